From an optimization exercise on the open Yosys and OpenROAD flow, aimed at small area, a short achievable clock period and few clock cycles per item; shortcuts taken in it are not production practice.
In this exercise RTL edits were held to simulation tests only and were not proved equivalent to the original.
Order is by start time. A run may have started before the one above it ended, and the first run may already hold edits.
The series may have gaps, and a smaller design here may also do less where the tests do not look.
Power and IR drop assume default switching activity.

`flow/run.sh`:
```
#!/bin/bash
# synth_recipe.tcl (not shown) runs the flow's synth.tcl, then flattens the netlist and writes it again
# the make line also repeats each setting of config.mk as NAME=value (left out here)
make -C /OpenROAD-flow-scripts/flow DESIGN_CONFIG=/design/flow/config.mk WORK_HOME=/design/flow/orfs CLKGATE_MAP_FILE= SYNTH_SCRIPT=/design/flow/synth_recipe.tcl finish
```
`flow/config.mk`:
```
export PLATFORM = sky130hd
export DESIGN_NAME = bounded_ordered_list_engine
export DESIGN_NICKNAME = bounded_ordered_list_engine
export VERILOG_FILES = /design/flow/design.v
export SDC_FILE = /design/flow/constraint.sdc
export NUM_CORES = 4
export LEC_CHECK = 0
export CAP_MARGIN = 20
export CORE_MARGIN = 2
export CORE_UTILIZATION = 40
export SLEW_MARGIN = 20
```
`flow/constraint.sdc`:
```
create_clock -name core_clock -period 5.0 [get_ports {clk_i}]
set_input_delay 1.0000 -clock core_clock [delete_from_list [all_inputs] [get_ports {clk_i}]]
set_output_delay 1.0000 -clock core_clock [all_outputs]
set_load 0.01 [all_outputs]
```
`flow/design.v`:
```
`default_nettype none
package bole_pkg;
  localparam int unsigned DataW      = 32;
  localparam int unsigned CntW       = 5;
  localparam int unsigned StoreDepth = 16;
  localparam int unsigned CmdW       = 3;
  localparam int unsigned StatusW    = 3;
  localparam int unsigned InTdataW   = 72;   
  localparam int unsigned OutTdataW  = 40;
  localparam int unsigned CapacityDef = 16;
  typedef enum logic [CmdW-1:0] {
    CMD_INS_FRONT = 3'd0,
    CMD_INS_BACK  = 3'd1,
    CMD_INS_KEY   = 3'd2,
    CMD_DEL_FRONT = 3'd3,
    CMD_DEL_BACK  = 3'd4,
    CMD_LIST      = 3'd5
  } cmd_e;
  typedef enum logic [StatusW-1:0] {
    STAT_DONE  = 3'd0,
    STAT_EMPTY = 3'd1,
    STAT_NOKEY = 3'd2,
    STAT_FULL  = 3'd3,
    STAT_ELEM  = 3'd4
  } status_e;
  typedef enum logic [2:0] {
    CELL_IDLE,
    CELL_MATCH,
    CELL_INSERT,
    CELL_SHIFT_LEFT,
    CELL_ROTATE
  } cell_op_e;
  typedef enum logic [1:0] {
    INS_NONE,
    INS_FRONT,
    INS_BACK,
    INS_KEY
  } ins_mode_e;
  typedef enum logic [1:0] {
    ST_IDLE,
    ST_SEARCH,
    ST_EDIT,
    ST_LIST
  } state_e;
  typedef struct packed {
    cell_op_e         op;
    ins_mode_e        mode;
    logic [CntW-1:0]  occ;
    logic [DataW-1:0] value;
    logic [DataW-1:0] key;
  } cell_ctrl_t;
endpackage
`default_nettype wire
`default_nettype none
import bole_pkg::*;
module bole_cell #(
  parameter int unsigned Idx = 0
) (
  input  wire logic                      clk_i,
  input  wire logic                      rst_ni,
  input  wire bole_pkg::cell_ctrl_t      ctrl_i,
  input  wire logic [bole_pkg::DataW-1:0] left_i,
  input  wire logic [bole_pkg::DataW-1:0] right_i,
  input  wire logic [bole_pkg::DataW-1:0] head_i,
  input  wire logic                      seen_i,
  output logic      [bole_pkg::DataW-1:0] val_o,
  output logic                           seen_o
);
  localparam logic [CntW-1:0] IdxC = CntW'(Idx);
  logic [DataW-1:0] val_q, val_d;
  logic             match_q, match_d;
  logic             here;
  always_comb begin
    case (ctrl_i.mode)
      INS_FRONT: here = (IdxC == '0);
      INS_BACK:  here = (IdxC == ctrl_i.occ);
      INS_KEY:   here = match_q;
      default:   here = 1'b0;
    endcase
  end
  assign seen_o = seen_i | here;
  assign val_o  = val_q;
  always_comb begin
    val_d   = val_q;
    match_d = match_q;
    case (ctrl_i.op)
      CELL_MATCH: match_d = (IdxC < ctrl_i.occ) && (val_q == ctrl_i.key);
      CELL_INSERT: begin
        if (seen_i) begin
          val_d = left_i;
        end else if (here) begin
          val_d = ctrl_i.value;
        end
      end
      CELL_SHIFT_LEFT: val_d = right_i;
      CELL_ROTATE: begin
        if ((IdxC + 1'b1) < ctrl_i.occ) begin
          val_d = right_i;
        end else if ((IdxC + 1'b1) == ctrl_i.occ) begin
          val_d = head_i;
        end
      end
      default: ;
    endcase
  end
  always_ff @(posedge clk_i or negedge rst_ni) begin
    if (!rst_ni) begin
      match_q <= 1'b0;
    end else begin
      match_q <= match_d;
    end
  end
  always_ff @(posedge clk_i) begin
    val_q <= val_d;
  end
endmodule
`default_nettype wire
`default_nettype none
import bole_pkg::*;
module bounded_ordered_list_engine #(
  parameter int unsigned CAPACITY = bole_pkg::CapacityDef
) (
  input  wire logic                          clk_i,
  input  wire logic                          rst_ni,
  input  wire logic                          s_axis_tvalid_i,
  output logic                               s_axis_tready_o,
  input  wire logic [bole_pkg::InTdataW-1:0] s_axis_tdata_i,
  output logic                               m_axis_tvalid_o,
  input  wire logic                          m_axis_tready_i,
  output logic      [bole_pkg::OutTdataW-1:0] m_axis_tdata_o,
  output logic                               m_axis_tlast_o
);
  localparam int unsigned Held = (CAPACITY < StoreDepth) ? CAPACITY : StoreDepth;
  localparam logic [CntW-1:0] HeldC = CntW'(Held);
  bole_pkg::state_e state_q, state_d;
  bole_pkg::cmd_e             cmd_q;
  logic [DataW-1:0] value_q, key_q;
  logic [CntW-1:0]  occ_q, occ_d;
  logic [CntW-1:0]  list_q, list_d;
  logic                 out_valid_q;
  logic [OutTdataW-1:0] out_data_q;
  logic                 out_last_q;
  logic             slot_free, accept, full, empty, found, list_last;
  logic             res_load, res_last;
  bole_pkg::status_e          res_status;
  logic [DataW-1:0] res_elem;
  bole_pkg::cell_ctrl_t       ctrl;
  bole_pkg::cell_op_e         cell_op;
  bole_pkg::ins_mode_e        mode;
  logic [DataW-1:0] val   [Held];
  logic             seen  [Held+1];
  assign slot_free = !out_valid_q || m_axis_tready_i;
  assign accept    = s_axis_tvalid_i && s_axis_tready_o;
  assign full      = (occ_q >= HeldC);
  assign empty     = (occ_q == '0);
  assign found     = seen[Held];
  assign list_last = ((list_q + 1'b1) == occ_q);
  always_comb begin
    case (cmd_q)
      CMD_INS_FRONT: mode = INS_FRONT;
      CMD_INS_BACK:  mode = INS_BACK;
      CMD_INS_KEY:   mode = INS_KEY;
      default:       mode = INS_NONE;
    endcase
  end
  assign ctrl.op    = cell_op;
  assign ctrl.mode  = mode;
  assign ctrl.occ   = occ_q;
  assign ctrl.value = value_q;
  assign ctrl.key   = key_q;
  assign seen[0] = 1'b0;
  for (genvar i = 0; i < Held; i++) begin : g_cell
    logic [DataW-1:0] left_w, right_w;
    if (i == 0) begin : g_first
      assign left_w = val[i];
    end else begin : g_mid_l
      assign left_w = val[i-1];
    end
    if (i == Held - 1) begin : g_last
      assign right_w = val[i];
    end else begin : g_mid_r
      assign right_w = val[i+1];
    end
    bole_cell #(
      .Idx(i)
    ) u_cell (
      .clk_i  (clk_i),
      .rst_ni (rst_ni),
      .ctrl_i (ctrl),
      .left_i (left_w),
      .right_i(right_w),
      .head_i (val[0]),
      .seen_i (seen[i]),
      .val_o  (val[i]),
      .seen_o (seen[i+1])
    );
  end
  always_comb begin
    state_d = state_q;
    case (state_q)
      ST_IDLE: begin
        if (s_axis_tvalid_i) begin
          case (s_axis_tdata_i[CmdW-1:0])
            CMD_INS_KEY: state_d = ST_SEARCH;
            CMD_INS_FRONT, CMD_INS_BACK, CMD_DEL_FRONT, CMD_DEL_BACK,
            CMD_LIST: state_d = ST_EDIT;
            default: state_d = ST_IDLE;   
          endcase
        end
      end
      ST_SEARCH: state_d = ST_EDIT;
      ST_EDIT: begin
        if (slot_free) begin
          state_d = (cmd_q == CMD_LIST && !empty) ? ST_LIST : ST_IDLE;
        end
      end
      ST_LIST: begin
        if (slot_free && list_last) begin
          state_d = ST_IDLE;
        end
      end
      default: state_d = ST_IDLE;
    endcase
  end
  always_comb begin
    s_axis_tready_o = 1'b0;
    cell_op         = CELL_IDLE;
    occ_d           = occ_q;
    list_d          = list_q;
    res_load        = 1'b0;
    res_status      = STAT_DONE;
    res_elem        = '0;
    res_last        = 1'b1;
    case (state_q)
      ST_IDLE:   s_axis_tready_o = 1'b1;
      ST_SEARCH: cell_op = CELL_MATCH;
      ST_EDIT: begin
        if (slot_free) begin
          res_load = 1'b1;
          case (cmd_q)
            CMD_INS_FRONT, CMD_INS_BACK: begin
              if (full) begin
                res_status = STAT_FULL;
              end else begin
                cell_op = CELL_INSERT;
                occ_d   = occ_q + 1'b1;
              end
            end
            CMD_INS_KEY: begin
              if (empty) begin
                res_status = STAT_EMPTY;
              end else if (!found) begin
                res_status = STAT_NOKEY;
              end else if (full) begin
                res_status = STAT_FULL;
              end else begin
                cell_op = CELL_INSERT;
                occ_d   = occ_q + 1'b1;
              end
            end
            CMD_DEL_FRONT: begin
              if (empty) begin
                res_status = STAT_EMPTY;
              end else begin
                cell_op = CELL_SHIFT_LEFT;
                occ_d   = occ_q - 1'b1;
              end
            end
            CMD_DEL_BACK: begin
              if (empty) begin
                res_status = STAT_EMPTY;
              end else begin
                occ_d = occ_q - 1'b1;
              end
            end
            CMD_LIST: begin
              if (empty) begin
                res_status = STAT_EMPTY;
              end else begin
                res_load = 1'b0;
                list_d   = '0;
              end
            end
            default: res_load = 1'b0;
          endcase
        end
      end
      ST_LIST: begin
        if (slot_free) begin
          res_load   = 1'b1;
          res_status = STAT_ELEM;
          res_elem   = val[0];
          res_last   = list_last;
          cell_op    = CELL_ROTATE;
          list_d     = list_q + 1'b1;
        end
      end
      default: ;
    endcase
  end
  always_ff @(posedge clk_i or negedge rst_ni) begin
    if (!rst_ni) begin
      state_q     <= ST_IDLE;
      occ_q       <= '0;
      list_q      <= '0;
      out_valid_q <= 1'b0;
    end else begin
      state_q <= state_d;
      occ_q   <= occ_d;
      list_q  <= list_d;
      if (res_load) begin
        out_valid_q <= 1'b1;
      end else if (m_axis_tready_i) begin
        out_valid_q <= 1'b0;
      end
    end
  end
  always_ff @(posedge clk_i) begin
    if (accept) begin
      cmd_q   <= bole_pkg::cmd_e'(s_axis_tdata_i[CmdW-1:0]);
      value_q <= s_axis_tdata_i[CmdW +: DataW];
      key_q   <= s_axis_tdata_i[CmdW+DataW +: DataW];
    end
    if (res_load) begin
      out_data_q <= {occ_d, res_elem, res_status};
      out_last_q <= res_last;
    end
  end
  assign m_axis_tvalid_o = out_valid_q;
  assign m_axis_tdata_o  = out_data_q;
  assign m_axis_tlast_o  = out_last_q;
endmodule
`default_nettype wire
```
==> results of run 1 <==
[state kept, by name, summed over array words and instances, names as in the netlist, 2 cells and up]
register               cells
value_q                   32
out_data_q                40
state_q                    2
key_q                     32
occ_q                      5
list_q                     5
cmd_q                      3
g_cell.u_cell.match_q     16
g_cell.u_cell.val_q      512
[logic make-up after synthesis]
| family | share of synthesized area (%) |
|---|---|
| buffers and inverters | 4.13 |
| AND/OR/NAND/NOR | 6.76 |
| flip-flops | 49.1 |
| adder cells (fa/ha/maj) | 0.190 |
| multiplexers | 12.3 |
| XOR/XNOR | 11.6 |
| AO/OA/AOI/OAI | 16.0 |
[placed cells by master (no fill, tap or decap), types with 8 or more instances in the layout]
cell and n:
a21oi_1 22, a221o_1 31, a221oi_4 8, a22oi_1 323
and2_1 9, buf_12 13, buf_4 133, clkbuf_1 17
clkbuf_16 78, clkdlybuf4s50_1 112, clkinv_1 12, clkinv_2 15
dfrtp_1 28, edfxtp_1 620, inv_1 41, mux2_2 32
mux2i_1 450, nand2_1 184, nand3_1 18, nand4_1 91
nor2_1 30, nor2b_1 39, nor3_1 29, nor4_1 66
o21ai_0 338, o21ai_1 55, o21ai_2 10, o221ai_1 99
xnor2_1 293, xor2_1 228
[worst min-delay path, stage by stage (launching register included)]
cell and delay [ps]:
dfrtp_1 350, nand2_1 50, o21ai_0 60
[report_power, final]
part           switching, W  internal, W  total (W)
combinational       0.00821      0.00442     0.0126
clock               0.00247      0.00319    0.00566
sequential          0.00251      0.00925     0.0118
total                0.0132       0.0169     0.0301
[per-stage QoR]
step / area (µm²) / cells / total power (W) / setup WS (ps)
5_1_grt: 44700 / 4844 / 0.0311 / 542
2_1_floorplan: 39500 / 3522 / 0.0185 / -792
3_5_place_dp: 42300 / 4705 / 0.0239 / 852
6_report: 44700 / 4844 / 0.0301 / 757
4_1_cts: 44700 / 4844 / 0.0296 / 834
3_3_place_gp: 42300 / 4705 / 0.0238 / 887
[cell type report]
cell class                      count  area, µm²  share of cell area, %
Multi-Input combinational cell   2468      18800                   42.0
Clock inverter                     43        390                  0.873
Tap cell                         1287       1610                   3.60
Sequential cell                   649      19300                   43.3
Clock buffer                       96       2030                   4.54
Inverter                           42        158                  0.353
Timing Repair Buffer              259       2380                   5.33
[worst paths after layout]
kind / from / end / cells after the start
min in group asynchronous: rst_ni / g_cell[14].u_cell.match_q$_DFFE_PN0N_ / 1
min: g_cell[2].u_cell.match_q$_DFFE_PN0N_ / g_cell[2].u_cell.match_q$_DFFE_PN0N_ / 2
max: occ_q[0]$_DFF_PN0_ / g_cell[10].u_cell.val_q[20]$_DFFE_PP_ / 10
max reg2reg: occ_q[0]$_DFF_PN0_ / g_cell[10].u_cell.val_q[20]$_DFFE_PP_ / 10
min reg2reg: g_cell[2].u_cell.match_q$_DFFE_PN0N_ / g_cell[2].u_cell.match_q$_DFFE_PN0N_ / 2
max in group asynchronous: rst_ni / occ_q[4]$_DFF_PN0_ / 1
[metal layers]
| layer | up-vias | part of all wire [%] | GRT usage (%) |
|---|---|---|---|
| li1 | 13400 | - | - |
| met1 | 16000 | 41 | 40.9 |
| met2 | 1867 | 45 | 44.8 |
| met3 | 229 | 12 | 9.36 |
| met4 | 4 | 2.1 | 6.14 |
| met5 | - | 0.020 | 0 |
==> flow_metrics.py, run 1 <==
metrics = {
    "detailed_routing": {
        "drt_wl_total_um": 153000,
        "drc": 0,
        "drt_iter0_drc": 4727,
        "detail_route.first_pass.iterations": 6,
        "vias": 31500,
        "viasPerCell": 6.50,
        "wl_per_cell_um": 31.6,
        "ant_nets": 0,
    },
    "placed_design": {
        "gp_congestion": 1.00,
        "hpwlAfterDp_um": 110000,
        "place.port_buffers": 113,
    },
    "grt": {
        "grt_overflow": 0,
        "grt_max_degree": 118,
        "grt_pass1_vias": 30400,
        "antenna_found_initial": 2,
        "grt_pass1_wl_um": 221000,
        "grtUsageTotal_pct": 29.4,
    },
    "layout": {
        "diodes": 0,
        "drive_above_1_share_pct": 9.78,
        "nets": 3578,
        "area_delta_synth_final_pct": 13.4,
        "utilization_pct": 45.6,
        "fillerInstances": 9112,
    },
    "die": {
        "row_count": 115,
        "start_util_pct": 40.2,
        "core_area_um2": 98000,
        "fp.dieW_um": 318,
        "ios": 119,
        "dieArea_um2": 101000,
        "fp.dieH_um": 318,
    },
    "worst_setup_path": {
        "path_delay_family": "simple AND/OR/NAND/NOR gates",
        "r2r_setup_slack_ps": 760,
        "path_cells": "inv_1 -> ha_1 -> or3_1 -> a32oi_1 -> o221a_2 -> nand4_1 -> a41oi_1 -> buf_4 -> nor4_1 -> nor2_4",
        "cp-start-kind": "register",
        "arrival_ps": 4500,
        "cp-end-kind": "register",
        "slowest_stage": "nor2_4",
        "crit_fanout": 32,
        "cp.required_ps": 5260,
        "worstSetupPathType": "reg -> reg",
        "cpPeakStageDelay_ps": 800,
        "crit_buf_inv": 2,
    },
    "timing": {
        "drv_slew": 0,
        "tns_ps": 0,
        "max_clock_freq_mhz": 236,
        "hold_violations": 0,
        "fin_hold_ws_ps": 490,
        "rsz0062_at_grt": "no",
        "slew_headroom_pct": 27.2,
        "layout_min_cycle_time_ps": 4240,
        "skew_ps": 42.9,
        "worst_pin_slew_ps": 1080,
        "setup_violations": 0,
        "period_share_pct": 84.9,
    },
    "yosys": {
        "yosysSeqAreaShare_pct": 49.1,
        "synth_common_cells": "edfxtp_1, mux2i_1, o21ai_0",
        "yosysUniqueCellTypes": 69,
        "syn_avg_cell_area_um2": 11.2,
        "syn-instance-count": 3522,
        "yosys.area.top_type": "edfxtp_1",
        "synth_edf_count": 620,
        "yosys_warnings": 20,
        "synth_seq_cells": 649,
        "synth_area_leaders": "edfxtp_1, mux2i_1, xnor2_1",
        "netlist_area_um2": 39400,
        "ys_async_sr_fraction_pct": 4.47,
        "synth.most_common_cell": "edfxtp_1",
        "syn-num-nets": 3604,
        "synth_top_area_share_pct": 47.2,
        "ys.flop_type": "edfxtp_1",
    },
    "cts": {
        "clockBufferDepth": 3,
        "cts-resized-gates": 0,
        "cts_tree": "done",
        "clkTransAtPathRegs_ps": 60,
        "cts_root_buf": "clkbuf_16",
        "hold_buffers": 0,
        "clock_sinks": 649,
        "cts_setup_buffers": 0,
        "htreeDepth": 3,
        "cts_buffers": 76,
        "clk_latency_ps": 670,
    },
    "power_and_ir_drop": {
        "powerDensity_nw_per_um2": 672,
        "p_leak_nw": 14.9,
        "peakVddDrop_uv": 403,
    },
    "flow_run": {
        "max-cap-violations": 0,
    },
    "min_path": {
        "hold_path.class": "reg -> reg",
    },
    "outcome": {
        "status": "no timing/DRC/antenna violations",
    },
}
Testbench counts, summed over its fixed seeds: cycles 15,253, items 4,800.
==> inputs of run 2 (changes only) <==
==> flow/design.v (replaced) <==
`default_nettype none
package bole_pkg;
  localparam int unsigned DataW     = 32;
  localparam int unsigned CntW      = 5;
  localparam int unsigned Depth     = 16;
  localparam int unsigned CmdW      = 3;
  localparam int unsigned StatusW   = 3;
  localparam int unsigned InTdataW  = 72;
  localparam int unsigned OutTdataW = 40;
  localparam int unsigned CapacityDef = 16;
  localparam logic [2:0] CMD_INS_FRONT = 3'd0;
  localparam logic [2:0] CMD_INS_BACK  = 3'd1;
  localparam logic [2:0] CMD_INS_KEY   = 3'd2;
  localparam logic [2:0] CMD_DEL_FRONT = 3'd3;
  localparam logic [2:0] CMD_DEL_BACK  = 3'd4;
  localparam logic [2:0] CMD_LIST      = 3'd5;
  localparam logic [2:0] STAT_DONE  = 3'd0;
  localparam logic [2:0] STAT_EMPTY = 3'd1;
  localparam logic [2:0] STAT_NOKEY = 3'd2;
  localparam logic [2:0] STAT_FULL  = 3'd3;
  localparam logic [2:0] STAT_ELEM  = 3'd4;
endpackage
`default_nettype wire
`default_nettype none
module bole_cell (
  input  wire logic        clk_i,
  input  wire logic        sel_right_i,   
  input  wire logic        sel_value_i,   
  input  wire logic        cmp_en_i,      
  input  wire logic [31:0] right_i,
  input  wire logic [31:0] value_i,
  input  wire logic [31:0] key_i,
  input  wire logic        eq_right_i,    
  input  wire logic        eq_value_i,    
  output logic      [31:0] val_o,
  output logic             eq_o,          
  output logic             match_o
);
  logic [31:0] val_q;
  logic        match_q;
  logic        hold;
  assign hold  = ~(sel_right_i | sel_value_i);
  assign eq_o  = (val_q == key_i);
  assign val_o = val_q;
  assign match_o = match_q;
  always_ff @(posedge clk_i) begin
    val_q <= ({32{hold}} & val_q) | ({32{sel_right_i}} & right_i) |
             ({32{sel_value_i}} & value_i);
  end
  always_ff @(posedge clk_i) begin
    if (cmp_en_i) begin
      match_q <= (hold & eq_o) | (sel_right_i & eq_right_i) | (sel_value_i & eq_value_i);
    end
  end
endmodule
`default_nettype wire
`default_nettype none
import bole_pkg::*;
module bounded_ordered_list_engine #(
  parameter int unsigned CAPACITY = bole_pkg::CapacityDef
) (
  input  wire logic                          clk_i,
  input  wire logic                          rst_ni,
  input  wire logic                          s_axis_tvalid_i,
  output logic                               s_axis_tready_o,
  input  wire logic [bole_pkg::InTdataW-1:0] s_axis_tdata_i,
  output logic                               m_axis_tvalid_o,
  input  wire logic                          m_axis_tready_i,
  output logic      [bole_pkg::OutTdataW-1:0] m_axis_tdata_o,
  output logic                               m_axis_tlast_o
);
  localparam int unsigned N = Depth;
  function automatic logic [N-1:0] fwd(input logic [N-1:0] x);   
    fwd = {x[N-2:0], x[N-1]};
  endfunction
  function automatic logic [N-1:0] bwd(input logic [N-1:0] x);   
    bwd = {x[0], x[N-1:1]};
  endfunction
  logic [N-1:0]      hh_q, tt_q, lp_q, occ_q;
  logic [CntW-1:0]   n_q;
  logic              lact_q;
  logic              cv_q;
  logic [2:0]        cop_q;
  logic [DataW-1:0]  cval_q;
  logic              av_q, alast_q, bv_q, blast_q;
  logic [OutTdataW-1:0] adata_q, bdata_q;
  logic [DataW-1:0]  val   [N];
  logic [N-1:0]      eq, mq, sr, sv;
  logic              eq_v;
  logic go, tready, acc;
  logic [2:0]       in_op;
  logic [DataW-1:0] in_val, in_key;
  assign in_op  = s_axis_tdata_i[2:0];
  assign in_val = s_axis_tdata_i[34:3];
  assign in_key = s_axis_tdata_i[66:35];
  assign go     = cv_q & ~bv_q & ~lact_q;
  assign tready = ~cv_q | (~bv_q & ~lact_q);
  assign acc    = s_axis_tvalid_i & tready;
  assign eq_v   = (cval_q == in_key);
  logic is_front, is_back, is_key, is_dfront, is_dback, is_list;
  logic full, empty, found, ins, del_f, del_b, lst;
  logic [N-1:0] mk, mh, hge, pmh, pmk, bex, binc;
  logic anyh;
  assign is_front  = (cop_q == CMD_INS_FRONT);
  assign is_back   = (cop_q == CMD_INS_BACK);
  assign is_key    = (cop_q == CMD_INS_KEY);
  assign is_dfront = (cop_q == CMD_DEL_FRONT);
  assign is_dback  = (cop_q == CMD_DEL_BACK);
  assign is_list   = (cop_q == CMD_LIST);
  assign full  = n_q[CntW-1];
  assign empty = (n_q == '0);
  assign found = |(mq & occ_q);
  assign ins   = go & ~full & (is_front | is_back | (is_key & found));
  assign del_f = go & ~empty & is_dfront;
  assign del_b = go & ~empty & is_dback;
  assign lst   = go & ~empty & is_list;
  assign mk = is_key ? (mq & occ_q) : (is_front ? hh_q : tt_q);
  always_comb begin
    hge[0] = hh_q[0];
    for (int c = 1; c < N; c++) begin
      hge[c] = hge[c-1] | hh_q[c];
    end
  end
  assign mh   = mk & hge;
  assign anyh = |mh;
  always_comb begin
    pmh[0] = 1'b0;
    pmk[0] = 1'b0;
    for (int c = 1; c < N; c++) begin
      pmh[c] = pmh[c-1] | mh[c-1];
      pmk[c] = pmk[c-1] | mk[c-1];
    end
  end
  assign bex  = (hge & pmh) | (~hge & ({N{anyh}} | pmk));
  assign binc = bex | mk;
  assign sv = {N{ins}} & fwd_rev(mk & ~bex);
  assign sr = {N{ins}} & ~fwd_rev(binc);
  function automatic logic [N-1:0] fwd_rev(input logic [N-1:0] x);   
    fwd_rev = bwd(x);
  endfunction
  for (genvar i = 0; i < N; i++) begin : g_cell
    localparam int unsigned R = (i + 1) % N;
    bole_cell u_cell (
      .clk_i      (clk_i),
      .sel_right_i(sr[i]),
      .sel_value_i(sv[i]),
      .cmp_en_i   (tready),
      .right_i    (val[R]),
      .value_i    (cval_q),
      .key_i      (in_key),
      .eq_right_i (eq[R]),
      .eq_value_i (eq_v),
      .val_o      (val[i]),
      .eq_o       (eq[i]),
      .match_o    (mq[i])
    );
  end
  logic [DataW-1:0] rd;
  logic             lend;
  always_comb begin
    rd = '0;
    for (int c = 0; c < N; c++) begin
      rd = rd | ({DataW{lp_q[c]}} & val[c]);
    end
  end
  assign lend = |(fwd(lp_q) & tt_q);
  logic             push, lstep;
  logic [2:0]       rstat;
  logic [DataW-1:0] relem;
  logic             rlast;
  logic [CntW-1:0]  n_d;
  logic [N-1:0]     hh_d;
  assign lstep = lact_q & ~bv_q;
  assign push  = go | lstep;
  always_comb begin
    n_d = n_q;
    if (ins) n_d = n_q + 1'b1;
    else if (del_f | del_b) n_d = n_q - 1'b1;
  end
  assign hh_d = ins ? bwd(hh_q) : (del_f ? fwd(hh_q) : hh_q);
  always_comb begin
    rstat = STAT_DONE;
    relem = '0;
    rlast = 1'b1;
    if (lact_q) begin
      rstat = STAT_ELEM;
      relem = rd;
      rlast = lend;
    end else begin
      if (is_front | is_back) begin
        if (full) rstat = STAT_FULL;
      end else if (is_key) begin
        if (empty) rstat = STAT_EMPTY;
        else if (!found) rstat = STAT_NOKEY;
        else if (full) rstat = STAT_FULL;
      end else if (is_list) begin
        if (empty) rstat = STAT_EMPTY;
        else begin
          rstat = STAT_ELEM;
          relem = rd;
          rlast = lend;
        end
      end else begin
        if (empty) rstat = STAT_EMPTY;
      end
    end
  end
  always_ff @(posedge clk_i or negedge rst_ni) begin
    if (!rst_ni) begin
      hh_q   <= N'(1);
      tt_q   <= N'(1);
      lp_q   <= N'(1);
      occ_q  <= '0;
      n_q    <= '0;
      lact_q <= 1'b0;
      cv_q   <= 1'b0;
      av_q   <= 1'b0;
      bv_q   <= 1'b0;
    end else begin
      hh_q <= hh_d;
      n_q  <= n_d;
      if (del_b) tt_q <= bwd(tt_q);
      if (ins) occ_q <= occ_q | bwd(hh_q);
      else if (del_f) occ_q <= occ_q & ~hh_q;
      else if (del_b) occ_q <= occ_q & ~bwd(tt_q);
      if ((lst | lstep) & ~lend) begin
        lact_q <= 1'b1;
        lp_q   <= fwd(lp_q);
      end else begin
        if (lstep) lact_q <= 1'b0;
        if (!lact_q || lstep) lp_q <= hh_d;
      end
      if (tready) cv_q <= s_axis_tvalid_i & (in_op <= CMD_LIST);
      if (bv_q) begin
        if (m_axis_tready_i) bv_q <= 1'b0;
      end else if (push) begin
        if (av_q && !m_axis_tready_i) bv_q <= 1'b1;
        else av_q <= 1'b1;
      end else if (m_axis_tready_i) begin
        av_q <= 1'b0;
      end
    end
  end
  always_ff @(posedge clk_i) begin
    if (tready) begin
      cop_q  <= in_op;
      cval_q <= in_val;
    end
    if (bv_q) begin
      if (av_q && m_axis_tready_i) begin
        adata_q <= bdata_q;
        alast_q <= blast_q;
      end
    end else if (push) begin
      if (!av_q || m_axis_tready_i) begin
        adata_q <= {n_d, relem, rstat};
        alast_q <= rlast;
      end else begin
        bdata_q <= {n_d, relem, rstat};
        blast_q <= rlast;
      end
    end
  end
  assign s_axis_tready_o = tready;
  assign m_axis_tvalid_o = av_q;
  assign m_axis_tdata_o  = adata_q;
  assign m_axis_tlast_o  = alast_q;
endmodule
`default_nettype wire
==> run 2 against run 1 <==
Still clean on timing, DRC and antenna. Combinational power decreased by 25%. First-iteration DRC count rose by 10%. Global-route usage is 10 points higher. Critical path type unchanged. Critical endpoint is now g_cell[12].u_cell.val_q[9]$_DFF_P_. Highest routed layer unchanged.
==> flow_metrics.py, run 2 <==
metrics = {
    "yosys": {
        "synth_area_leaders": "dfxtp_1, mux2_2, edfxtp_1",
        "synth_seq_cells": 718,
        "synth.most_common_cell": "dfxtp_1",
        "syn-num-nets": 4167,
        "syn_avg_cell_area_um2": 9.90,
        "ys_async_sr_fraction_pct": 10.2,
        "synth_common_cells": "dfxtp_1, mux2_2, xnor2_1",
        "ys.flop_type": "dfxtp_1",
        "yosys.area.top_type": "dfxtp_1",
        "yosysSeqAreaShare_pct": 39.7,
        "synth_edf_count": 133,
        "yosys_warnings": 3,
        "syn-instance-count": 4089,
        "synth_top_area_share_pct": 25.3,
        "netlist_area_um2": 40500,
        "yosysUniqueCellTypes": 80,
    },
    "worst_setup_path": {
        "cp-end-kind": "register",
        "cp-start-kind": "register",
        "startpoint": "cop_q[0]$_DFFE_PP_",
        "crit_fanout": 28,
        "path_delay_family": "simple AND/OR/NAND/NOR gates",
        "worst-path-stages": 10,
        "r2r_end": "g_cell[12].u_cell.val_q[9]$_DFF_P_",
        "cpMostUsedCell": "buf_4",
        "slowest_stage": "or4_1",
        "worstSetupPathType": "reg -> reg",
        "crit_buf_inv": 2,
        "regToRegStartpoint": "cop_q[0]$_DFFE_PP_",
        "ff2ff_path_depth": 10,
        "cpPeakStageDelay_ps": 720,
        "path_cells": "nor2_2 -> a31oi_4 -> or4_1 -> nor4b_1 -> buf_4 -> nand4b_1 -> nor2_1 -> o2111ai_4 -> buf_4 -> mux2_2",
        "cp.required_ps": 5570,
        "critPathCapture": "g_cell[12].u_cell.val_q[9]$_DFF_P_",
        "r2r_setup_slack_ps": 580,
        "arrival_ps": 4990,
    },
    "detailed_routing": {
        "drt_iter0_drc": 5199,
        "detail_route.first_pass.iterations": 8,
        "drc": 0,
        "wl_per_cell_um": 38.0,
        "ant_nets": 0,
        "drt_wl_total_um": 210000,
        "viasPerCell": 6.46,
        "vias": 35700,
    },
    "grt": {
        "gr-usage-met3_pct": 14.5,
        "met1_usage_pct": 51.5,
        "groute.layer.met2.usage_pct": 56.8,
        "grt_max_degree": 74,
        "grtUsageTotal_pct": 39.9,
        "grt_pass1_wl_um": 284000,
        "grt_busiest_layer": "met2",
        "grt_overflow": 0,
        "grt_pass1_vias": 32600,
        "antenna_found_initial": 20,
    },
    "layout": {
        "multi_input_area_um2": 23100,
        "final_cells": 5532,
        "top_regs": "g_cell.u_cell.val_q x512, adata_q x40, bdata_q x40",
        "final_common_cell": "dfxtp_1",
        "area_delta_synth_final_pct": 15.9,
        "mostFrequentLayoutCells": "dfxtp_1, mux2_2, xnor2_1, nand2_1, mux2i_1",
        "largest_register_ffs": 512,
        "fillerInstances": 9566,
        "final-seq-area_um2": 16100,
        "fin_area_um2": 46900,
        "nets": 4176,
        "drive_above_1_share_pct": 22.6,
        "top_register": "g_cell.u_cell.val_q",
    },
    "placed_design": {
        "dpl_cell_area_um2": 43900,
        "place_ws_ps": 681,
        "hpwlAfterDp_um": 146000,
        "gp_congestion": 1.12,
        "place.port_buffers": 113,
        "dp.cells": 5367,
    },
    "die": {
        "fp.dieH_um": 322,
        "ios": 119,
        "fp.dieW_um": 322,
        "core_area_um2": 100000,
        "dieArea_um2": 104000,
        "start_util_pct": 40.4,
        "row_count": 116,
    },
    "timing": {
        "hold_violations": 0,
        "layout_min_cycle_time_ps": 4420,
        "drv_slew": 0,
        "tns_ps": 0,
        "fin_hold_ws_ps": 449,
        "setup_violations": 0,
        "max_clock_freq_mhz": 226,
        "period_share_pct": 88.4,
        "timing.final.ws_setup_ps": 578,
        "rsz0062_at_grt": "no",
        "worst_pin_slew_ps": 1190,
        "skew_ps": 35.4,
        "slew_headroom_pct": 20.1,
    },
    "power_and_ir_drop": {
        "powerDensity_nw_per_um2": 564,
        "internal_power_w": 0.0156,
        "power_frac_seq_pct": 38.5,
        "switching_share_pct": 41.1,
        "comb_power_share_pct": 35.7,
        "p_leak_nw": 17.9,
        "p_switching_w": 0.0109,
        "peakVddDrop_uv": 454,
        "p_clk_share_pct": 25.8,
    },
    "cts": {
        "clk_latency_ps": 700,
        "clkTransAtPathRegs_ps": 60,
        "cts_setup_buffers": 0,
        "cts_tree": "done",
        "cts_root_buf": "clkbuf_16",
        "cts_buffers": 85,
        "cts-resized-gates": 0,
        "htreeDepth": 3,
        "clock_sinks": 718,
        "clockBufferDepth": 3,
        "hold_buffers": 0,
    },
    "outcome": {
        "status": "no timing/DRC/antenna violations",
    },
    "min_path": {
        "hold_path.class": "in -> async",
    },
    "flow_run": {
        "max-cap-violations": 0,
    },
}
run 2: cell types whose count changed after synthesis, sizes merged, moves of 168 or more:
cell	delta
edfxtp	-487
mux2i	-168
o21ai	-272
mux2	+491
dfxtp	+512
a21oi	+235
run 2: stage by stage:
step / utilization [%] / total power [W]
2_1_floorplan: - / 0.0146
3_3_place_gp: 43.7 / 0.0192
3_5_place_dp: 43.8 / 0.0193
4_1_cts: 46.8 / 0.0261
5_1_grt: 46.8 / 0.0271
6_report: 46.8 / 0.0265
run 2: final cells by class:
class,instances,share of cell area (%)
diodes,6,0.0320
clock buffers,127,5.53
clock inverters,31,0.917
inverters,10,0.0800
multi-input cells,2964,49.3
flip-flops and latches,718,34.3
well taps,1357,3.62
repair buffers,319,6.20
run 2: layer usage:
layer / share of wire [%] / routed length, µm
met5: 0.070 / 148
met4: 7.4 / 15600
met3: 13 / 27300
met2: 40 / 85000
met1: 39 / 82300
run 2: worst min path at each step:
stage / startpoint / to / slack, ps / cells after the start
finish: rst_ni / tt_q[8]$_DFFE_PN0P_ / 450 / 1
global route: rst_ni / hh_q[7]$_DFF_PN0_ / 530 / 1
CTS: rst_ni / occ_q[13]$_DFFE_PN0P_ / 460 / 1
detailed placement: g_cell[2].u_cell.val_q[28]$_DFF_P_ / g_cell[2].u_cell.val_q[28]$_DFF_P_ / 500 / 2
global placement: g_cell[2].u_cell.val_q[27]$_DFF_P_ / g_cell[2].u_cell.val_q[27]$_DFF_P_ / 500 / 2
floorplan: g_cell[5].u_cell.val_q[23]$_DFF_P_ / g_cell[5].u_cell.val_q[23]$_DFF_P_ / 470 / 2
run 2: kinds of logic after synthesis:
| group | count (synthesis) | synth area share [%] |
|---|---|---|
| AO/OA/AOI/OAI | 802 | 13.1 |
| buffers and inverters | 407 | 4.01 |
| AND/OR/NAND/NOR | 808 | 9.52 |
| flip-flops | 718 | 39.7 |
| XOR/XNOR | 547 | 11.8 |
| multiplexers | 805 | 21.8 |
| adder cells (fa/ha/maj) | 2 | 0.0618 |
run 2: worst reg2reg max path, stage by stage, from the launching register on:
cell and delay [ps]:
edfxtp_1 540, nor2_2 470, a31oi_4 190, or4_1 720, nor4b_1 520, buf_4 220, nand4b_1 210, nor2_1 280
o2111ai_4 260, buf_4 480, mux2_2 420
run 2: power groups by stage:
stage / combinational, W / clock, W / sequential [W]
final: 0.00945 / 0.00683 / 0.0102
after global routing: 0.00967 / 0.00709 / 0.0104
after CTS: 0.00909 / 0.00687 / 0.0101
after detailed placement: 0.00905 / 0 / 0.0102
after global placement: 0.00898 / 0 / 0.0102
after floorplan: 0.00538 / 0 / 0.00918
Testbench counts for the RTL of run 2, summed over its fixed seeds: cycles 8,929, items 4,800.
==> inputs of run 3 (changes only) <==
--- a/flow/design.v
+++ b/flow/design.v
@@ -83,10 +83,10 @@
   logic [2:0]        cop_q;
   logic [DataW-1:0]  cval_q;
-  logic              av_q, alast_q, bv_q, blast_q;
-  logic [OutTdataW-1:0] adata_q, bdata_q;
+  logic              av_q, alast_q;
+  logic [OutTdataW-1:0] adata_q;
   logic [DataW-1:0]  val   [N];
   logic [N-1:0]      eq, mq, sr, sv;
   logic              eq_v;
-  logic go, tready, acc;
+  logic go, tready, acc, slot;
   logic [2:0]       in_op;
   logic [DataW-1:0] in_val, in_key;
@@ -94,6 +94,7 @@
   assign in_val = s_axis_tdata_i[34:3];
   assign in_key = s_axis_tdata_i[66:35];
-  assign go     = cv_q & ~bv_q & ~lact_q;
-  assign tready = ~cv_q | (~bv_q & ~lact_q);
+  assign slot   = ~av_q | m_axis_tready_i;
+  assign go     = cv_q & slot & ~lact_q;
+  assign tready = ~cv_q | (slot & ~lact_q);
   assign acc    = s_axis_tvalid_i & tready;
   assign eq_v   = (cval_q == in_key);
@@ -171,5 +172,5 @@
   logic [CntW-1:0]  n_d;
   logic [N-1:0]     hh_d;
-  assign lstep = lact_q & ~bv_q;
+  assign lstep = lact_q & slot;
   assign push  = go | lstep;
   always_comb begin
@@ -216,5 +217,4 @@
       cv_q   <= 1'b0;
       av_q   <= 1'b0;
-      bv_q   <= 1'b0;
     end else begin
       hh_q <= hh_d;
@@ -232,12 +232,6 @@
       end
       if (tready) cv_q <= s_axis_tvalid_i & (in_op <= CMD_LIST);
-      if (bv_q) begin
-        if (m_axis_tready_i) bv_q <= 1'b0;
-      end else if (push) begin
-        if (av_q && !m_axis_tready_i) bv_q <= 1'b1;
-        else av_q <= 1'b1;
-      end else if (m_axis_tready_i) begin
-        av_q <= 1'b0;
-      end
+      if (push) av_q <= 1'b1;
+      else if (m_axis_tready_i) av_q <= 1'b0;
     end
   end
@@ -247,17 +241,7 @@
       cval_q <= in_val;
     end
-    if (bv_q) begin
-      if (av_q && m_axis_tready_i) begin
-        adata_q <= bdata_q;
-        alast_q <= blast_q;
-      end
-    end else if (push) begin
-      if (!av_q || m_axis_tready_i) begin
-        adata_q <= {n_d, relem, rstat};
-        alast_q <= rlast;
-      end else begin
-        bdata_q <= {n_d, relem, rstat};
-        blast_q <= rlast;
-      end
+    if (push) begin
+      adata_q <= {n_d, relem, rstat};
+      alast_q <= rlast;
     end
   end
==> run 3 against run 2 <==
Non-clock buffer count rose by 15. Critical path type unchanged. Global-route usage increased by 2.6 points. Critical endpoint is now g_cell[3].u_cell.val_q[6]$_DFF_P_. Critical path depth down 1. Synthesized cell count fell by 2.6%.
==> flow_metrics.py, run 3 <==
metrics = {
    "outcome": {
        "status": "no timing/DRC/antenna violations",
    },
    "die": {
        "start_util_pct": 40.4,
        "dieArea_um2": 98600,
        "fp.dieW_um": 314,
        "ios": 119,
        "fp.dieH_um": 314,
        "row_count": 113,
        "core_area_um2": 95200,
    },
    "power_and_ir_drop": {
        "peakVddDrop_uv": 316,
        "power_w": 0.0295,
        "p_clk_share_pct": 21.3,
        "power_frac_seq_pct": 36.3,
        "internal_power_w": 0.0159,
        "switching_share_pct": 46.2,
        "p_leak_nw": 18.1,
        "p_switching_w": 0.0136,
        "powerDensity_nw_per_um2": 662,
        "comb_power_share_pct": 42.4,
    },
    "timing": {
        "timing.final.ws_setup_ps": 747,
        "skew_ps": 38.9,
        "period_share_pct": 85.1,
        "fin_hold_ws_ps": 488,
        "drv_slew": 0,
        "tns_ps": 0,
        "max_clock_freq_mhz": 235,
        "slew_headroom_pct": 17.2,
        "rsz0062_at_grt": "no",
        "hold_violations": 0,
        "worst_pin_slew_ps": 1230,
        "setup_violations": 0,
        "layout_min_cycle_time_ps": 4250,
    },
    "grt": {
        "grt_max_degree": 73,
        "grt_overflow": 0,
        "antenna_found_initial": 33,
        "grt_pass1_wl_um": 287000,
        "grt_pass1_vias": 31800,
        "grtUsageTotal_pct": 42.4,
    },
    "yosys": {
        "synth_seq_cells": 676,
        "netlist_area_um2": 38400,
        "syn_avg_cell_area_um2": 9.65,
        "syn-num-nets": 4059,
        "syn-instance-count": 3981,
        "yosys_warnings": 3,
        "yosys.area.top_type": "dfxtp_1",
        "yosysSeqAreaShare_pct": 38.6,
        "synth_edf_count": 92,
        "ys.flop_type": "dfxtp_1",
        "ys_async_sr_fraction_pct": 10.7,
        "yosysUniqueCellTypes": 73,
        "synth_area_leaders": "dfxtp_1, mux2i_1, edfxtp_1",
        "synth.most_common_cell": "dfxtp_1",
        "synth_common_cells": "dfxtp_1, mux2i_1, clkbuf_1",
        "synth_top_area_share_pct": 26.7,
    },
    "layout": {
        "multi_input_area_um2": 22400,
        "final-seq-area_um2": 14800,
        "drive_above_1_share_pct": 16.2,
        "largest_register_ffs": 512,
        "fillerInstances": 9081,
        "area_delta_synth_final_pct": 16.0,
        "nets": 4074,
        "top_regs": "g_cell.u_cell.val_q x512, adata_q x40, cval_q x32",
        "top_register": "g_cell.u_cell.val_q",
        "mostFrequentLayoutCells": "dfxtp_1, mux2i_1, xor2_1, xnor2_1, a21oi_1",
        "fin_area_um2": 44600,
        "final_common_cell": "dfxtp_1",
    },
    "cts": {
        "cts_tree": "done",
        "cts_root_buf": "clkbuf_16",
        "cts_buffers": 82,
        "hold_buffers": 0,
        "clock_sinks": 676,
        "htreeDepth": 3,
        "clkTransAtPathRegs_ps": 60,
        "cts-resized-gates": 0,
        "clockBufferDepth": 3,
        "clk_latency_ps": 690,
        "cts_setup_buffers": 0,
    },
    "detailed_routing": {
        "ant_nets": 0,
        "drt_iter0_drc": 5608,
        "drc": 0,
        "vias": 35800,
        "drt_wl_total_um": 215000,
        "wl_per_cell_um": 40.3,
        "viasPerCell": 6.70,
        "detail_route.first_pass.iterations": 8,
    },
    "placed_design": {
        "gp_congestion": 1.12,
        "hpwlAfterDp_um": 148000,
        "dpl_cell_area_um2": 41800,
        "place.port_buffers": 113,
        "place_ws_ps": 679,
    },
    "worst_setup_path": {
        "ff2ff_path_depth": 9,
        "cp-start-kind": "register",
        "regToRegStartpoint": "hh_q[1]$_DFF_PN0_",
        "r2r_end": "g_cell[3].u_cell.val_q[6]$_DFF_P_",
        "cp-end-kind": "register",
        "r2r_setup_slack_ps": 750,
        "arrival_ps": 4810,
        "cp.required_ps": 5560,
        "worstSetupPathType": "reg -> reg",
        "crit_fanout": 20,
    },
    "flow_run": {
        "max-cap-violations": 0,
    },
    "min_path": {
        "hold_path.class": "in -> async",
    },
}
## run 3: changes by cell type after synthesis, moves of 32 or more
cell / change
a22o_1: +38
a221oi_1: +34
xor2_1: +95
o21ai_0: +124
nand2_1: -142
nand4_1: -36
a22oi_1: -79
xnor2_1: -95
edfxtp_1: -41
mux2_2: -260
mux2_1: +87
mux2i_1: +100
a2bb2oi_1: +32
## run 3: layer usage
| metal | part of all wire, % | GRT usage (%) | vias to the layer above | wire length [µm] |
|---|---|---|---|---|
| li1 | - | - | 14600 | - |
| met1 | 37 | 52.2 | 17500 | 80200 |
| met2 | 41 | 62.4 | 2814 | 88800 |
| met3 | 12 | 14.6 | 865 | 26800 |
| met5 | 0.12 | 0.145 | - | 250 |
| met4 | 9.0 | 29.1 | 40 | 19300 |
## run 3: logic make-up (layout without fill, tap and decap cells)
logic type      count (synthesis)  after routing  synth area share (%)
buf+inv                       411            494                  4.30
simple gates                  683            683                  8.82
other cells                     0             10                     0
fa+ha+maj                       2              2                0.0651
flops                         676            676                  38.6
xor+xnor                      547            547                  12.5
mux                           703            703                  19.4
compound gates                959            959                  16.4
## run 3: how the worst max path moves through the flow
| stage | from | endpoint | slack (ps) | cells after the start |
|---|---|---|---|---|
| 2_1_floorplan | m_axis_tready_i | s_axis_tready_o | 340 | 3 |
| 3_3_place_gp | m_axis_tready_i | g_cell[5].u_cell.match_q$_DFFE_PP_ | 700 | 10 |
| 3_5_place_dp | m_axis_tready_i | g_cell[5].u_cell.match_q$_DFFE_PP_ | 680 | 10 |
| 4_1_cts | hh_q[1]$_DFF_PN0_ | g_cell[9].u_cell.val_q[16]$_DFF_P_ | 770 | 9 |
| 5_1_grt | hh_q[1]$_DFF_PN0_ | g_cell[9].u_cell.val_q[6]$_DFF_P_ | 530 | 9 |
| 6_report | hh_q[1]$_DFF_PN0_ | g_cell[3].u_cell.val_q[6]$_DFF_P_ | 750 | 9 |
## run 3: stage by stage
step | util [%] | instances
5_1_grt | 46.8 | 5329
3_3_place_gp | 43.9 | 5177
2_1_floorplan | - | 3981
3_5_place_dp | 43.9 | 5177
4_1_cts | 46.8 | 5329
6_report | 46.8 | 5339
## run 3: layout make-up
cell class                      instances  area share (%)
Multi-Input combinational cell       2894            50.2
Inverter                                8          0.0674
Sequential cell                       676            33.3
Timing Repair Buffer                  334            6.62
Clock buffer                          111            5.29
Antenna cell                           10          0.0562
Clock inverter                         41           0.870
Tap cell                             1265            3.55
## run 3: power by group through the flow
| stage | clock network [W] | registers, W | logic, W |
|---|---|---|---|
| 2_1_floorplan | 0 | 0.00934 | 0.00665 |
| 3_3_place_gp | 0 | 0.0106 | 0.0117 |
| 3_5_place_dp | 0 | 0.0107 | 0.0118 |
| 4_1_cts | 0.00628 | 0.0106 | 0.0119 |
| 5_1_grt | 0.00649 | 0.0108 | 0.0126 |
| 6_report | 0.00627 | 0.0107 | 0.0125 |
## run 3: critical path, stage by stage (launching register included)
cell     delay, ps
dfrtp_1        540
nor3_1         480
and4b_1        590
a32oi_1        260
nor4_4         400
nand4_2        390
or3_1          480
nand3_2        110
buf_4          440
mux2_2         390
Testbench counts for the RTL of run 3, summed over its fixed seeds: cycles 8,929, items 4,800.
==> inputs of run 4 (changes only) <==
--- a/flow/design.v
+++ b/flow/design.v
@@ -27,4 +27,5 @@
   input  wire logic        sel_right_i,   
   input  wire logic        sel_value_i,   
+  input  wire logic        sel_hold_i,    
   input  wire logic        cmp_en_i,      
   input  wire logic [31:0] right_i,
@@ -40,5 +41,5 @@
   logic        match_q;
   logic        hold;
-  assign hold  = ~(sel_right_i | sel_value_i);
+  assign hold  = sel_hold_i;
   assign eq_o  = (val_q == key_i);
   assign val_o = val_q;
@@ -81,10 +82,10 @@
   logic              lact_q;
   logic              cv_q;
-  logic [2:0]        cop_q;
+  logic [2:0]        cop_q, copn_q;   
   logic [DataW-1:0]  cval_q;
   logic              av_q, alast_q;
   logic [OutTdataW-1:0] adata_q;
   logic [DataW-1:0]  val   [N];
-  logic [N-1:0]      eq, mq, sr, sv;
+  logic [N-1:0]      eq, mq, sr, sv, sh;
   logic              eq_v;
   logic go, tready, acc, slot;
@@ -113,4 +114,7 @@
   assign found = |(mq & occ_q);
   assign ins   = go & ~full & (is_front | is_back | (is_key & found));
+  logic ins_h;
+  assign ins_h = go & ~full & ((copn_q == ~CMD_INS_FRONT) | (copn_q == ~CMD_INS_BACK) |
+                               ((copn_q == ~CMD_INS_KEY) & found));
   assign del_f = go & ~empty & is_dfront;
   assign del_b = go & ~empty & is_dback;
@@ -137,4 +141,5 @@
   assign sv = {N{ins}} & fwd_rev(mk & ~bex);
   assign sr = {N{ins}} & ~fwd_rev(binc);
+  assign sh = ~{N{ins_h}} | fwd_rev(bex);
   function automatic logic [N-1:0] fwd_rev(input logic [N-1:0] x);   
     fwd_rev = bwd(x);
@@ -146,4 +151,5 @@
       .sel_right_i(sr[i]),
       .sel_value_i(sv[i]),
+      .sel_hold_i (sh[i]),
       .cmp_en_i   (tready),
       .right_i    (val[R]),
@@ -239,4 +245,5 @@
     if (tready) begin
       cop_q  <= in_op;
+      copn_q <= ~in_op;
       cval_q <= in_val;
     end
--- a/flow/config.mk
+++ b/flow/config.mk
@@ -6,6 +6,9 @@
 export NUM_CORES = 4
 export LEC_CHECK = 0
+export ABC_CLOCK_PERIOD_IN_PS = 2000
 export CAP_MARGIN = 20
 export CORE_MARGIN = 2
 export CORE_UTILIZATION = 40
+export CTS_BUF_LIST = sky130_fd_sc_hd__clkbuf_8
+export SETUP_SLACK_MARGIN = 2.8
 export SLEW_MARGIN = 20
==> run 4 against run 3 <==
Wire length rose by 21%. Register-to-register slack improved by 740 ps. Synthesized cell count is 0.43% higher. Critical endpoint is now g_cell[12].u_cell.val_q[23]$_DFF_P_.
==> flow_metrics.py, run 4 <==
metrics = {
    "layout": {
        "final_common_cell": "mux2i_1",
        "mostFrequentLayoutCells": "mux2i_1, dfxtp_1, xor2_1, buf_4, o21ai_1",
        "final-seq-area_um2": 15000,
        "top_regs": "g_cell.u_cell.val_q x512, adata_q x40, cval_q x32",
        "fillerInstances": 8162,
        "area_delta_synth_final_pct": 37.8,
        "largest_register_ffs": 512,
        "nets": 4411,
        "top_register": "g_cell.u_cell.val_q",
        "multi_input_area_um2": 25500,
        "fin_area_um2": 52400,
        "drive_above_1_share_pct": 31.4,
    },
    "worst_setup_path": {
        "path_cells": "buf_6 -> buf_16 -> or3b_4 -> o22ai_1 -> a221oi_2 -> o211a_4 -> buf_6 -> nand2_8 -> buf_4 -> a21oi_2 -> and2_4 -> nand3b_1 -> buf_4 -> buf_12 -> o21ai_1",
        "ff2ff_path_depth": 15,
        "startpoint": "cop_q[1]$_DFFE_PP_",
        "crit_fanout": 16,
        "cp-end-kind": "register",
        "arrival_ps": 4280,
        "r2r_setup_slack_ps": 1490,
        "cpPeakStageDelay_ps": 460,
        "worstSetupPathType": "reg -> reg",
        "regToRegStartpoint": "cop_q[1]$_DFFE_PP_",
        "r2r_end": "g_cell[12].u_cell.val_q[23]$_DFF_P_",
        "worst-path-stages": 15,
        "cp-start-kind": "register",
        "cp.required_ps": 5770,
        "crit_buf_inv": 6,
        "critPathCapture": "g_cell[12].u_cell.val_q[23]$_DFF_P_",
        "slowest_stage": "edfxtp_1",
        "path_delay_family": "compound AO/OA/AOI/OAI gates",
    },
    "grt": {
        "grtUsageTotal_pct": 47.9,
        "grt_pass1_wl_um": 319000,
        "grt_overflow": 0,
        "grt_max_degree": 73,
        "grt_pass1_vias": 35100,
        "antenna_found_initial": 27,
    },
    "timing": {
        "skew_ps": 50.6,
        "rsz0062_at_grt": "yes",
        "tns_ps": 0,
        "drv_slew": 0,
        "fin_hold_ws_ps": 301,
        "hold_violations": 0,
        "worst_pin_slew_ps": 1220,
        "slew_headroom_pct": 18.2,
        "layout_min_cycle_time_ps": 3510,
        "setup_violations": 0,
        "max_clock_freq_mhz": 285,
        "period_share_pct": 70.3,
    },
    "yosys": {
        "syn-num-nets": 4076,
        "yosysSeqAreaShare_pct": 39.2,
        "synth_area_leaders": "dfxtp_1, mux2i_1, xor2_1",
        "syn-instance-count": 3998,
        "yosys.area.top_type": "dfxtp_1",
        "synth_common_cells": "mux2i_1, dfxtp_1, nand2_1",
        "netlist_area_um2": 38000,
        "syn_avg_cell_area_um2": 9.50,
        "synth_top_area_share_pct": 27.0,
        "ys.flop_type": "dfxtp_1",
        "synth_seq_cells": 679,
        "synth_edf_count": 95,
        "ys_async_sr_fraction_pct": 10.6,
        "synth.most_common_cell": "mux2i_1",
        "yosys_warnings": 3,
        "yosysUniqueCellTypes": 84,
    },
    "die": {
        "ios": 119,
        "row_count": 113,
        "core_area_um2": 94600,
        "fp.dieW_um": 312,
        "fp.dieH_um": 312,
        "dieArea_um2": 97500,
        "start_util_pct": 40.2,
    },
    "detailed_routing": {
        "vias": 40700,
        "drc": 0,
        "viasPerCell": 7.11,
        "wl_per_cell_um": 45.7,
        "ant_nets": 0,
        "drt_iter0_drc": 7414,
        "detail_route.first_pass.iterations": 10,
        "drt_wl_total_um": 261000,
    },
    "power_and_ir_drop": {
        "peakVddDrop_uv": 265,
        "p_leak_nw": 20.5,
        "powerDensity_nw_per_um2": 521,
    },
    "cts": {
        "cts_tree": "done",
        "hold_buffers": 0,
        "htreeDepth": 3,
        "clockBufferDepth": 3,
        "clk_latency_ps": 880,
        "cts_root_buf": "clkbuf_8",
        "clkTransAtPathRegs_ps": 70,
        "clock_sinks": 679,
        "cts_buffers": 120,
    },
    "placed_design": {
        "hpwlAfterDp_um": 157000,
        "place.port_buffers": 113,
        "gp_congestion": 1.13,
        "dpl_cell_area_um2": 41700,
    },
    "min_path": {
        "hold_path.class": "in -> async",
    },
    "flow_run": {
        "max-cap-violations": 0,
    },
    "outcome": {
        "status": "no timing/DRC/antenna violations",
    },
}
[run 4: layout make-up]
class	count	share of cell area (%)
Sequential cell	679	28.6
Antenna cell	15	0.0717
Tap cell	1265	3.02
Clock inverter	77	0.813
Inverter	18	0.136
Timing Repair Buffer	605	14.7
Multi-Input combinational cell	2909	48.6
Clock buffer	151	3.97
[run 4: what timing repair did]
action | in CTS | in global routing
endpoints found under the setup margin | 706 | 659
cloned | 32 | 37
setup buffers | 156 | 68
endpoints found under the hold margin | 0 | 0
pin swaps | 112 | 201
resized for setup | 642 | 690
[run 4: worst min-delay path by stage]
stage	end	depth (start not counted)
finish	occ_q[5]$_DFFE_PN0P_	1
global route	n_q[2]$_DFF_PN0_	1
CTS	tt_q[7]$_DFFE_PN0P_	1
detailed placement	g_cell[9].u_cell.val_q[14]$_DFF_P_	2
global placement	g_cell[11].u_cell.val_q[2]$_DFF_P_	2
floorplan	n_q[3]$_DFF_PN0_	1
[run 4: cells by family after synthesis]
family                   count (synthesis)  share of synthesized area (%)
buffers and inverters                  413                           4.34
AND/OR/NAND/NOR                        746                           9.43
adder cells (fa/ha/maj)                  2                         0.0658
flip-flops                             679                           39.2
AO/OA/AOI/OAI                         1054                           19.6
XOR/XNOR                               547                           12.6
multiplexers                           557                           14.7
[run 4: layer usage]
layer  up-vias  wire length [µm]  track usage, %
met4        26             28300            31.7
li1      15500                 -               -
met1     19700             93300            60.5
met3      1474             41200            20.3
met2      4031             98000            66.1
met5         -               365           0.242
[run 4: where the power goes]
part | internal (W) | switching [W] | total (W)
clock | 0.00291 | 0.00264 | 0.00555
sequential | 0.00719 | 0.00305 | 0.0102
combinational | 0.00450 | 0.00698 | 0.0115
total | 0.0146 | 0.0127 | 0.0273
[run 4: metrics by stage]
step	setup slack [ps]	utilization (%)	total power [W]	cells
2_1_floorplan	1960	-	0.0137	3998
3_3_place_gp	841	44.0	0.0186	5182
3_5_place_dp	793	44.0	0.0186	5183
4_1_cts	1860	50.8	0.0250	5599
5_1_grt	1540	55.3	0.0275	5707
6_report	1490	55.3	0.0273	5719
Testbench counts for the RTL of run 4, summed over its fixed seeds: cycles 8,929, items 4,800.
==> inputs of run 5 (changes only) <==
==> flow/design.v (replaced) <==
`default_nettype none
package bole_pkg;
  localparam int unsigned DataW     = 32;
  localparam int unsigned CntW      = 5;
  localparam int unsigned Depth     = 16;
  localparam int unsigned CmdW      = 3;
  localparam int unsigned StatusW   = 3;
  localparam int unsigned InTdataW  = 72;
  localparam int unsigned OutTdataW = 40;
  localparam int unsigned CapacityDef = 16;
  localparam logic [2:0] CMD_INS_FRONT = 3'd0;
  localparam logic [2:0] CMD_INS_BACK  = 3'd1;
  localparam logic [2:0] CMD_INS_KEY   = 3'd2;
  localparam logic [2:0] CMD_DEL_FRONT = 3'd3;
  localparam logic [2:0] CMD_DEL_BACK  = 3'd4;
  localparam logic [2:0] CMD_LIST      = 3'd5;
  localparam logic [2:0] STAT_DONE  = 3'd0;
  localparam logic [2:0] STAT_EMPTY = 3'd1;
  localparam logic [2:0] STAT_NOKEY = 3'd2;
  localparam logic [2:0] STAT_FULL  = 3'd3;
  localparam logic [2:0] STAT_ELEM  = 3'd4;
endpackage
`default_nettype wire
`default_nettype none
module bole_cell (
  input  wire logic        clk_i,
  input  wire logic        sel_hold_i,    
  input  wire logic        sel_right_i,   
  input  wire logic        sel_value_i,   
  input  wire logic [31:0] right_i,       
  input  wire logic [31:0] value_i,
  input  wire logic [31:0] key_i,
  output logic      [31:0] val_o,         
  output logic      [31:0] next_o,        
  output logic             eq_o           
);
  logic [31:0] val_q, val_d;
  assign val_d  = ({32{sel_hold_i}} & val_q) | ({32{sel_right_i}} & right_i) |
                  ({32{sel_value_i}} & value_i);
  assign val_o  = val_q;
  assign next_o = val_d;
  assign eq_o   = (val_d == key_i);
  always_ff @(posedge clk_i) begin
    val_q <= val_d;
  end
endmodule
`default_nettype wire
`default_nettype none
import bole_pkg::*;
module bounded_ordered_list_engine #(
  parameter int unsigned CAPACITY = bole_pkg::CapacityDef
) (
  input  wire logic                          clk_i,
  input  wire logic                          rst_ni,
  input  wire logic                          s_axis_tvalid_i,
  output logic                               s_axis_tready_o,
  input  wire logic [bole_pkg::InTdataW-1:0] s_axis_tdata_i,
  output logic                               m_axis_tvalid_o,
  input  wire logic                          m_axis_tready_i,
  output logic      [bole_pkg::OutTdataW-1:0] m_axis_tdata_o,
  output logic                               m_axis_tlast_o
);
  localparam int unsigned N = Depth;
  function automatic logic [N-1:0] fwd(input logic [N-1:0] x);   
    fwd = {x[N-2:0], x[N-1]};
  endfunction
  function automatic logic [N-1:0] bwd(input logic [N-1:0] x);   
    bwd = {x[0], x[N-1:1]};
  endfunction
  logic [N-1:0]      hh_q, hge_q, tt_q, lp_q, occ_q;
  logic [CntW-1:0]   n_q;
  logic              lact_q;
  logic              rdy_q;
  logic              cv_q;
  logic              c_fb_q, c_front_q, c_key_q, c_df_q, c_db_q, c_list_q;
  logic [DataW-1:0]  cval_q;
  logic [N-1:0]      e_q;       
  logic              ev_q;      
  logic [N-1:0]      sh_q, sr_q, sv_q;   
  logic [DataW-1:0]  mval_q;    
  logic              av_q, alast_q, bv_q;
  logic [OutTdataW-1:0] adata_q;
  logic [7:0]        bdata_q;   
  logic [DataW-1:0]  val [N];
  logic [DataW-1:0]  nxt [N];
  logic [N-1:0]      eq;
  logic [DataW-1:0] in_key;
  assign in_key = s_axis_tdata_i[66:35];
  for (genvar i = 0; i < N; i++) begin : g_cell
    bole_cell u_cell (
      .clk_i      (clk_i),
      .sel_hold_i (sh_q[i]),
      .sel_right_i(sr_q[i]),
      .sel_value_i(sv_q[i]),
      .right_i    (val[(i + 1) % N]),
      .value_i    (mval_q),
      .key_i      (in_key),
      .val_o      (val[i]),
      .next_o     (nxt[i]),
      .eq_o       (eq[i])
    );
  end
  logic [2:0]       in_op;
  logic [DataW-1:0] in_val;
  logic             acc;
  assign in_op  = s_axis_tdata_i[2:0];
  assign in_val = s_axis_tdata_i[34:3];
  assign acc    = s_axis_tvalid_i & rdy_q & (in_op <= CMD_LIST);
  logic slot, go_ed, go_ls;
  logic full, empty, found, ins, del_f, del_b, lst;
  logic [N-1:0] mc, mq, mk, mh, pmh, pmk, bex, binc;
  logic anyh;
  assign slot  = ~av_q | m_axis_tready_i;
  assign go_ed = cv_q & ~lact_q & ~bv_q & ~c_list_q;
  assign go_ls = cv_q & ~lact_q & ~bv_q & c_list_q & slot;
  for (genvar i = 0; i < N; i++) begin : g_match
    assign mc[i] = (sh_q[i] & e_q[i]) | (sr_q[i] & e_q[(i + 1) % N]) | (sv_q[i] & ev_q);
  end
  assign mq = mc & occ_q;
  assign full  = n_q[CntW-1];
  assign empty = (n_q == '0);
  assign found = |mq;
  assign ins   = go_ed & ~full & (c_fb_q | (c_key_q & found));
  assign del_f = go_ed & ~empty & c_df_q;
  assign del_b = go_ed & ~empty & c_db_q;
  assign lst   = go_ls & ~empty;
  assign mk = c_key_q ? mq : (c_front_q ? hh_q : tt_q);
  assign mh   = mk & hge_q;
  assign anyh = |mh;
  always_comb begin
    pmh[0] = 1'b0;
    pmk[0] = 1'b0;
    for (int c = 1; c < N; c++) begin
      pmh[c] = pmh[c-1] | mh[c-1];
      pmk[c] = pmk[c-1] | mk[c-1];
    end
  end
  assign bex  = (hge_q & pmh) | (~hge_q & ({N{anyh}} | pmk));
  assign binc = bex | mk;
  logic [DataW-1:0] rd;
  logic             lend;
  always_comb begin
    rd = '0;
    for (int c = 0; c < N; c++) rd = rd | ({DataW{lp_q[c]}} & nxt[c]);
  end
  assign lend = |(fwd(lp_q) & tt_q);
  logic             lstep, push_a, push_b, take;
  logic [2:0]       rstat;
  logic [DataW-1:0] relem;
  logic             rlast;
  logic [CntW-1:0]  n_d;
  logic [N-1:0]     hh_d, hge_d;
  logic             cv_d, bv_d, lact_d, clist_d;
  assign lstep  = lact_q & slot;
  assign take   = av_q & m_axis_tready_i;
  assign push_a = (go_ed & slot) | go_ls | lstep;
  assign push_b = go_ed & ~slot;
  always_comb begin
    n_d = n_q;
    if (ins) n_d = n_q + 1'b1;
    else if (del_f | del_b) n_d = n_q - 1'b1;
  end
  always_comb begin
    hh_d  = hh_q;
    hge_d = hge_q;
    if (ins) begin
      hh_d  = bwd(hh_q);
      hge_d = hh_q[0] ? {1'b1, {(N-1){1'b0}}} : (hge_q | bwd(hh_q));
    end else if (del_f) begin
      hh_d  = fwd(hh_q);
      hge_d = hh_q[N-1] ? {N{1'b1}} : (hge_q & ~hh_q);
    end
  end
  always_comb begin
    rstat = STAT_DONE;
    relem = '0;
    rlast = 1'b1;
    if (lact_q) begin
      rstat = STAT_ELEM;
      relem = rd;
      rlast = lend;
    end else if (c_fb_q) begin
      if (full) rstat = STAT_FULL;
    end else if (c_key_q) begin
      if (empty) rstat = STAT_EMPTY;
      else if (!found) rstat = STAT_NOKEY;
      else if (full) rstat = STAT_FULL;
    end else if (c_list_q) begin
      if (empty) rstat = STAT_EMPTY;
      else begin
        rstat = STAT_ELEM;
        relem = rd;
        rlast = lend;
      end
    end else begin
      if (empty) rstat = STAT_EMPTY;
    end
  end
  assign cv_d    = acc | (cv_q & ~(go_ed | go_ls));
  assign clist_d = rdy_q ? (in_op == CMD_LIST) : c_list_q;
  assign bv_d    = push_b | (bv_q & ~take);
  assign lact_d  = ((lst | lstep) & ~lend) | (lact_q & ~lstep);
  always_ff @(posedge clk_i or negedge rst_ni) begin
    if (!rst_ni) begin
      hh_q   <= N'(1);
      hge_q  <= '1;
      tt_q   <= N'(1);
      lp_q   <= N'(1);
      occ_q  <= '0;
      n_q    <= '0;
      lact_q <= 1'b0;
      cv_q   <= 1'b0;
      rdy_q  <= 1'b1;
      av_q   <= 1'b0;
      bv_q   <= 1'b0;
    end else begin
      hh_q  <= hh_d;
      hge_q <= hge_d;
      n_q   <= n_d;
      if (del_b) tt_q <= bwd(tt_q);
      if (ins) occ_q <= occ_q | bwd(hh_q);
      else if (del_f) occ_q <= occ_q & ~hh_q;
      else if (del_b) occ_q <= occ_q & ~bwd(tt_q);
      if ((lst | lstep) & ~lend) lp_q <= fwd(lp_q);
      else if (!lact_q || lstep) lp_q <= hh_d;
      lact_q <= lact_d;
      cv_q  <= cv_d;
      bv_q  <= bv_d;
      rdy_q <= ~cv_d | (~clist_d & ~lact_d & ~bv_d);
      if (push_a | push_b) av_q <= 1'b1;
      else if (m_axis_tready_i) av_q <= bv_q;
    end
  end
  always_ff @(posedge clk_i) begin
    sh_q <= ~{N{ins}} | bwd(bex);
    sr_q <= {N{ins}} & ~bwd(binc);
    sv_q <= {N{ins}} & bwd(mk & ~bex);
  end
  always_ff @(posedge clk_i) begin
    mval_q <= cval_q;
    if (rdy_q) begin
      c_fb_q    <= (in_op == CMD_INS_FRONT) | (in_op == CMD_INS_BACK);
      c_front_q <= (in_op == CMD_INS_FRONT);
      c_key_q   <= (in_op == CMD_INS_KEY);
      c_df_q    <= (in_op == CMD_DEL_FRONT);
      c_db_q    <= (in_op == CMD_DEL_BACK);
      c_list_q  <= (in_op == CMD_LIST);
      cval_q    <= in_val;
      e_q       <= eq;
      ev_q      <= (cval_q == in_key);
    end else begin
      e_q       <= mc;
    end
    if (bv_q) begin
      if (take) begin
        adata_q <= {bdata_q[7:3], 32'd0, bdata_q[2:0]};
        alast_q <= 1'b1;
      end
    end else if (push_a) begin
      adata_q <= {n_d, relem, rstat};
      alast_q <= rlast;
    end
    if (push_b) bdata_q <= {n_d, rstat};
  end
  assign s_axis_tready_o = rdy_q;
  assign m_axis_tvalid_o = av_q;
  assign m_axis_tdata_o  = adata_q;
  assign m_axis_tlast_o  = alast_q;
endmodule
`default_nettype wire
--- a/flow/config.mk
+++ b/flow/config.mk
@@ -6,9 +6,6 @@
 export NUM_CORES = 4
 export LEC_CHECK = 0
-export ABC_CLOCK_PERIOD_IN_PS = 2000
 export CAP_MARGIN = 20
 export CORE_MARGIN = 2
 export CORE_UTILIZATION = 40
-export CTS_BUF_LIST = sky130_fd_sc_hd__clkbuf_8
-export SETUP_SLACK_MARGIN = 2.8
 export SLEW_MARGIN = 20
==> run 5 against run 4 <==
Fmax is 17% lower. Sequential power hardly changed. Sequential cell count is 107 higher. Core utilization is 9.1 points lower. First-iteration DRC count is 0.26% higher. Critical endpoint is now e_q[11]$_DFF_P_. Cell area is 15% lower. Clock skew is 2.7 ps higher. Area after synthesis is 1.9% higher. Clock power is 31% higher. Critical path depth is 7 lower. Cell count is 0.59% higher. Critical path type unchanged. Worst setup slack worse by 740 ps.
==> flow_metrics.py, run 5 <==
metrics = {
    "outcome": {
        "status": "no timing/DRC/antenna violations",
    },
    "grt": {
        "grt_pass1_wl_um": 307000,
        "grtUsageTotal_pct": 45.0,
        "antenna_found_initial": 37,
        "grt_max_degree": 62,
        "gr-usage-met3_pct": 22.8,
        "grt_overflow": 0,
        "groute.layer.met2.usage_pct": 60.9,
        "grt_pass1_vias": 36700,
        "grt_busiest_layer": "met2",
        "met1_usage_pct": 52.9,
    },
    "worst_setup_path": {
        "cp.required_ps": 5620,
        "r2r_setup_slack_ps": 750,
        "crit_fanout": 17,
        "ff2ff_path_depth": 8,
        "cp-start-kind": "register",
        "r2r_end": "e_q[11]$_DFF_P_",
        "startpoint": "sh_q[11]$_DFF_P_",
        "regToRegStartpoint": "sh_q[11]$_DFF_P_",
        "arrival_ps": 4870,
        "critPathCapture": "e_q[11]$_DFF_P_",
        "worstSetupPathType": "reg -> reg",
        "cp-end-kind": "register",
    },
    "detailed_routing": {
        "ant_nets": 0,
        "detail_route.first_pass.iterations": 11,
        "drt_iter0_drc": 7433,
        "drc": 0,
        "drt_wl_total_um": 228000,
        "viasPerCell": 6.90,
        "vias": 39700,
        "wl_per_cell_um": 39.7,
    },
    "cts": {
        "hold_buffers": 0,
        "cts_buffers": 91,
        "cts_tree": "done",
        "cts-resized-gates": 0,
        "htreeDepth": 3,
        "clkTransAtPathRegs_ps": 70,
        "clock_sinks": 786,
        "clk_latency_ps": 730,
        "cts_setup_buffers": 0,
        "clockBufferDepth": 3,
        "cts_root_buf": "clkbuf_16",
    },
    "timing": {
        "layout_min_cycle_time_ps": 4250,
        "period_share_pct": 85.1,
        "setup_violations": 0,
        "drv_slew": 0,
        "max_clock_freq_mhz": 235,
        "fin_hold_ws_ps": 276,
        "slew_headroom_pct": 10.7,
        "hold_violations": 0,
        "tns_ps": 0,
        "skew_ps": 53.4,
        "worst_pin_slew_ps": 1330,
        "rsz0062_at_grt": "no",
    },
    "placed_design": {
        "dp.cells": 5571,
        "place.port_buffers": 113,
        "dpl_cell_area_um2": 41300,
        "hpwlAfterDp_um": 152000,
        "gp_congestion": 1.19,
    },
    "yosys": {
        "yosys.area.top_type": "dfxtp_1",
        "ys.flop_type": "dfxtp_1",
        "yosysSeqAreaShare_pct": 44.1,
        "syn_avg_cell_area_um2": 8.78,
        "netlist_area_um2": 38700,
        "synth.most_common_cell": "nand2_1",
        "syn-num-nets": 4489,
        "yosysUniqueCellTypes": 74,
        "synth_area_leaders": "dfxtp_1, a22oi_1, nand2_1",
        "synth_common_cells": "nand2_1, dfxtp_1, a22oi_1",
        "yosys_warnings": 4,
        "synth_edf_count": 87,
        "syn-instance-count": 4411,
        "synth_seq_cells": 786,
        "synth_top_area_share_pct": 31.5,
        "ys_async_sr_fraction_pct": 11.5,
    },
    "power_and_ir_drop": {
        "internal_power_w": 0.0154,
        "powerDensity_nw_per_um2": 593,
        "comb_power_share_pct": 35.1,
        "p_switching_w": 0.0111,
        "p_clk_share_pct": 27.5,
        "power_frac_seq_pct": 37.4,
        "peakVddDrop_uv": 323,
        "p_leak_nw": 17.6,
        "switching_share_pct": 41.8,
    },
    "layout": {
        "drive_above_1_share_pct": 10.6,
        "final_cells": 5753,
        "final-seq-area_um2": 17200,
        "fin_area_um2": 44600,
        "fillerInstances": 9283,
        "mostFrequentLayoutCells": "nand2_1, dfxtp_1, a22oi_1, xnor2_1, buf_4",
        "final_common_cell": "nand2_1",
        "area_delta_synth_final_pct": 15.1,
        "top_register": "g_cell.u_cell.val_q",
        "largest_register_ffs": 512,
        "multi_input_area_um2": 19600,
        "top_regs": "g_cell.u_cell.val_q x512, adata_q x40",
        "nets": 4467,
    },
    "min_path": {
        "hold_path.class": "in -> async",
    },
    "die": {
        "ios": 119,
        "core_area_um2": 96300,
        "fp.dieW_um": 315,
        "row_count": 114,
        "dieArea_um2": 99300,
        "fp.dieH_um": 315,
        "start_util_pct": 40.2,
    },
    "flow_run": {
        "max-cap-violations": 0,
    },
}
==> run 5: cell types whose count changed in the layout (fill, tap and decap cells not counted), sizes merged, moves of 58 or more <==
cell           previous run  this run
mux2i                   541        15
nor4                    105        47
clkbuf                  186       119
xnor2                   194       435
clkdlybuf4s50            41       112
buf                     505       179
o2bb2ai                 162         1
inv                      64       126
dfxtp                   512       609
o21ai                   433        42
xor2                    353       105
a22oi                    80       548
nand2                   400      1066
==> run 5: through the flow <==
step | setup slack (ps) | utilization (%) | power, W
3_5_place_dp | 953 | 42.9 | 0.0184
6_report | 747 | 46.3 | 0.0264
2_1_floorplan | 588 | - | 0.0143
3_3_place_gp | 1000 | 42.9 | 0.0184
5_1_grt | 839 | 46.3 | 0.0268
4_1_cts | 1020 | 46.2 | 0.0256
==> run 5: critical path, stage by stage (launching register included) <==
cell and delay, ps:
dfxtp_2 540, buf_4 380, a22oi_1 220, nand2_1 180
xnor2_1 930, nand4_1 380, nor4_1 320, nand4_1 780
o22ai_1 360
==> run 5: cells by family after synthesis <==
family                     count (synthesis)  synth area share (%)
xor gates and xnor gates                 540                  12.2
buffers and inverters                    527                  5.30
adders and majority gates                  2                0.0646
DFF                                      786                  44.1
muxes                                     46                  1.29
AOI/OAI and AO/OA                       1034                  20.5
and+or+nand+nor                         1476                  16.5
==> run 5: how the worst min path moves through the flow <==
stage | to | startpoint | slack (ps) | depth (start not counted)
after CTS | n_q[2]$_DFF_PN0_ | rst_ni | 290 | 1
after global placement | mval_q[5]$_DFF_P_ | cval_q[5]$_DFFE_PP_ | 380 | 0
after floorplan | mval_q[0]$_DFF_P_ | cval_q[0]$_DFFE_PP_ | 370 | 0
after global routing | n_q[2]$_DFF_PN0_ | rst_ni | 310 | 1
final | n_q[2]$_DFF_PN0_ | rst_ni | 280 | 1
after detailed placement | mval_q[5]$_DFF_P_ | cval_q[5]$_DFFE_PP_ | 400 | 0
==> run 5: power groups by stage <==
| stage | Sequential [W] | Clock [W] | Combinational (W) |
|---|---|---|---|
| global placement | 0.00990 | 0 | 0.00849 |
| CTS | 0.00980 | 0.00723 | 0.00856 |
| detailed placement | 0.00991 | 0 | 0.00851 |
| finish | 0.00989 | 0.00727 | 0.00928 |
| global route | 0.0100 | 0.00747 | 0.00932 |
| floorplan | 0.00920 | 0 | 0.00510 |
==> run 5: area by class of cell <==
| class | count | area share [%] |
|---|---|---|
| Antenna cell | 11 | 0.0618 |
| Clock buffer | 119 | 5.83 |
| Clock inverter | 51 | 1.34 |
| Inverter | 121 | 1.02 |
| Multi-Input combinational cell | 3098 | 44.0 |
| Sequential cell | 786 | 38.5 |
| Tap cell | 1276 | 3.58 |
| Timing Repair Buffer | 291 | 5.62 |
==> run 5: routing by layer <==
metal	part of all wire (%)	vias up
li1	-	15700
met1	35	19000
met2	38	3600
met3	16	1340
met4	11	44
met5	0.22	-
Testbench counts for the RTL of run 5, summed over its fixed seeds: cycles 9,075, items 4,800.
==> inputs of run 6 (changes only) <==
--- a/flow/design.v
+++ b/flow/design.v
@@ -40,5 +40,5 @@
   assign val_o  = val_q;
   assign next_o = val_d;
-  assign eq_o   = (val_d == key_i);
+  assign eq_o   = (val_q == key_i);
   always_ff @(posedge clk_i) begin
     val_q <= val_d;
@@ -68,8 +68,10 @@
     bwd = {x[0], x[N-1:1]};
   endfunction
-  logic [N-1:0]      hh_q, hge_q, tt_q, lp_q, occ_q;
+  logic [N-1:0]      hh_q, tt_q, lp_q, occ_q;
   logic [CntW-1:0]   n_q;
   logic              lact_q;
   logic              rdy_q;
+  logic              ged_q, gls_q;   
+  logic              empty_q;
   logic              cv_q;
   logic              c_fb_q, c_front_q, c_key_q, c_df_q, c_db_q, c_list_q;
@@ -77,4 +79,7 @@
   logic [N-1:0]      e_q;       
   logic              ev_q;      
+  logic [3:0]        fp_q;      
+  logic [N-1:0]      mfb_q;     
+  logic              ins_q;     
   logic [N-1:0]      sh_q, sr_q, sv_q;   
   logic [DataW-1:0]  mval_q;    
@@ -103,4 +108,6 @@
   logic [2:0]       in_op;
   logic [DataW-1:0] in_val;
+  logic             in_key_cmd;
+  assign in_key_cmd = (s_axis_tdata_i[2:0] == CMD_INS_KEY);
   logic             acc;
   assign in_op  = s_axis_tdata_i[2:0];
@@ -109,40 +116,52 @@
   logic slot, go_ed, go_ls;
   logic full, empty, found, ins, del_f, del_b, lst;
-  logic [N-1:0] mc, mq, mk, mh, pmh, pmk, bex, binc;
-  logic anyh;
+  logic [N-1:0] mc, mq, mk, bex, binc, clr, ecap;
   assign slot  = ~av_q | m_axis_tready_i;
-  assign go_ed = cv_q & ~lact_q & ~bv_q & ~c_list_q;
-  assign go_ls = cv_q & ~lact_q & ~bv_q & c_list_q & slot;
+  assign go_ed = ged_q;
+  assign go_ls = gls_q;
   for (genvar i = 0; i < N; i++) begin : g_match
     assign mc[i] = (sh_q[i] & e_q[i]) | (sr_q[i] & e_q[(i + 1) % N]) | (sv_q[i] & ev_q);
   end
-  assign mq = mc & occ_q;
+  assign mq = mc;
   assign full  = n_q[CntW-1];
-  assign empty = (n_q == '0);
-  assign found = |mq;
+  assign empty = empty_q;
+  assign found = (|fp_q) | (ins_q & ev_q);
   assign ins   = go_ed & ~full & (c_fb_q | (c_key_q & found));
   assign del_f = go_ed & ~empty & c_df_q;
   assign del_b = go_ed & ~empty & c_db_q;
   assign lst   = go_ls & ~empty;
-  assign mk = c_key_q ? mq : (c_front_q ? hh_q : tt_q);
-  assign mh   = mk & hge_q;
-  assign anyh = |mh;
-  always_comb begin
-    pmh[0] = 1'b0;
-    pmk[0] = 1'b0;
-    for (int c = 1; c < N; c++) begin
-      pmh[c] = pmh[c-1] | mh[c-1];
-      pmk[c] = pmk[c-1] | mk[c-1];
-    end
-  end
-  assign bex  = (hge_q & pmh) | (~hge_q & ({N{anyh}} | pmk));
-  assign binc = bex | mk;
+  assign mk = mq | mfb_q;
+  logic [N-1:0] g0, g1, g2, g3, g4, k0, k1, k2, k3;
+  function automatic logic [N-1:0] back(input logic [N-1:0] x, input int d);   
+    back = (x << d) | (x >> (N - d));
+  endfunction
+  assign g0 = mk;
+  assign k0 = hh_q;
+  assign g1 = g0 | (~k0 & back(g0, 1));
+  assign k1 = k0 | back(k0, 1);
+  assign g2 = g1 | (~k1 & back(g1, 2));
+  assign k2 = k1 | back(k1, 2);
+  assign g3 = g2 | (~k2 & back(g2, 4));
+  assign k3 = k2 | back(k2, 4);
+  assign g4 = g3 | (~k3 & back(g3, 8));
+  assign binc = g4;
+  assign bex  = ~hh_q & back(g4, 1);
+  assign clr  = ({N{del_f}} & hh_q) | ({N{del_b}} & bwd(tt_q));
+  logic eq_m;
+  assign eq_m = (mval_q == in_key);
+  for (genvar i = 0; i < N; i++) begin : g_cap
+    assign ecap[i] = ((sh_q[i] & eq[i]) | (sr_q[i] & eq[(i + 1) % N]) | (sv_q[i] & eq_m)) &
+                     occ_q[i] & ~clr[i];
+  end
   logic [DataW-1:0] rd;
   logic             lend;
+  logic [N-1:0]     rsel;
+  assign rsel = lact_q ? lp_q : hh_q;
   always_comb begin
     rd = '0;
-    for (int c = 0; c < N; c++) rd = rd | ({DataW{lp_q[c]}} & nxt[c]);
-  end
-  assign lend = |(fwd(lp_q) & tt_q);
+    for (int c = 0; c < N; c++) rd = rd | ({DataW{rsel[c]}} & nxt[c]);
+  end
+  logic lfin_q;
+  assign lend = lfin_q;
   logic             lstep, push_a, push_b, take;
   logic [2:0]       rstat;
@@ -150,10 +169,12 @@
   logic             rlast;
   logic [CntW-1:0]  n_d;
-  logic [N-1:0]     hh_d, hge_d;
+  logic [N-1:0]     hh_d, tt_d;
   logic             cv_d, bv_d, lact_d, clist_d;
   assign lstep  = lact_q & slot;
   assign take   = av_q & m_axis_tready_i;
-  assign push_a = (go_ed & slot) | go_ls | lstep;
-  assign push_b = go_ed & ~slot;
+  logic emit;
+  assign emit   = (lst & slot) | lstep;
+  assign push_a = ((go_ed | go_ls) & slot) | lstep;
+  assign push_b = (go_ed | (go_ls & empty)) & ~slot;
   always_comb begin
     n_d = n_q;
@@ -161,15 +182,6 @@
     else if (del_f | del_b) n_d = n_q - 1'b1;
   end
-  always_comb begin
-    hh_d  = hh_q;
-    hge_d = hge_q;
-    if (ins) begin
-      hh_d  = bwd(hh_q);
-      hge_d = hh_q[0] ? {1'b1, {(N-1){1'b0}}} : (hge_q | bwd(hh_q));
-    end else if (del_f) begin
-      hh_d  = fwd(hh_q);
-      hge_d = hh_q[N-1] ? {N{1'b1}} : (hge_q & ~hh_q);
-    end
-  end
+  assign tt_d = del_b ? bwd(tt_q) : tt_q;
+  assign hh_d = ins ? bwd(hh_q) : (del_f ? fwd(hh_q) : hh_q);
   always_comb begin
     rstat = STAT_DONE;
@@ -200,11 +212,9 @@
   assign clist_d = rdy_q ? (in_op == CMD_LIST) : c_list_q;
   assign bv_d    = push_b | (bv_q & ~take);
-  assign lact_d  = ((lst | lstep) & ~lend) | (lact_q & ~lstep);
+  assign lact_d  = (emit & ~lend) | (lst & ~slot) | (lact_q & ~lstep);
   always_ff @(posedge clk_i or negedge rst_ni) begin
     if (!rst_ni) begin
       hh_q   <= N'(1);
-      hge_q  <= '1;
       tt_q   <= N'(1);
-      lp_q   <= N'(1);
       occ_q  <= '0;
       n_q    <= '0;
@@ -212,20 +222,23 @@
       cv_q   <= 1'b0;
       rdy_q  <= 1'b1;
+      ged_q  <= 1'b0;
+      gls_q  <= 1'b0;
+      empty_q <= 1'b1;
       av_q   <= 1'b0;
       bv_q   <= 1'b0;
     end else begin
       hh_q  <= hh_d;
-      hge_q <= hge_d;
       n_q   <= n_d;
-      if (del_b) tt_q <= bwd(tt_q);
+      tt_q <= tt_d;
       if (ins) occ_q <= occ_q | bwd(hh_q);
       else if (del_f) occ_q <= occ_q & ~hh_q;
       else if (del_b) occ_q <= occ_q & ~bwd(tt_q);
-      if ((lst | lstep) & ~lend) lp_q <= fwd(lp_q);
-      else if (!lact_q || lstep) lp_q <= hh_d;
       lact_q <= lact_d;
       cv_q  <= cv_d;
       bv_q  <= bv_d;
-      rdy_q <= ~cv_d | (~clist_d & ~lact_d & ~bv_d);
+      rdy_q <= ~cv_d | (~lact_d & ~bv_d);
+      ged_q <= cv_d & ~clist_d & ~lact_d & ~bv_d;
+      gls_q <= cv_d & clist_d & ~lact_d & ~bv_d;
+      empty_q <= (n_d == '0);
       if (push_a | push_b) av_q <= 1'b1;
       else if (m_axis_tready_i) av_q <= bv_q;
@@ -238,4 +251,12 @@
   end
   always_ff @(posedge clk_i) begin
+    if (lst & ~slot) begin
+      lp_q   <= rsel;
+    end else if (emit & ~lend) begin
+      lp_q   <= fwd(rsel);
+      lfin_q <= |(fwd(fwd(rsel)) & tt_q);
+    end else if (!lact_q || lstep) begin
+      lfin_q <= (n_d == CntW'(1));
+    end
     mval_q <= cval_q;
     if (rdy_q) begin
@@ -247,9 +268,15 @@
       c_list_q  <= (in_op == CMD_LIST);
       cval_q    <= in_val;
-      e_q       <= eq;
-      ev_q      <= (cval_q == in_key);
+      e_q       <= ecap & {N{in_key_cmd}};
+      fp_q      <= {|ecap[15:12], |ecap[11:8], |ecap[7:4], |ecap[3:0]};
+      mfb_q     <= (in_op == CMD_INS_FRONT) ? hh_d :
+                   ((in_op == CMD_INS_BACK) ? tt_d : '0);
+      ins_q     <= ins;
     end else begin
       e_q       <= mc;
-    end
+      fp_q[0]   <= fp_q[0] | (ins_q & ev_q);
+      ins_q     <= 1'b0;
+    end
+    ev_q <= (cval_q == in_key) & in_key_cmd;
     if (bv_q) begin
       if (take) begin
--- a/flow/config.mk
+++ b/flow/config.mk
@@ -9,3 +9,4 @@
 export CORE_MARGIN = 2
 export CORE_UTILIZATION = 40
+export SETUP_SLACK_MARGIN = 2.5
 export SLEW_MARGIN = 20
==> run 6 against run 5 <==
Still clean on timing, DRC and antenna. Count of clock-buffer cells in the layout rose by 12. Clock power decreased by 3.9%. First-iteration DRC count grew 54%. Sequential cell count grew 8. Fmax up 51%.
==> flow_metrics.py, run 6 <==
metrics = {
    "layout": {
        "final_common_cell": "dfxtp_1",
        "nets": 4572,
        "area_delta_synth_final_pct": 35.8,
        "utilization_pct": 54.7,
        "mostFrequentLayoutCells": "dfxtp_1, inv_1, a222oi_1, nand2_1, buf_4",
        "drive_above_1_share_pct": 26.2,
        "final-seq-area_um2": 17600,
        "top_regs": "g_cell.u_cell.val_q x512, adata_q x40",
        "multi_input_area_um2": 21800,
        "fin_area_um2": 52900,
        "largest_register_ffs": 512,
        "top_register": "g_cell.u_cell.val_q",
        "fillerInstances": 8594,
    },
    "detailed_routing": {
        "drt_wl_total_um": 289000,
        "drc": 0,
        "drt_iter0_drc": 11400,
        "viasPerCell": 7.63,
        "detail_route.first_pass.iterations": 15,
        "ant_nets": 0,
        "wl_per_cell_um": 48.9,
        "vias": 45100,
    },
    "yosys": {
        "netlist_area_um2": 38900,
        "syn-instance-count": 4178,
        "synth_edf_count": 121,
        "syn-num-nets": 4256,
        "synth.most_common_cell": "dfxtp_1",
        "synth_top_area_share_pct": 31.5,
        "syn_avg_cell_area_um2": 9.32,
        "yosys_warnings": 4,
        "synth_area_leaders": "dfxtp_1, a222oi_1, edfxtp_1",
        "yosysSeqAreaShare_pct": 44.7,
        "yosys.area.top_type": "dfxtp_1",
        "yosysUniqueCellTypes": 67,
        "synth_seq_cells": 794,
        "ys.flop_type": "dfxtp_1",
        "synth_common_cells": "dfxtp_1, inv_1, a222oi_1",
        "ys_async_sr_fraction_pct": 7.68,
    },
    "die": {
        "fp.dieW_um": 316,
        "start_util_pct": 40.3,
        "row_count": 114,
        "core_area_um2": 96600,
        "ios": 119,
        "dieArea_um2": 99800,
        "fp.dieH_um": 316,
    },
    "grt": {
        "grt_pass1_wl_um": 364000,
        "grt_pass1_vias": 39400,
        "grt_max_degree": 63,
        "grt_overflow": 0,
        "antenna_found_initial": 57,
        "grtUsageTotal_pct": 55.0,
    },
    "timing": {
        "layout_min_cycle_time_ps": 2810,
        "setup_violations": 0,
        "max_clock_freq_mhz": 356,
        "worst_pin_slew_ps": 1290,
        "drv_slew": 0,
        "rsz0062_at_grt": "yes",
        "slew_headroom_pct": 13.8,
        "skew_ps": 42.9,
        "hold_violations": 0,
        "tns_ps": 0,
        "period_share_pct": 56.2,
        "timing.final.ws_setup_ps": 2190,
    },
    "worst_setup_path": {
        "cpPeakStageDelay_ps": 520,
        "worstSetupPathType": "in -> reg",
        "slowest_stage": "xor2_1",
        "cp-start-kind": "input port",
        "path_cells": "buf_6 -> buf_12 -> xor2_1 -> nor4_1 -> nand4_1 -> nor2_1 -> buf_4 -> a222oi_1 -> nor2_1 -> or4_1",
        "regToRegStartpoint": "lact_q$_DFF_PN0_",
        "arrival_ps": 3280,
        "startpoint": "s_axis_tdata_i[56]",
        "crit_fanout": 6,
        "crit_buf_inv": 3,
        "cp.required_ps": 5470,
        "cpMostUsedCell": "nor2_1",
        "cp-end-kind": "register",
        "path_delay_family": "simple AND/OR/NAND/NOR gates",
    },
    "power_and_ir_drop": {
        "p_leak_nw": 22.8,
        "peakVddDrop_uv": 546,
        "powerDensity_nw_per_um2": 779,
    },
    "cts": {
        "clk_latency_ps": 760,
        "cts_root_buf": "clkbuf_16",
        "clock_sinks": 794,
        "cts_tree": "done",
        "clockBufferDepth": 3,
        "htreeDepth": 3,
        "clkTransAtPathRegs_ps": 60,
        "cts_buffers": 93,
    },
    "placed_design": {
        "place.port_buffers": 113,
        "place_ws_ps": 699,
        "hpwlAfterDp_um": 169000,
        "gp_congestion": 1.13,
        "dpl_cell_area_um2": 42000,
    },
    "outcome": {
        "status": "no timing/DRC/antenna violations",
    },
    "min_path": {
        "hold_path.class": "in -> async",
    },
    "flow_run": {
        "max-cap-violations": 0,
    },
}
==> run 6: cell count changes in the layout (fill, tap and decap cells not counted), moves of 95 or more <==
cell / before / now
a22oi_1: 548 / 123
o22ai_1: 45 / 140
buf_4: 175 / 362
a222oi_1: 53 / 408
inv_1: 121 / 428
xnor2_1: 431 / 249
nand2_1: 1063 / 396
==> run 6: worst reg2reg max path: stages, from the launching register on <==
cell and delay [ps]:
dfrtp_4 460, buf_12 160, buf_16 150, mux2_2 680, a221oi_2 560, nand4_1 260
nand2_1 140, o31ai_2 90
==> run 6: worst paths after layout <==
check,end,slack (ps),depth (start not counted)
max,fp_q[3]$_DFFE_PP_,2190,10
min,n_q[1]$_DFF_PN0_,160,1
max reg2reg,lfin_q$_DFFE_PP_,2240,7
min reg2reg,mval_q[28]$_DFF_P_,390,0
max in group asynchronous,hh_q[4]$_DFF_PN0_,3830,2
min in group core_clock,mval_q[28]$_DFF_P_,390,0
==> run 6: what timing repair did <==
action                                  CTS  global route
pin swaps                                93           126
gates resized for setup                 618           314
endpoints found under the setup margin  238           117
setup buffers                           173           111
gates cloned                             17            16
hold buffers                              0             0
==> run 6: logic make-up (layout without fill, tap and decap cells) <==
kind of cell | after synthesis | after routing | share of synthesized area, %
other cells | 0 | 65 | 0
fa+ha+maj | 2 | 2 | 0.0643
mux | 36 | 37 | 0.984
xor+xnor | 579 | 579 | 13.0
simple gates | 826 | 827 | 10.0
compound gates | 1089 | 1089 | 22.6
flops | 794 | 794 | 44.7
buf+inv | 852 | 1243 | 8.53
==> run 6: area by class of cell <==
| type | instances | area share [%] |
|---|---|---|
| Timing Repair Buffer | 642 | 13.5 |
| Multi-Input combinational cell | 2534 | 41.2 |
| Sequential cell | 794 | 33.3 |
| Clock inverter | 41 | 0.639 |
| Inverter | 429 | 3.05 |
| Antenna cell | 65 | 0.308 |
| Clock buffer | 131 | 4.98 |
| Tap cell | 1276 | 3.02 |
==> run 6: metal layers <==
metal,vias up,track usage (%),routed length (µm)
li1,16300,-,-
met4,34,52.4,36500
met3,1866,33.9,51300
met1,21800,59.9,93200
met2,5188,71.8,108000
met5,-,3.08,625
==> run 6: metrics by stage <==
step,std cells,total power [W],hold WS [ps]
after global placement,5358,0.0269,383
final,5912,0.0412,160
after CTS,5720,0.0360,170
after detailed placement,5358,0.0269,382
after global routing,5858,0.0408,195
after floorplan,4178,0.0183,367
==> run 6: report_power, final <==
part	internal (W)	switching [W]
combinational	0.00743	0.0144
clock	0.00387	0.00311
sequential	0.00902	0.00334
total	0.0203	0.0208
Testbench counts for the RTL of run 6, summed over its fixed seeds: cycles 8,929, items 4,800.
==> inputs of run 7 (changes only) <==
--- a/flow/config.mk
+++ b/flow/config.mk
@@ -9,4 +9,6 @@
 export CORE_MARGIN = 2
 export CORE_UTILIZATION = 40
-export SETUP_SLACK_MARGIN = 2.5
+export CTS_CLUSTER_DIAMETER = 70
+export CTS_CLUSTER_SIZE = 16
+export SETUP_SLACK_MARGIN = 2.3
 export SLEW_MARGIN = 20
==> run 7 against run 6 <==
Clock skew shrank 11 ps. Die area is the same. Via count shrank 7.0%. Global-route usage shrank 4.9 points. Combinational power shrank 21%. Critical path type unchanged. Highest routed layer unchanged.
==> flow_metrics.py, run 7 <==
metrics = {
    "die": {
        "start_util_pct": 40.3,
        "dieArea_um2": 99800,
        "row_count": 114,
        "fp.dieH_um": 316,
        "fp.dieW_um": 316,
        "core_area_um2": 96600,
        "ios": 119,
    },
    "yosys": {
        "yosysUniqueCellTypes": 67,
        "synth_simple_gate_area_share_pct": 10.0,
        "syn-num-nets": 4256,
        "synth_area_leaders": "dfxtp_1, a222oi_1, edfxtp_1",
        "yosys.area.top_type": "dfxtp_1",
        "netlist_area_um2": 38900,
        "synth_comb_area_leader": "compound AO/OA/AOI/OAI gates",
        "synth-xor-area-share_pct": 13.0,
        "syn_avg_cell_area_um2": 9.32,
        "ys_async_sr_fraction_pct": 7.68,
        "synth-compound-area-share_pct": 22.6,
        "syn-instance-count": 4178,
        "yosys_warnings": 4,
        "synth_common_cells": "dfxtp_1, inv_1, a222oi_1",
        "synth_edf_count": 121,
        "muxShareOfSynthArea_pct": 0.984,
        "yosysSeqAreaShare_pct": 44.7,
        "ys.flop_type": "dfxtp_1",
        "synth_top_area_share_pct": 31.5,
        "synth_seq_cells": 794,
        "synth.most_common_cell": "dfxtp_1",
        "synthAdderAreaFrac_pct": 0.0643,
    },
    "layout": {
        "drive_above_1_share_pct": 19.6,
        "top_regs": "g_cell.u_cell.val_q x512, adata_q x40",
        "final_common_cell": "dfxtp_1",
        "area_delta_synth_final_pct": 23.0,
        "largest_register_ffs": 512,
        "mostFrequentLayoutCells": "dfxtp_1, inv_1, a222oi_1, nand2_1, buf_4",
        "fin_area_um2": 47900,
        "top_register": "g_cell.u_cell.val_q",
        "nets": 4382,
        "fillerInstances": 9123,
    },
    "grt": {
        "grt_pass1_wl_um": 337000,
        "grt_pass1_vias": 37500,
        "grt_overflow": 0,
        "grtUsageTotal_pct": 50.1,
        "grt_max_degree": 63,
        "antenna_found_initial": 26,
    },
    "detailed_routing": {
        "wl_per_cell_um": 45.6,
        "top_layer_used": "met5",
        "drc": 0,
        "drt_wl_total_um": 257000,
        "ant_nets": 0,
        "vias": 42000,
        "wl_met3_um": 45200,
        "viasPerCell": 7.42,
        "detail_route.first_pass.iterations": 14,
        "wl_met2_um": 95200,
        "drt_iter0_drc": 10800,
        "wl_met1_um": 89700,
    },
    "cts": {
        "cts_buffers": 68,
        "clk_latency_ps": 680,
        "cts_tree": "done",
        "clock_sinks": 794,
        "htreeDepth": 3,
        "clkTransAtPathRegs_ps": 70,
        "cts_root_buf": "clkbuf_16",
        "clockBufferDepth": 3,
    },
    "timing": {
        "fin_hold_ws_ps": 393,
        "timing.final.ws_setup_ps": 2030,
        "slew_headroom_pct": 32.6,
        "tns_ps": 0,
        "period_share_pct": 59.4,
        "worst_pin_slew_ps": 1010,
        "skew_ps": 32.1,
        "layout_min_cycle_time_ps": 2970,
        "max_clock_freq_mhz": 337,
        "hold_violations": 0,
        "drv_slew": 0,
        "rsz0062_at_grt": "yes",
        "setup_violations": 0,
    },
    "power_and_ir_drop": {
        "peakVddDrop_uv": 454,
        "p_leak_nw": 20.6,
        "powerDensity_nw_per_um2": 746,
        "power_w": 0.0357,
    },
    "worst_setup_path": {
        "crit_buf_inv": 2,
        "cp.required_ps": 5530,
        "arrival_ps": 3500,
        "worstSetupPathType": "in -> reg",
        "path_cells": "buf_2 -> buf_8 -> xor2_1 -> nor4_1 -> nand4_1 -> nor2_2 -> a222oi_1 -> nor2_1 -> or4_1",
        "cp-start-kind": "input port",
        "cp-end-kind": "register",
        "path_delay_family": "simple AND/OR/NAND/NOR gates",
        "crit_fanout": 7,
        "cpPeakStageDelay_ps": 590,
        "slowest_stage": "nor4_1",
    },
    "flow_run": {
        "max-cap-violations": 0,
    },
    "placed_design": {
        "dpl_cell_area_um2": 42200,
        "hpwlAfterDp_um": 175000,
        "place.port_buffers": 113,
        "place_ws_ps": 549,
        "gp_congestion": 1.19,
    },
    "min_path": {
        "hold_path.class": "reg -> reg",
    },
    "outcome": {
        "status": "no timing/DRC/antenna violations",
    },
}
-- run 7: repair_timing --
action	4_1_cts	5_1_grt
endpoints found under the setup margin	170	111
hold buffers	0	0
gates resized for setup	389	211
setup buffers	82	28
cloned	6	2
pin swaps	35	47
-- run 7: kinds of logic (layout without fill, tap and decap cells) --
kind of cell               count (synthesis)  after routing
buffers and inverters                    852           1031
xor gates and xnor gates                 579            579
muxes                                     36             36
adders and majority gates                  2              2
AOI/OAI and AO/OA                       1089           1090
other                                      0             18
and+or+nand+nor                          826            826
DFF                                      794            794
-- run 7: per-layer routing --
layer  GRT usage [%]  vias up
li1                -    15800
met1            60.9    20300
met2            65.9     4491
met3            26.3     1362
met4            37.8       26
met5            1.89        -
-- run 7: power by group --
group          internal [W]  leakage (nW)  switching, W
registers           0.00900          7.05       0.00370
logic               0.00555          12.4        0.0117
clock network       0.00288          1.08       0.00284
total                0.0174          20.6        0.0183
-- run 7: worst reg2reg max path: stages (launching register included) --
cell      delay [ps]
dfxtp_1          580
xor2_1           120
nor4_1           630
nand4_1          550
nor2_2           360
a222oi_1         160
nor2_1           200
or4_1            140
-- run 7: metrics by stage --
stage          utilization (%)  instances
2_1_floorplan                -       4178
3_3_place_gp              43.7       5392
3_5_place_dp              43.7       5392
4_1_cts                   48.1       5604
5_1_grt                   49.6       5635
6_report                  49.6       5652
-- run 7: final cells by class --
class / count / area [µm²] / share of cell area, %
Sequential cell: 794 / 17600 / 36.8
Multi-Input combinational cell: 2533 / 20400 / 42.6
Clock buffer: 98 / 1940 / 4.05
Antenna cell: 18 / 45.0 / 0.0941
Timing Repair Buffer: 478 / 4420 / 9.22
Clock inverter: 26 / 284 / 0.593
Inverter: 429 / 1610 / 3.37
Tap cell: 1276 / 1600 / 3.33
-- run 7: final timing paths --
path	from	end	slack (ps)	cells past startpoint
worst min-delay path	cval_q[6]$_DFFE_PP_	mval_q[6]$_DFF_P_	390	0
worst max-delay path	s_axis_tdata_i[38]	fp_q[3]$_DFFE_PP_	2030	9
min in group asynchronous	rst_ni	lact_q$_DFF_PN0_	530	2
max in group asynchronous	rst_ni	lact_q$_DFF_PN0_	3850	2
worst max register to register	g_cell[15].u_cell.val_q[1]$_DFF_P_	fp_q[3]$_DFFE_PP_	2140	7
worst min register to register	cval_q[6]$_DFFE_PP_	mval_q[6]$_DFF_P_	390	0

==> port drivers added, routing unchanged <==
The flow's constraints put no driver on any port. The routed layouts listed below were extracted and timed again, unchanged, in two steps. Step 1: set_driving_cell puts a clkbuf_16 on clk_i and a buf_2 on each other input, an assumption about the parent block. Step 2 moves the port delays by t, midway between the first and last clock arrival at a register: inputs arrive t later, outputs are due t later. That takes back most of the time a late clock gives input paths. Three values: no drivers, after step 1, after step 2; two values: the first two.
run | t (ns) | setup slack, ns | slew at the worst register clock pin (ns)
run 1 | 0.724 | 0.757 / 0.757 / 0.757 | 0.07 / 0.07
run 2 | 0.765 | 0.578 / 0.578 / 0.578 | 0.07 / 0.07
run 3 | 0.752 | 0.747 / 0.747 / 0.545 | 0.07 / 0.07
run 4 | 0.926 | 1.486 / 1.486 / 0.831 | 0.08 / 0.08
run 5 | 0.776 | 0.747 / 0.747 / 0.182 | 0.07 / 0.07
run 6 | 0.814 | 2.189 / 2.228 / 1.414 | 0.07 / 0.07
run 7 | 0.732 | 2.032 / 2.078 / 1.346 | 0.08 / 0.08
After both steps every run listed still meets setup and hold. The setup slack of run 6, which loses most, moves by +0.039 ns with the drivers and by -0.775 ns with both steps.
